Background: an optimization exercise with open tools, aiming at small area and few clock cycles per item. Do not read the settings as production practice. In this exercise RTL edits were held to simulation tests only and were not proved equivalent to the original. Runs are listed by start time; runs that overlapped did not see each other's results, and the first one shown may already differ from the original design. The series may have gaps, and a smaller design here may also do less where the tests do not look. Power figures rest on the tool's default switching activity, not on a simulated workload.

===== design/flow/config.mk =====
export PLATFORM = sky130hd
export DESIGN_NAME = median_of_set_selector_top
export DESIGN_NICKNAME = median_of_set_selector_top
export VERILOG_FILES = /design/flow/design.v
export SDC_FILE = /design/flow/constraint.sdc
export NUM_CORES = 4
export LEC_CHECK = 0
export CAP_MARGIN = 20
export CORE_MARGIN = 2
export CORE_UTILIZATION = 40
export SLEW_MARGIN = 20

===== design/flow/constraint.sdc =====
create_clock -name core_clock -period 5.0 [get_ports {clk}]
set_input_delay 1.0000 -clock core_clock [delete_from_list [all_inputs] [get_ports {clk}]]
set_output_delay 1.0000 -clock core_clock [all_outputs]
set_load 0.01 [all_outputs]

===== design/flow/design.v =====
package mos_pkg;
  localparam int DEF_MAX_SET    = 64;
  localparam int DEF_VALUE_BITS = 32;
  localparam int SAMPLE_W = 32;
  localparam int SIZE_W   = 7;
  localparam int GRP_SIZE = 8;
  typedef enum logic [1:0] {
    ST_RUN,    
    ST_GRP,    
    ST_SEL     
  } mos_state_t;
endpackage
import mos_pkg::*;
module mos_cell
#(
  parameter int IDX        = 0,
  parameter int VALUE_BITS = DEF_VALUE_BITS,
  parameter int CW         = 7
) (
  input  logic                         clk,
  input  logic                         ins_en,      
  input  logic signed [VALUE_BITS-1:0] ins_val,     
  input  logic [CW-1:0]                count,       
  input  logic signed [VALUE_BITS-1:0] prev_val,    
  input  logic                         prev_gt,     
  output logic signed [VALUE_BITS-1:0] val,
  output logic                         gt           
);
  logic signed [VALUE_BITS-1:0] val_r;
  logic signed [VALUE_BITS-1:0] val_nxt;
  logic                         occ;
  logic                         at_end;
  logic                         wr_en;
  assign occ    = count > CW'(IDX);
  assign at_end = count == CW'(IDX);
  assign gt     = occ && (val_r > ins_val);
  assign wr_en   = ins_en && (gt || at_end);
  assign val_nxt = prev_gt ? prev_val : ins_val;
  always_ff @(posedge clk) begin
    if (wr_en) begin
      val_r <= val_nxt;
    end
  end
  assign val = val_r;
endmodule
import mos_pkg::*;
module median_of_set_selector_top
#(
  parameter int MAX_SET    = DEF_MAX_SET,
  parameter int VALUE_BITS = DEF_VALUE_BITS
) (
  input  logic                       clk,
  input  logic                       rst_n,
  input  logic                       in_valid,
  output logic                       in_stall,
  input  logic signed [SAMPLE_W-1:0] in_sample,
  input  logic                       in_last_of_set,
  output logic                       out_valid,
  input  logic                       out_stall,
  output logic signed [SAMPLE_W-1:0] out_median,
  output logic [SIZE_W-1:0]          out_set_size,
  output logic                       out_overflow
);
  localparam int CW = $clog2(MAX_SET + 1);
  localparam int IW = $clog2(MAX_SET);
  localparam int NG = (MAX_SET + GRP_SIZE - 1) / GRP_SIZE;
  localparam int HW = (NG > 1) ? $clog2(NG) : 1;
  localparam int LW = $clog2(GRP_SIZE);
  mos_pkg::mos_state_t state_r;
  mos_pkg::mos_state_t state_nxt;
  logic [CW-1:0]                count_r;
  logic                         dropped_r;
  logic [CW-1:0]                cnt_new;
  logic                         full;
  logic                         in_acc;
  logic                         ins_en;
  logic signed [VALUE_BITS-1:0] smp;
  logic [IW-1:0]                idx_r;
  logic [CW-1:0]                size_r;
  logic                         ovf_r;
  logic [LW-1:0]                idx_lo;
  logic [HW-1:0]                idx_hi;
  logic signed [VALUE_BITS-1:0] cell_val [MAX_SET];
  logic                         cell_gt  [MAX_SET];
  logic signed [VALUE_BITS-1:0] grp_r    [NG];
  logic signed [VALUE_BITS-1:0] grp_nxt  [NG];
  logic signed [VALUE_BITS-1:0] pick;
  logic                         out_valid_r;
  logic signed [SAMPLE_W-1:0]   median_r;
  logic [SIZE_W-1:0]            set_size_r;
  logic                         overflow_r;
  logic                         out_load;
  assign in_acc  = in_valid && !in_stall;
  assign full    = count_r == CW'(MAX_SET);
  assign ins_en  = in_acc && !full;
  assign cnt_new = full ? count_r : count_r + CW'(1);
  assign smp     = VALUE_BITS'(in_sample);
  for (genvar i = 0; i < MAX_SET; i++) begin : g_cell
    if (i == 0) begin : g_head
      mos_cell #(.IDX(i), .VALUE_BITS(VALUE_BITS), .CW(CW)) u_cell (
        .clk      (clk),
        .ins_en   (ins_en),
        .ins_val  (smp),
        .count    (count_r),
        .prev_val (smp),
        .prev_gt  (1'b0),
        .val      (cell_val[i]),
        .gt       (cell_gt[i])
      );
    end else begin : g_body
      mos_cell #(.IDX(i), .VALUE_BITS(VALUE_BITS), .CW(CW)) u_cell (
        .clk      (clk),
        .ins_en   (ins_en),
        .ins_val  (smp),
        .count    (count_r),
        .prev_val (cell_val[i-1]),
        .prev_gt  (cell_gt[i-1]),
        .val      (cell_val[i]),
        .gt       (cell_gt[i])
      );
    end
  end
  always_ff @(posedge clk) begin
    if (!rst_n) begin
      count_r   <= '0;
      dropped_r <= 1'b0;
    end else if (in_acc) begin
      if (in_last_of_set) begin
        count_r   <= '0;
        dropped_r <= 1'b0;
      end else begin
        count_r   <= cnt_new;
        dropped_r <= dropped_r | full;
      end
    end
  end
  always_ff @(posedge clk) begin
    if (in_acc && in_last_of_set) begin
      idx_r  <= IW'(cnt_new >> 1);
      size_r <= cnt_new;
      ovf_r  <= dropped_r | full;
    end
  end
  assign idx_lo = LW'(idx_r % GRP_SIZE);
  assign idx_hi = HW'(idx_r / GRP_SIZE);
  always_comb begin
    for (int g = 0; g < NG; g++) begin
      grp_nxt[g] = '0;
      for (int j = 0; j < GRP_SIZE; j++) begin
        if ((g * GRP_SIZE + j < MAX_SET) && (idx_lo == LW'(j))) begin
          grp_nxt[g] = cell_val[g * GRP_SIZE + j];
        end
      end
    end
  end
  always_ff @(posedge clk) begin
    if (state_r == ST_GRP) begin
      for (int g = 0; g < NG; g++) begin
        grp_r[g] <= grp_nxt[g];
      end
    end
  end
  always_comb begin
    pick = '0;
    for (int g = 0; g < NG; g++) begin
      if (idx_hi == HW'(g)) begin
        pick = grp_r[g];
      end
    end
  end
  always_comb begin
    state_nxt = state_r;
    unique case (state_r)
      ST_RUN: if (in_acc && in_last_of_set) state_nxt = ST_GRP;
      ST_GRP: state_nxt = ST_SEL;
      ST_SEL: if (!out_valid_r || !out_stall) state_nxt = ST_RUN;
      default: state_nxt = ST_RUN;
    endcase
  end
  always_comb begin
    in_stall = 1'b1;
    out_load = 1'b0;
    unique case (state_r)
      ST_RUN: in_stall = 1'b0;
      ST_GRP: in_stall = 1'b1;
      ST_SEL: out_load = !out_valid_r || !out_stall;
      default: in_stall = 1'b1;
    endcase
  end
  always_ff @(posedge clk) begin
    if (!rst_n) begin
      state_r <= ST_RUN;
    end else begin
      state_r <= state_nxt;
    end
  end
  always_ff @(posedge clk) begin
    if (!rst_n) begin
      out_valid_r <= 1'b0;
    end else if (out_load) begin
      out_valid_r <= 1'b1;
    end else if (!out_stall) begin
      out_valid_r <= 1'b0;
    end
  end
  always_ff @(posedge clk) begin
    if (out_load) begin
      median_r   <= SAMPLE_W'(pick);
      set_size_r <= SIZE_W'(size_r);
      overflow_r <= ovf_r;
    end
  end
  assign out_valid    = out_valid_r;
  assign out_median   = median_r;
  assign out_set_size = set_size_r;
  assign out_overflow = overflow_r;
endmodule

===== design/flow/run.sh =====
#!/bin/bash
# synth_recipe.tcl (not shown) runs the flow's synth.tcl, then flattens the netlist and writes it again
# the make line also repeats each setting of config.mk as NAME=value (left out here)
make -C /OpenROAD-flow-scripts/flow DESIGN_CONFIG=/design/flow/config.mk WORK_HOME=/design/flow/orfs CLKGATE_MAP_FILE= SYNTH_SCRIPT=/design/flow/synth_recipe.tcl finish

==> notes.md, run 1 <==
The share of total power consumed by net switching is 0.2648. The number of buffer and inverter stages on the critical path is 6. The cell row count came out at 231. The number of inserted filler cells in the final layout is 35,660. The area added between synthesis and finish is 15.00%.

The clock group share of total power is 0.434. The overall power after layout is 49.77 mW. After synthesis, the largest family of logic cells by area is multiplexers.

The worst relative slew slack came out at 0.08003. The I/O pin count is 79. Input and output buffers added on the ports amount to 78. The count of nets left with antenna violations once routing finished came out at 0. The die height is 635.2 um. The post-route minimum period came out at 4.445 ns. The first-pass GRT wire length came out at 943,900 um. The share of the clock period used by the worst path after layout came out at 0.8890. The critical path data required time is 5.66 ns. The mux contribution to synthesized area is 0.1947. In this run the cell area measured after placement is 173,900 sq um. The share of synthesized cell area in and, or, nand and nor gates is 0.07419.

For this configuration, the core starts out at a cell density of 0.4022. The transition time of the tightest slew-check pin came out at 1.380 ns. The proportion of layout cells with a drive suffix above 1 came out at 0.2761. In this design, the stage delay of the slowest critical-path cell is 0.84 ns. The setup slack of the critical path after layout came out at 0.5549 ns. The area enclosed by the die boundary came out at 403,500 sq um. The final hold slack is 0.4325 ns.

The leftover overflow at the end of global routing is 0. The synthesized net count is 14,920. The non-filler instance count after layout is 18,700. The signal on the critical path passes through buf_4, clkinvlp_4, buf_12, buf_4, ha_1, a21oi_1, nor2b_1, o21ai_0, o21ai_0, o21a_1, a2111oi_0, buf_4, mux2i_4, buf_4, mux2_2.

The startpoint identified for the worst register-to-register timing path is count_r[0]. In this run the worst setup path begins at in_sample[13]. The instance count along the most critical hold path is 0. The number of synthesized register bits came out at 2,363. The part of the power in registers came out at 0.443.

Setup repair after global routing left no endpoint under its margin. In the synthesized netlist the dominant register cell turns out to be sky130_fd_sc_hd__edfxtp_1. The number of antenna violations at the first check in global routing is 76. Among cell families on the critical path, the largest total delay comes from buffers and inverters. The flow ran to the end and the layout has no timing, DRC or antenna violations. The clock root buffer master is sky130_fd_sc_hd__clkbuf_16. The maximum root-to-sink buffer count is 4. Summing every instance area after synthesis gives 159,400 sq um. The classification of the worst setup path is in2reg.

Counting buffers and inverters, the worst setup path is 15 cells deep. The Yosys step of the flow raised 71 warnings. sky130_fd_sc_hd__edfxtp_1 takes more of the synthesized area than any other cell. The biggest fanout along the worst timing path came out at 34. The share of flip-flops with an asynchronous set or reset is 0. The sink count of the clock tree came out at 2,363. The critical hold path startpoint is ovf_r. Among all stages on the critical path, the largest delay is contributed by sky130_fd_sc_hd__a2111oi_0.

The number of global-route vias before repair came out at 118,600. Summed over all nets, the half-perimeter wirelength after detailed placement is 506,300 um. Between clock sinks in the finished design, the worst skew comes to 0.07390 ns.

In this run the worst hold path is classified as reg2reg. The vias after detailed routing is 123,900. The number of max-capacitance violations reported came out at 0. The final net count is 15,290. The element type at the critical path end is a flop. In the post-synthesis netlist, the biggest area contributors are sky130_fd_sc_hd__edfxtp_1, sky130_fd_sc_hd__ha_1, sky130_fd_sc_hd__mux2_2, sky130_fd_sc_hd__mux4_2, sky130_fd_sc_hd__a21oi_1. In this design, the critical path's most frequently occurring cell is sky130_fd_sc_hd__buf_4. The share of the synthesized area in compound gates (AO/OA/AOI/OAI) came out at 0.1027.

The number of iterations in the first detailed-routing pass is 6. The xor/xnor share of the synthesized area came out at 0.0006594. The number of placed cells counting well taps is 18,150. The post-synthesis cell type count came out at 80. Setup slack on the worst reg-to-reg path comes out at 0.68 ns. The share of synthesized area in the top cell type comes to 0.4431. The core region is 396,300 sq um. The length in cells of the worst reg-to-reg path is 9.

The count of final hold-check violations is 0. After technology mapping, the gate count stands at 12,830. TritonCTS built the clock tree.

The number of gates resized after cts is 0. The violation count after the first detailed-routing iteration is 18,070. Once layout is done, the placed cells without fillers occupy 183,300 sq um. The worst setup path is launched from an input pin. For this design the total switching power over the nets is 13.18 mW. After clock tree synthesis, the clock-pin slew on the worst setup and hold paths is 0.06 ns.

The weighted congestion reported at the end of routability-driven placement is 1.051. The clock latency on the worst-skew pair is 0.98 ns. The final count of pins violating max slew came out at 0. The leakage dissipation came out at 69.22 nW. Setup violations remaining at the end of the flow were counted as 0. Internal power comes to 36.59 mW. The worst slack at placement came out at -0.2582 ns. The post-detailed-route via-to-cell ratio is 6.628. The maximum operating frequency is 0.2250 GHz.

The share of the yosys chip area belonging to registers is 0.4445. The total power density per cell area is 271.5 nW/um^2. The number of clock buffers added by TritonCTS is 289.

Each instance of the synthesized netlist takes up on average 12.42 sq um. The overall routing resource usage came out at 0.3302. The adder and majority gate portion of the synthesized area came out at 0.1611.

The worst endpoint data arrival time is 5.10 ns. The post-cts hold buffer count came out at 0. The fraction of power consumed by combinational cells came out at 0.124. The maximum number of pins on one net before global-route repair came out at 113. After detailed routing, the number of remaining DRC violations is 0.

The total length of routed wires is 688,200 um. The number of buffers inserted by post-CTS setup repair came out at 0. VDD sags by at most 0.2475 mV. From left edge to right edge, the die measures 635.2 um. The number of flops mapped to enable cells by yosys is 2,352. The deepest level of the CTS H-tree came out at 5. The detail-routed net length per standard cell came out at 36.80 um.
-- cells in the final DEF (no fill, tap or decap), types with 72 or more instances in the layout --
master and count:
sky130_fd_sc_hd__a21o_1 368, sky130_fd_sc_hd__a21oi_1 827, sky130_fd_sc_hd__a22o_1 135, sky130_fd_sc_hd__buf_12 252, sky130_fd_sc_hd__buf_4 529, sky130_fd_sc_hd__clkbuf_16 310, sky130_fd_sc_hd__edfxtp_1 2352, sky130_fd_sc_hd__ha_1 2023
sky130_fd_sc_hd__inv_1 90, sky130_fd_sc_hd__mux2_2 2061, sky130_fd_sc_hd__mux2i_1 176, sky130_fd_sc_hd__mux4_2 227, sky130_fd_sc_hd__nand2_1 952, sky130_fd_sc_hd__nand3_1 130, sky130_fd_sc_hd__nand4_1 446, sky130_fd_sc_hd__nor2_1 442
sky130_fd_sc_hd__nor2b_1 106, sky130_fd_sc_hd__nor3_1 81, sky130_fd_sc_hd__nor4_1 72, sky130_fd_sc_hd__o211ai_1 135, sky130_fd_sc_hd__o21ai_0 402, sky130_fd_sc_hd__o221ai_1 132
-- registers in the layout, summed over array words and instances, names as in the netlist --
signal	flops
count_r	7
dropped_r	1
g_cell.g_body.u_cell.val_r	2016
g_cell.g_head.u_cell.val_r	32
grp_r	256
median_r	32
out_valid_r	1
overflow_r	1
ovf_r	1
set_size_r	7
size_r	7
state_r	2
-- per-layer routing --
metal | share of wire | vias to the layer above | track usage
met5 | 0.00036 | - | 0.0007090
met4 | 0.096 | 34 | 0.2597
met3 | 0.11 | 2092 | 0.08416
met2 | 0.42 | 8088 | 0.4895
met1 | 0.37 | 61970 | 0.4099
li1 | - | 51740 | -
-- synthesized netlist by cell type (132+ instances only) --
| cell type | number |
|---|---|
| sky130_fd_sc_hd__o211ai_1 | 135 |
| sky130_fd_sc_hd__a22o_1 | 135 |
| sky130_fd_sc_hd__ha_1 | 2052 |
| sky130_fd_sc_hd__mux2i_1 | 179 |
| sky130_fd_sc_hd__mux4_2 | 227 |
| sky130_fd_sc_hd__nand4_1 | 446 |
| sky130_fd_sc_hd__nand2_1 | 953 |
| sky130_fd_sc_hd__edfxtp_1 | 2352 |
| sky130_fd_sc_hd__mux2_2 | 2061 |
| sky130_fd_sc_hd__clkbuf_1 | 534 |
| sky130_fd_sc_hd__buf_2 | 133 |
| sky130_fd_sc_hd__a21oi_1 | 861 |
| sky130_fd_sc_hd__a21o_1 | 368 |
| sky130_fd_sc_hd__o21ai_0 | 407 |
| sky130_fd_sc_hd__o221ai_1 | 137 |
| sky130_fd_sc_hd__nor2_1 | 447 |
| sky130_fd_sc_hd__nand3_1 | 132 |
-- power groups by stage --
stage / combinational (mW) / sequential (mW) / clock (mW)
after floorplan: 3.27 / 22.4 / 0
after global placement: 5.78 / 22.4 / 0
after detailed placement: 5.88 / 22.4 / 0
after CTS: 5.92 / 22.0 / 21.6
after global routing: 6.40 / 22.0 / 22.3
final: 6.16 / 22.0 / 21.6
-- stage by stage --
| stage | TNS [ns] | util |
|---|---|---|
| final | 0 | 0.4626 |
| after global routing | 0 | 0.4624 |
| after CTS | 0 | 0.4622 |
| after detailed placement | -12.10 | 0.4388 |
| after global placement | -14.50 | 0.4387 |
| after floorplan | -2372.55 | - |
-- cell families after synthesis --
family | Yosys count
fa+ha+maj | 2052
mux | 2539
xor+xnor | 12
flops | 2363
buf+inv | 876
compound gates | 2527
simple gates | 2463
-- final cells by class --
cell class | count | area (sq um) | area share
antenna | 38 | 95.09 | 0.0005188
clock buffer | 377 | 8069 | 0.04402
clock inverter | 135 | 1224 | 0.006676
inverter | 122 | 574.3 | 0.003133
multi-input combinational | 9593 | 86430 | 0.4716
sequential | 2363 | 70850 | 0.3865
tap | 5242 | 6559 | 0.03578
timing repair buffer | 828 | 9488 | 0.05176
-- path summary, 6_finish.rpt --
kind | to
max reg2reg | g_cell[9].g_body.u_cell.val_r[13]
min | overflow_r
min reg2reg | overflow_r
max | g_cell[55].g_body.u_cell.val_r[7]
Testbench counts, summed over its fixed seeds: cycles 39,564, items 36,996.
==> run 2, diff against run 1 <==
==> design/flow/design.v (replaced) <==
package mos_pkg;
  localparam int DEF_MAX_SET    = 64;
  localparam int DEF_VALUE_BITS = 32;
  localparam int SAMPLE_W = 32;
  localparam int SIZE_W   = 7;
  localparam int WIN = DEF_MAX_SET / 2;
endpackage
import mos_pkg::*;
module mos_cell
#(
  parameter int VALUE_BITS = DEF_VALUE_BITS
) (
  input  logic                         clk,
  input  logic                         ins_en,     
  input  logic                         shift_l,    
  input  logic signed [VALUE_BITS-1:0] ins_val,    
  input  logic                         below,      
  input  logic                         above,      
  input  logic signed [VALUE_BITS-1:0] prev_val,   
  input  logic                         prev_le,    
  input  logic signed [VALUE_BITS-1:0] next_val,   
  input  logic                         next_le,    
  output logic signed [VALUE_BITS-1:0] val,
  output logic signed [VALUE_BITS-1:0] val_nxt,
  output logic                         le          
);
  logic signed [VALUE_BITS-1:0] val_r;
  logic                         take_p;
  logic                         take_n;
  logic                         take_x;
  logic                         hold;
  assign le = below || (!above && !(val_r > ins_val));
  always_comb begin
    if (shift_l) begin
      take_p = 1'b0;
      take_n = ins_en && next_le;
      take_x = ins_en && !next_le && le;
    end else begin
      take_p = ins_en && !prev_le;
      take_n = 1'b0;
      take_x = ins_en && prev_le && !le;
    end
    hold = !(take_p || take_n || take_x);
  end
  assign val_nxt = ({VALUE_BITS{take_p}} & prev_val) |
                   ({VALUE_BITS{take_n}} & next_val) |
                   ({VALUE_BITS{take_x}} & ins_val)  |
                   ({VALUE_BITS{hold}}   & val_r);
  always_ff @(posedge clk) begin
    val_r <= val_nxt;
  end
  assign val = val_r;
endmodule
import mos_pkg::*;
module median_of_set_selector_top
#(
  parameter int MAX_SET    = DEF_MAX_SET,
  parameter int VALUE_BITS = DEF_VALUE_BITS
) (
  input  logic                       clk,
  input  logic                       rst_n,
  input  logic                       in_valid,
  output logic                       in_stall,
  input  logic signed [SAMPLE_W-1:0] in_sample,
  input  logic                       in_last_of_set,
  output logic                       out_valid,
  input  logic                       out_stall,
  output logic signed [SAMPLE_W-1:0] out_median,
  output logic [SIZE_W-1:0]          out_set_size,
  output logic                       out_overflow
);
  localparam int CW = $clog2(MAX_SET + 1);
  localparam int NC = WIN;
  localparam int MC = NC / 2;
  logic [CW-1:0]                count_r;
  logic                         dropped_r;
  logic [CW-1:0]                cnt_new;
  logic [CW-1:0]                lo_lim;
  logic [CW-1:0]                hi_lim;
  logic                         full;
  logic                         in_acc;
  logic                         ins_en;
  logic                         set_end;
  logic signed [VALUE_BITS-1:0] smp;
  logic signed [VALUE_BITS-1:0] cell_val [NC];
  logic signed [VALUE_BITS-1:0] cell_nxt [NC];
  logic                         cell_le  [NC];
  logic                         cell_lo  [NC];
  logic                         cell_hi  [NC];
  logic                         out_valid_r;
  logic signed [SAMPLE_W-1:0]   median_r;
  logic [SIZE_W-1:0]            set_size_r;
  logic                         overflow_r;
  assign in_stall = in_last_of_set && out_valid_r && out_stall;
  assign in_acc   = in_valid && !in_stall;
  assign set_end  = in_acc && in_last_of_set;
  assign full     = count_r == CW'(MAX_SET);
  assign ins_en   = in_acc && !full;
  assign cnt_new  = full ? count_r : count_r + CW'(1);
  assign smp      = VALUE_BITS'(in_sample);
  assign lo_lim = CW'(MC) - ((count_r + CW'(1)) >> 1);
  assign hi_lim = CW'(MC) + (count_r >> 1);
  for (genvar i = 0; i < NC; i++) begin : g_cell
    assign cell_lo[i] = (count_r <= CW'(2 * MC)) && (CW'(i) < lo_lim);
    assign cell_hi[i] = (count_r <= CW'(2 * MC)) && (CW'(i) >= hi_lim);
    if (i == 0) begin : g_first
      mos_cell #(.VALUE_BITS(VALUE_BITS)) u_cell (
        .clk      (clk),
        .ins_en   (ins_en),
        .shift_l  (!count_r[0]),
        .ins_val  (smp),
        .below    (cell_lo[i]),
        .above    (cell_hi[i]),
        .prev_val (smp),
        .prev_le  (1'b1),
        .next_val (cell_val[i+1]),
        .next_le  (cell_le[i+1]),
        .val      (cell_val[i]),
        .val_nxt  (cell_nxt[i]),
        .le       (cell_le[i])
      );
    end else if (i == NC - 1) begin : g_last
      mos_cell #(.VALUE_BITS(VALUE_BITS)) u_cell (
        .clk      (clk),
        .ins_en   (ins_en),
        .shift_l  (!count_r[0]),
        .ins_val  (smp),
        .below    (cell_lo[i]),
        .above    (cell_hi[i]),
        .prev_val (cell_val[i-1]),
        .prev_le  (cell_le[i-1]),
        .next_val (smp),
        .next_le  (1'b0),
        .val      (cell_val[i]),
        .val_nxt  (cell_nxt[i]),
        .le       (cell_le[i])
      );
    end else begin : g_mid
      mos_cell #(.VALUE_BITS(VALUE_BITS)) u_cell (
        .clk      (clk),
        .ins_en   (ins_en),
        .shift_l  (!count_r[0]),
        .ins_val  (smp),
        .below    (cell_lo[i]),
        .above    (cell_hi[i]),
        .prev_val (cell_val[i-1]),
        .prev_le  (cell_le[i-1]),
        .next_val (cell_val[i+1]),
        .next_le  (cell_le[i+1]),
        .val      (cell_val[i]),
        .val_nxt  (cell_nxt[i]),
        .le       (cell_le[i])
      );
    end
  end
  always_ff @(posedge clk) begin
    if (!rst_n) begin
      count_r   <= '0;
      dropped_r <= 1'b0;
    end else if (in_acc) begin
      if (in_last_of_set) begin
        count_r   <= '0;
        dropped_r <= 1'b0;
      end else begin
        count_r   <= cnt_new;
        dropped_r <= dropped_r | full;
      end
    end
  end
  always_ff @(posedge clk) begin
    if (!rst_n) begin
      out_valid_r <= 1'b0;
    end else if (set_end) begin
      out_valid_r <= 1'b1;
    end else if (!out_stall) begin
      out_valid_r <= 1'b0;
    end
  end
  always_ff @(posedge clk) begin
    if (set_end) begin
      median_r   <= SAMPLE_W'(cnt_new[0] ? cell_nxt[MC-1] : cell_nxt[MC]);
      set_size_r <= SIZE_W'(cnt_new);
      overflow_r <= dropped_r | full;
    end
  end
  assign out_valid    = out_valid_r;
  assign out_median   = median_r;
  assign out_set_size = set_size_r;
  assign out_overflow = overflow_r;
endmodule
==> run 2 against run 1 <==
  * Still clean
  * Die area decreased by 56%
  * Combinational power rose to 2.6 times the previous value
  * Global-route usage is 0.060 points higher
  * Sequential share of layout area fell by 12 points
  * Utilization up 0.55 points
  * Maximum frequency is 6.0% lower
  * Count of clock-buffer cells in the layout down 191
  * Setup slack lost 0.28 ns
  * Wire length down 56%
  * Via count decreased by 45%
==> notes.md, run 2 <==
The run finished with no timing, DRC or antenna violations. For the worst setup path, the data arrival time is 5.22 ns. The total power density per cell area is 556.2 nW/um^2.

The core region area is 173,400 sq um. The leftover overflow at the end of global routing is 0. The number of buffers created by CTS came out at 132. The cell taking the most area after synthesis is sky130_fd_sc_hd__dfxtp_1. The instance count along the most critical hold path is 2. The number of buffers inserted by port buffering came out at 78. The critical path data required time is 5.49 ns. The clock latency on the worst-skew pair came out at 0.81 ns.

The final count of pins violating max slew is 0. The worst path in the final design needs a cycle of 4.730 ns, including I/O delays and setup. The synthesized instance count came out at 7,358. Leaving out fill and tap cells, the most frequent cell in the layout is sky130_fd_sc_hd__dfxtp_1.

The die height came out at 421.5 um. The number of buffers inserted by post-CTS setup repair is 0. The worst hold path belongs to the class reg2reg. The clock tree from TritonCTS is done. The flip-flop cell with the highest count after synthesis is sky130_fd_sc_hd__dfxtp_1. The first routing iteration left 8,771 violations. The maximum ir drop on the vdd rail came out at 0.4336 mV. The detail-routed net length per standard cell is 30.73 um. On the final layout, the worst clock skew is 0.03281 ns.

The biggest fanout along the worst timing path is 17. The initial standard-cell utilization of the core came out at 0.4019. The classification of the worst setup path is reg2reg. The HPWL after detailed placement is 227,600 um. The maximum number of pins on one net before global-route repair is 66.

Final hold analysis gives a worst-case slack of 0.5005 ns. The number of placed cells counting well taps is 9,695. For this block, the via count after detailed routing is 68,680. The register with the most flip-flops in the final layout is g_cell.genblk1.g_mid.u_cell.val_r. The finished layout holds 9,940 standard cells, fillers aside. The transition time of the tightest slew-check pin came out at 1.045 ns.

STA classifies the critical path endpoint as a flop. The number of flip-flops in the largest register came out at 960. In this run the critical register-to-register path is captured at median_r[22]. The total length of routed wires came out at 305,500 um.

The length in cells of the worst reg-to-reg path is 15. The clock drives 1,073 sinks. The congestion estimate from routability-driven global placement came to 0.9610. The proportion of netlist area held by the largest area contributor came out at 0.2966. The longest clock path from root to sink contains 3 buffers. The cell area reported after detailed placement is 76,740 sq um. The top cell types in the final layout, fill and taps aside, are sky130_fd_sc_hd__dfxtp_1, sky130_fd_sc_hd__ha_1, sky130_fd_sc_hd__a221o_1. The worst setup path is launched from a flop. The die covers 177,600 sq um. The setup violation total in the final timing report is 0. The number of synthesized register bits came out at 1,073.

The remaining antenna violation count came out at 0. The per-instance average area after synthesis came out at 9.474 sq um. The setup slack of the critical path after layout is 0.2703 ns. The floorplan has 153 rows.

Before CTS, the worst setup slack after placement is -0.1995 ns. For this run, asynchronously set or reset flops after synthesis account for 0. The most repeated cell in the gate-level netlist after synthesis is sky130_fd_sc_hd__dfxtp_1. The post-detailed-route via-to-cell ratio came out at 6.909.

The worst register-to-register path begins at count_r[1]. Setup repair after global routing left no endpoint under its margin. The synthesized area came out at 69,710 sq um. After routing the design area is 81,180 sq um. The endpoint of the worst hold-timing path is g_cell[12].genblk1.g_mid.u_cell.val_r[4]. After synthesis, the cell types taking the most area are sky130_fd_sc_hd__dfxtp_1, sky130_fd_sc_hd__ha_1, sky130_fd_sc_hd__a221o_1, sky130_fd_sc_hd__a22o_1, sky130_fd_sc_hd__nand2_1.

The critical hold path startpoint is g_cell[12].genblk1.g_mid.u_cell.val_r[4]. The deepest level of the CTS H-tree came out at 4. The number of global-route vias before repair is 64,200.

The yosys synthesis warning count came out at 9. The worst relative slew slack came out at 0.2963. The number of max-capacitance violations reported came out at 0.

The first-pass GRT wire length came out at 445,100 um. Counting flops with a built-in enable in the synthesized netlist gives 40. The number of antenna violations at the first check in global routing is 10.

The share of the clock period used by the worst path after layout came out at 0.9459. Counting instances in the post-synthesis netlist gives the leading cell types as sky130_fd_sc_hd__dfxtp_1, sky130_fd_sc_hd__ha_1, sky130_fd_sc_hd__a221o_1, sky130_fd_sc_hd__a22o_1, sky130_fd_sc_hd__nand2_1. The number of gates resized after cts is 0.

The post-cts hold buffer count came out at 0. The leakage dissipation is 36.43 nW. The filler cells instantiated in the layout total 16,140. Synthesis instantiated 94 different standard cells from the library. The share of the yosys chip area belonging to registers came out at 0.3139. For this run, the detailed router's first-pass iteration total came to 13. The number of DRC violations after detailed routing came out at 0. The die outline width is 421.5 um.

The overall routing resource usage is 0.3308. Summing internal, switching and leakage power gives 45.15 mW. The clock-pin transition on the worst setup and hold timing paths came out at 0.06 ns. During I/O placement, the number of pins put on the boundary was 79. The flop-to-flop setup slack came out at 0.27 ns. Timing would allow up to 0.2114 GHz. CTS placed an instance of sky130_fd_sc_hd__clkbuf_16 at the clock tree root. The area added between synthesis and finish came out at 16.45%. The final net count is 8,569. The proportion of layout cells with a drive suffix above 1 is 0.1200.

The count of final hold-check violations came to 0. The number of nets in the synthesized netlist is 8,422.
-- run 2: cell count changes after synthesis, moves of 227 or more --
| cell | change |
|---|---|
| sky130_fd_sc_hd__edfxtp_1 | -2312 |
| sky130_fd_sc_hd__mux2_2 | -2061 |
| sky130_fd_sc_hd__ha_1 | -1025 |
| sky130_fd_sc_hd__dfxtp_1 | +1022 |
| sky130_fd_sc_hd__a221o_1 | +739 |
| sky130_fd_sc_hd__a22o_1 | +607 |
| sky130_fd_sc_hd__a21oi_1 | -484 |
| sky130_fd_sc_hd__nand2_1 | -282 |
| sky130_fd_sc_hd__nand4_1 | -272 |
| sky130_fd_sc_hd__o21ai_0 | -257 |
| sky130_fd_sc_hd__nor2_1 | -249 |
| sky130_fd_sc_hd__mux4_2 | -227 |
-- run 2: how the worst max path moves through the flow --
stage | start | to | depth (start not counted)
finish | count_r[1] | median_r[22] | 15
global route | count_r[1] | g_cell[4].genblk1.g_mid.u_cell.val_r[6] | 14
CTS | count_r[1] | g_cell[24].genblk1.g_mid.u_cell.val_r[21] | 13
detailed placement | in_sample[14] | g_cell[24].genblk1.g_mid.u_cell.val_r[30] | 14
global placement | in_sample[12] | g_cell[4].genblk1.g_mid.u_cell.val_r[22] | 14
floorplan | in_sample[29] | median_r[10] | 15
-- run 2: metal layers --
layer | part of all wire | global-route usage | vias to the layer above
met4 | 0.067 | 0.1930 | 8
met5 | 0.00018 | 0 | -
met1 | 0.42 | 0.4504 | 33800
met2 | 0.41 | 0.4859 | 3758
li1 | - | - | 30320
met3 | 0.098 | 0.06216 | 784
-- run 2: cell type report --
cell class | count | area, sq um | area share
sequential | 1073 | 21880 | 0.2695
antenna | 8 | 20.02 | 0.0002466
clock inverter | 50 | 556.8 | 0.006859
timing repair buffer | 594 | 5871 | 0.07232
multi-input combinational | 5485 | 45270 | 0.5576
inverter | 219 | 829.5 | 0.01022
clock buffer | 186 | 3845 | 0.04736
tap | 2325 | 2909 | 0.03584
-- run 2: through the flow --
stage                     utilization  setup TNS [ns]
final                          0.4680               0
after global routing           0.4679               0
after CTS                      0.4678               0
after detailed placement       0.4425          -8.447
after global placement         0.4423          -5.671
after floorplan                     -               0
-- run 2: cells by family (layout without fill, tap and decap cells) --
logic type               after synthesis  in the layout  share of synthesized area
AO/OA/AOI/OAI                       2966           2966                     0.3535
XOR/XNOR                              12             12                   0.001813
adder cells (fa/ha/maj)             1027           1027                     0.1843
buffers and inverters                800           1049                    0.04505
flip-flops                          1073           1073                     0.3139
multiplexers                           9              9                   0.001364
other                                  0              8                          0
AND/OR/NAND/NOR                     1471           1471                     0.1001
-- run 2: worst max-delay path, stage by stage (launching register included) --
cell and delay [ns]:
sky130_fd_sc_hd__dfxtp_1 0.50, sky130_fd_sc_hd__ha_1 0.33, sky130_fd_sc_hd__xnor2_1 0.12, sky130_fd_sc_hd__ha_1 0.33, sky130_fd_sc_hd__and2_1 0.21, sky130_fd_sc_hd__mux2_4 0.28, sky130_fd_sc_hd__a211oi_2 0.42, sky130_fd_sc_hd__o21a_1 0.25
sky130_fd_sc_hd__nand2b_1 0.45, sky130_fd_sc_hd__o2111a_1 0.31, sky130_fd_sc_hd__buf_4 0.15, sky130_fd_sc_hd__nor2_2 0.04, sky130_fd_sc_hd__a22o_1 0.22, sky130_fd_sc_hd__buf_4 0.23, sky130_fd_sc_hd__a221oi_1 0.39, sky130_fd_sc_hd__a22oi_1 0.17
-- run 2: power breakdown --
part	switching (mW)	internal, mW
logic	7.87	8.09
registers	6.66	12.5
clock network	4.14	5.84
Testbench counts for the RTL of run 2, summed over its fixed seeds: cycles 37,004, items 36,996.
==> run 3, diff against run 2 <==
==> design/flow/design.v (replaced) <==
package mos_pkg;
  localparam int DEF_MAX_SET    = 64;
  localparam int DEF_VALUE_BITS = 32;
  localparam int SAMPLE_W = 32;
  localparam int SIZE_W   = 7;
  localparam int WIN = DEF_MAX_SET / 2;
  localparam int ANC = 4;
endpackage
import mos_pkg::*;
module mos_cell
#(
  parameter int VALUE_BITS = DEF_VALUE_BITS
) (
  input  logic                         clk,
  input  logic                         ins_en,     
  input  logic                         shift_l,    
  input  logic signed [VALUE_BITS-1:0] ins_val,    
  input  logic                         le,         
  input  logic signed [VALUE_BITS-1:0] prev_val,   
  input  logic                         prev_le,    
  input  logic signed [VALUE_BITS-1:0] next_val,   
  input  logic                         next_le,    
  output logic signed [VALUE_BITS-1:0] val,
  output logic signed [VALUE_BITS-1:0] val_nxt,
  output logic                         take_p,     
  output logic                         take_n,     
  output logic                         take_x      
);
  logic signed [VALUE_BITS-1:0] val_r;
  logic                         hold;
  always_comb begin
    if (shift_l) begin
      take_p = 1'b0;
      take_n = ins_en && next_le;
      take_x = ins_en && !next_le && le;
    end else begin
      take_p = ins_en && !prev_le;
      take_n = 1'b0;
      take_x = ins_en && prev_le && !le;
    end
    hold = !(take_p || take_n || take_x);
  end
  assign val_nxt = ({VALUE_BITS{take_p}} & prev_val) |
                   ({VALUE_BITS{take_n}} & next_val) |
                   ({VALUE_BITS{take_x}} & ins_val)  |
                   ({VALUE_BITS{hold}}   & val_r);
  always_ff @(posedge clk) begin
    val_r <= val_nxt;
  end
  assign val = val_r;
endmodule
module mos_le
#(
  parameter int W = 32
) (
  input  logic [W-1:0] a,
  input  logic [W-1:0] b,
  output logic         le
);
  localparam int LV = $clog2(W);
  logic [W-1:0] g_l [LV+1];
  logic [W-1:0] p_l [LV+1];
  for (genvar i = 0; i < W; i++) begin : g_leaf
    if (i == W - 1) begin : g_sign
      assign g_l[0][i] = !a[i] && b[i];
      assign p_l[0][i] = !a[i] || b[i];
    end else begin : g_mag
      assign g_l[0][i] = a[i] && !b[i];
      assign p_l[0][i] = a[i] || !b[i];
    end
  end
  for (genvar l = 1; l <= LV; l++) begin : g_lvl
    for (genvar i = 0; i < (W >> l); i++) begin : g_node
      assign g_l[l][i] = g_l[l-1][2*i+1] || (p_l[l-1][2*i+1] && g_l[l-1][2*i]);
      assign p_l[l][i] = p_l[l-1][2*i+1] && p_l[l-1][2*i];
    end
    for (genvar i = (W >> l); i < W; i++) begin : g_pad
      assign g_l[l][i] = 1'b0;
      assign p_l[l][i] = 1'b0;
    end
  end
  assign le = !g_l[LV][0];
endmodule
import mos_pkg::*;
module median_of_set_selector_top
#(
  parameter int MAX_SET    = DEF_MAX_SET,
  parameter int VALUE_BITS = DEF_VALUE_BITS
) (
  input  logic                       clk,
  input  logic                       rst_n,
  input  logic                       in_valid,
  output logic                       in_stall,
  input  logic signed [SAMPLE_W-1:0] in_sample,
  input  logic                       in_last_of_set,
  output logic                       out_valid,
  input  logic                       out_stall,
  output logic signed [SAMPLE_W-1:0] out_median,
  output logic [SIZE_W-1:0]          out_set_size,
  output logic                       out_overflow
);
  localparam int CW = $clog2(MAX_SET + 1);
  localparam int NC = WIN;
  localparam int MC = NC / 2;
  localparam int NG = NC / ANC;
  localparam int PW = $clog2(NC + 1);
  logic                         p_valid_r;
  logic                         p_last_r;
  logic signed [VALUE_BITS-1:0] p_val_r;
  logic [PW-1:0]                pos_r;
  logic                         le_r     [NC];
  logic [CW-1:0]                count_r;
  logic [CW-1:0]                count_nxt;
  logic                         dropped_r;
  logic [CW-1:0]                cnt_new;
  logic                         full;
  logic                         full_r;
  logic                         ins_en;
  logic                         set_end;
  logic signed [VALUE_BITS-1:0] cell_val [NC];
  logic signed [VALUE_BITS-1:0] cell_nxt [NC];
  logic                         take_p   [NC];
  logic                         take_n   [NC];
  logic                         take_x   [NC];
  logic                         q_valid_r;
  logic                         q_last_r;
  logic signed [VALUE_BITS-1:0] q_val_r;
  logic                         anc_r    [NG];
  logic                         cell_lo  [NC];
  logic                         cell_hi  [NC];
  logic                         gap_lo   [ANC-1];
  logic                         gap_hi   [ANC-1];
  logic                         gap_f    [ANC-1];
  logic [PW-1:0]                pos_lo;
  logic [PW-1:0]                pos_sub  [ANC];
  logic [PW-1:0]                pos_nxt;
  logic                         gap      [NG];
  logic signed [VALUE_BITS-1:0] gap_val  [ANC-1];
  logic                         gap_le   [ANC-1];
  logic                         p_le_q;
  logic                         go;
  logic                         in_acc;
  logic                         anc_lo   [NG];
  logic                         anc_hi   [NG];
  logic                         anc_cmp  [NG];
  logic                         anc      [NG];
  logic                         out_valid_r;
  logic signed [SAMPLE_W-1:0]   median_r;
  logic [SIZE_W-1:0]            set_size_r;
  logic                         overflow_r;
  assign full     = full_r;
  assign ins_en   = p_valid_r && !full;
  assign set_end  = p_valid_r && p_last_r;
  assign cnt_new  = full ? count_r : count_r + CW'(1);
  assign count_nxt = set_end ? '0 : (ins_en ? count_r + CW'(1) : count_r);
  assign go       = !(in_last_of_set && ((q_valid_r && q_last_r) ||
                                   (p_valid_r && p_last_r) ||
                                   (out_valid_r && out_stall)));
  assign in_stall = !go;
  assign in_acc   = in_valid && !in_stall;
  for (genvar i = 0; i < NC; i++) begin : g_le
    assign le_r[i] = pos_r > PW'(i);
  end
  for (genvar i = 0; i < NC; i++) begin : g_cell
    if (i == 0) begin : g_first
      mos_cell #(.VALUE_BITS(VALUE_BITS)) u_cell (
        .clk      (clk),
        .ins_en   (ins_en),
        .shift_l  (!count_r[0]),
        .ins_val  (p_val_r),
        .le       (le_r[i]),
        .prev_val (p_val_r),
        .prev_le  (1'b1),
        .next_val (cell_val[i+1]),
        .next_le  (le_r[i+1]),
        .val      (cell_val[i]),
        .val_nxt  (cell_nxt[i]),
        .take_p   (take_p[i]),
        .take_n   (take_n[i]),
        .take_x   (take_x[i])
      );
    end else if (i == NC - 1) begin : g_last
      mos_cell #(.VALUE_BITS(VALUE_BITS)) u_cell (
        .clk      (clk),
        .ins_en   (ins_en),
        .shift_l  (!count_r[0]),
        .ins_val  (p_val_r),
        .le       (le_r[i]),
        .prev_val (cell_val[i-1]),
        .prev_le  (le_r[i-1]),
        .next_val (p_val_r),
        .next_le  (1'b0),
        .val      (cell_val[i]),
        .val_nxt  (cell_nxt[i]),
        .take_p   (take_p[i]),
        .take_n   (take_n[i]),
        .take_x   (take_x[i])
      );
    end else begin : g_mid
      mos_cell #(.VALUE_BITS(VALUE_BITS)) u_cell (
        .clk      (clk),
        .ins_en   (ins_en),
        .shift_l  (!count_r[0]),
        .ins_val  (p_val_r),
        .le       (le_r[i]),
        .prev_val (cell_val[i-1]),
        .prev_le  (le_r[i-1]),
        .next_val (cell_val[i+1]),
        .next_le  (le_r[i+1]),
        .val      (cell_val[i]),
        .val_nxt  (cell_nxt[i]),
        .take_p   (take_p[i]),
        .take_n   (take_n[i]),
        .take_x   (take_x[i])
      );
    end
  end
  for (genvar g = 0; g < NG; g++) begin : g_anc
    localparam int C = g * ANC + ANC - 1;
    if (2 * MC - 2 - 2 * C >= 0) begin : g_lo
      assign anc_lo[g] = count_nxt <= CW'(2 * MC - 2 - 2 * C);
    end else begin : g_no_lo
      assign anc_lo[g] = 1'b0;
    end
    if (2 * C - 2 * MC + 1 >= 0) begin : g_hi
      assign anc_hi[g] = count_nxt <= CW'(2 * C - 2 * MC + 1);
    end else begin : g_no_hi
      assign anc_hi[g] = 1'b0;
    end
    mos_le #(.W(VALUE_BITS)) u_le (
      .a  (cell_nxt[C]),
      .b  (VALUE_BITS'(in_sample)),
      .le (anc_cmp[g])
    );
    assign anc[g] = anc_lo[g] || (!anc_hi[g] && anc_cmp[g]);
  end
  for (genvar i = 0; i < NC; i++) begin : g_range
    if (2 * MC - 2 - 2 * i >= 0) begin : g_lo
      assign cell_lo[i] = count_r <= CW'(2 * MC - 2 - 2 * i);
    end else begin : g_no_lo
      assign cell_lo[i] = 1'b0;
    end
    if (2 * i - 2 * MC + 1 >= 0) begin : g_hi
      assign cell_hi[i] = count_r <= CW'(2 * i - 2 * MC + 1);
    end else begin : g_no_hi
      assign cell_hi[i] = 1'b0;
    end
  end
  for (genvar g = 0; g < NG; g++) begin : g_gap
    if (g == 0) begin : g_first
      assign gap[g] = !anc_r[g];
    end else begin : g_rest
      assign gap[g] = anc_r[g-1] && !anc_r[g];
    end
  end
  for (genvar o = 0; o < ANC - 1; o++) begin : g_share
    always_comb begin
      gap_val[o] = '0;
      for (int g = 0; g < NG; g++) begin
        gap_val[o] = gap_val[o] | ({VALUE_BITS{gap[g]}} & cell_val[g*ANC + o]);
      end
    end
    mos_le #(.W(VALUE_BITS)) u_le (
      .a  (gap_val[o]),
      .b  (q_val_r),
      .le (gap_le[o])
    );
  end
  for (genvar o = 0; o < ANC - 1; o++) begin : g_gapf
    always_comb begin
      gap_lo[o] = 1'b0;
      gap_hi[o] = 1'b0;
      for (int g = 0; g < NG; g++) begin
        gap_lo[o] = gap_lo[o] | (gap[g] & cell_lo[g*ANC + o]);
        gap_hi[o] = gap_hi[o] | (gap[g] & cell_hi[g*ANC + o]);
      end
    end
    assign gap_f[o] = !anc_r[NG-1] && (gap_lo[o] || (!gap_hi[o] && gap_le[o]));
  end
  mos_le #(.W(VALUE_BITS)) u_le_prev (
    .a  (p_val_r),
    .b  (q_val_r),
    .le (p_le_q)
  );
  always_comb begin
    pos_lo = '0;
    for (int g = 0; g < NG; g++) begin
      pos_lo = pos_lo | ({PW{gap[g]}} & PW'(g * ANC));
    end
    if (anc_r[NG-1]) begin
      pos_lo = PW'(NC);
    end
  end
  for (genvar t = 0; t < ANC; t++) begin : g_sub
    logic [PW:0] base;
    always_comb begin
      base = {1'b0, pos_lo} | (PW+1)'(t);
      if (set_end) begin
        pos_sub[t] = PW'(MC);
      end else if (!ins_en) begin
        pos_sub[t] = base[PW-1:0];
      end else if (p_le_q && count_r[0]) begin
        pos_sub[t] = (base >= (PW+1)'(NC)) ? PW'(NC) : PW'(base + 1'b1);
      end else if (!p_le_q && !count_r[0]) begin
        pos_sub[t] = (base == '0) ? '0 : PW'(base - 1'b1);
      end else begin
        pos_sub[t] = base[PW-1:0];
      end
    end
  end
  assign pos_nxt = gap_f[1] ? (gap_f[2] ? pos_sub[3] : pos_sub[2])
                            : (gap_f[0] ? pos_sub[1] : pos_sub[0]);
  always_ff @(posedge clk) begin
    q_val_r  <= VALUE_BITS'(in_sample);
    q_last_r <= in_last_of_set;
    for (int g = 0; g < NG; g++) begin
      anc_r[g] <= anc[g];
    end
    p_val_r  <= q_val_r;
    p_last_r <= q_last_r;
    pos_r    <= pos_nxt;
  end
  always_ff @(posedge clk) begin
    if (!rst_n) begin
      q_valid_r <= 1'b0;
      p_valid_r <= 1'b0;
    end else begin
      q_valid_r <= in_acc;
      p_valid_r <= q_valid_r;
    end
  end
  always_ff @(posedge clk) begin
    if (!rst_n) begin
      count_r   <= '0;
      full_r    <= 1'b0;
      dropped_r <= 1'b0;
    end else begin
      count_r <= count_nxt;
      full_r  <= count_nxt == CW'(MAX_SET);
      if (set_end) begin
        dropped_r <= 1'b0;
      end else if (p_valid_r) begin
        dropped_r <= dropped_r | full;
      end
    end
  end
  always_ff @(posedge clk) begin
    if (!rst_n) begin
      out_valid_r <= 1'b0;
    end else if (set_end) begin
      out_valid_r <= 1'b1;
    end else if (!out_stall) begin
      out_valid_r <= 1'b0;
    end
  end
  always_ff @(posedge clk) begin
    if (set_end) begin
      median_r   <= SAMPLE_W'(cnt_new[0] ? cell_nxt[MC-1] : cell_nxt[MC]);
      set_size_r <= SIZE_W'(cnt_new);
      overflow_r <= dropped_r | full;
    end
  end
  assign out_valid    = out_valid_r;
  assign out_median   = median_r;
  assign out_set_size = set_size_r;
  assign out_overflow = overflow_r;
endmodule
==> design/flow/flow/run.sh (new file) <==
#!/bin/bash
# The standard layout (standard.sh), with one change: synthesis maps the logic
# with an area-oriented ABC script (flow/abc_area.script) instead of ORFS's
# speed script. Everything else, registers included, is the standard flow.
set -euo pipefail
W=$(pwd)
ABC_SCRIPT="$W/flow/abc_area.script"

# synth_recipe.tcl with ABC's -script argument pointed at our script
{
  echo "proc abc {args} {"
  echo "  set i [lsearch \$args -script]"
  echo "  if {\$i >= 0} { lset args [expr {\$i + 1}] {$ABC_SCRIPT} }"
  echo "  yosys abc {*}\$args"
  echo "}"
  cat "$W/synth_recipe.tcl"
} > "$W/flow_synth.tcl"

sed "s#SYNTH_SCRIPT=[^ ]*#SYNTH_SCRIPT=$W/flow_synth.tcl#" "$W/standard.sh" > "$W/flow_standard.sh"
grep -q "SYNTH_SCRIPT=$W/flow_synth.tcl" "$W/flow_standard.sh"

bash "$W/flow_standard.sh" > "$W/flow_standard.log" 2>&1
==> design/flow/flow/abc_area.script (new file) <==
strash
dch -f
map -a
topo
==> design/flow/standard.sh (new file) <==
#!/bin/bash
# synth_recipe.tcl (not shown) runs the flow's synth.tcl, then flattens the netlist and writes it again
# the make line also repeats each setting of config.mk as NAME=value (left out here)
make -C /OpenROAD-flow-scripts/flow DESIGN_CONFIG=/design/flow/config.mk WORK_HOME=/design/flow/orfs CLKGATE_MAP_FILE= SYNTH_SCRIPT=/design/flow/synth_recipe.tcl "${@:-finish}"
--- a/design/flow/config.mk
+++ b/design/flow/config.mk
@@ -5,7 +5,11 @@
 export SDC_FILE = /design/flow/constraint.sdc
 export NUM_CORES = 4
 export LEC_CHECK = 0
-export CAP_MARGIN = 20
+export CAP_MARGIN = 0
 export CORE_MARGIN = 2
-export CORE_UTILIZATION = 40
-export SLEW_MARGIN = 20
+export CORE_UTILIZATION = 50
+export CTS_BUF_LIST = sky130_fd_sc_hd__clkbuf_16
+export CTS_CLUSTER_DIAMETER = 80
+export CTS_CLUSTER_SIZE = 24
+export SETUP_SLACK_MARGIN = 0.05
+export SLEW_MARGIN = 0
removed: design/flow/run.sh
==> run 3 against run 2 <==
  * Now fails the layout checks on setup timing
  * Wire length grew 4.7%
  * Synthesized area shrank 20%
  * Largest cell class unchanged
  * Clock skew grew 0.0013 ns
  * Utilization grew 12 points
  * Clock power shrank 37%
  * Global-route usage grew 22 points
==> notes.md, run 3 <==
The share of flip-flops with an asynchronous set or reset came out at 0. Timing would allow up to 0.1960 GHz. The number of DRC violations after detailed routing came out at 0.

The flop-to-flop setup slack is -0.10 ns. For this design the static power due to leakage is 22.06 nW. The post-cts hold buffer count is 0.

The leftover overflow at the end of global routing came out at 0. TritonCTS built the clock tree. The core region area came out at 110,400 sq um. The number of iterations in the first detailed-routing pass is 9. The synthesized area is 55,430 sq um.

The worst clock skew on the final layout is 0.03415 ns. The maximum number of pins on one net before global-route repair is 73. The area enclosed by the die boundary came out at 113,500 sq um. The share of total power dissipated in sequential elements is 0.415. Leaving out fill and tap cells, the most frequent cell in the layout is sky130_fd_sc_hd__dfxtp_1.

After layout, the worst setup slack is -0.1021 ns. The path with the worst hold slack has its endpoint at p_last_r. The area taken by multi-input logic gates came out at 30,210 sq um. Once layout is complete, the cells apart from fillers number 8,784.

After the first detailed-routing iteration, the DRC count stood at 11,370. The die height is 337.0 um. The number of max-capacitance violations reported came out at 0. The final count of pins violating max slew is 0. The maximum ir drop on the vdd rail is 0.4873 mV. After synthesis, the cell types taking the most area are sky130_fd_sc_hd__dfxtp_1, sky130_fd_sc_hd__a22oi_1, sky130_fd_sc_hd__o221ai_1, sky130_fd_sc_hd__nand2_1, sky130_fd_sc_hd__o211ai_1. The area added between synthesis and finish came out at 17.53%. The overall routing resource usage came out at 0.5513. The cell area reported after detailed placement is 62,500 sq um. The per-instance average area after synthesis came out at 8.391 sq um. The number of inserted filler cells in the final layout is 9,927. Of the post-synthesis cell area, the dominant cell type holds 0.4031. The cell row count is 122.

The final net count came out at 7,283. The post-synthesis cell type count came out at 54. The worst hold path begins at q_last_r. The share of the yosys chip area belonging to registers is 0.4247. The number of flops mapped to enable cells by yosys came out at 40. The count of final hold-check violations came out at 0. The net load switching power is 21.21 mW. The detail-routed net length per standard cell came out at 36.40 um. The flip-flop cell with the highest count after synthesis is sky130_fd_sc_hd__dfxtp_1. The sequential cell area came out at 23,550 sq um. The share of total power consumed by net switching came out at 0.4864. The H-tree was split into 3 levels.

The die outline width is 337.0 um. The number of buffers inserted by port buffering came out at 78. Yosys instantiated no cell more often than sky130_fd_sc_hd__dfxtp_1. The number of buffers created by CTS came out at 66. STA classifies the critical path startpoint as a flop. The transition time of the tightest slew-check pin came out at 1.339 ns. The weighted congestion reported at the end of routability-driven placement is 1.196.

The number of antenna violations at the first check in global routing is 24. The fraction of power consumed by combinational cells came out at 0.440. The number of placed cells counting well taps is 8,653. The register with the most flip-flops in the layout has 960 of them. The violated checks flagged are setup timing. The I/O pin count is 79. Setup repair after global routing could not meet its margin everywhere. The startpoint identified for the worst register-to-register timing path is anc_r[1].

The setup violation total in the final timing report came out at 3. The share of the clock period used by the worst path after layout is 1.020. Power spread over the standard cell area amounts to 669.4 nW/um^2. The classification of the worst setup path is reg2reg. The number of global-route vias before repair came out at 61,110.

Counting cells, the worst reg-to-reg path comes to 19. The worst endpoint data arrival time came out at 5.66 ns. Subtracting the final worst setup slack from the clock period gives 5.102 ns. The synthesized instance count came out at 6,606.

The library cells used most frequently in the layout, excluding fill and tap cells, are sky130_fd_sc_hd__dfxtp_1, sky130_fd_sc_hd__a22oi_1, sky130_fd_sc_hd__nand2_1. In the final timing run, aggregate negative setup slack is -0.1851 ns. The half-perimeter wire length of the detailed placement result is 242,600 um. The worst relative slew slack came out at 0.1039.

sky130_fd_sc_hd__dfxtp_1 takes more of the synthesized area than any other cell. The synthesized net count came out at 6,650. The total length of routed wires came out at 319,700 um. The clock group share of total power came out at 0.145. The maximum root-to-sink buffer count came out at 3.

The most flop-heavy register is g_cell.genblk1.g_mid.u_cell.val_r. Clock tree synthesis selected as its root buffer the cell sky130_fd_sc_hd__clkbuf_16. The biggest fanout along the worst timing path is 9.

The instance count along the most critical hold path came out at 0. The vias after detailed routing is 66,570. The yosys synthesis warning count is 38. The post-detailed-route via-to-cell ratio is 7.579. Clock-pin slew was measured on the worst setup and hold paths at 0.10 ns.

By count the netlist is led by sky130_fd_sc_hd__dfxtp_1, sky130_fd_sc_hd__a22oi_1, sky130_fd_sc_hd__nand2_1, sky130_fd_sc_hd__clkinv_1, sky130_fd_sc_hd__nor2_1. The sink count of the clock tree is 1,156. STA puts the critical path data required time at 5.55 ns. At the end of the flow the core is filled with cells to 0.5903. The run finished, with violations left. The clock latency on the worst-skew pair is 0.73 ns. The path class of the lowest-slack min-delay path is reg2reg.

In this run, synthesis produced a sequential element count of 1,156. The remaining antenna violation count came out at 0. The worst setup path is captured at a flop. The initial utilization of the core area, before any placement, comes to 0.5022. The first-pass GRT wire length is 451,300 um. The design internal power came out at 22.40 mW. Of the cells placed in the final design, the portion with a size suffix greater than 1 is 0.1245. The critical register-to-register path endpoint is pos_r[4]. The final standard cell area without fillers came out at 65,150 sq um.
## run 3: cell types whose count changed in the layout (fill, tap and decap cells not counted), moves of 273 or more
cell,previous run,this run
sky130_fd_sc_hd__a221o_1,775,0
sky130_fd_sc_hd__a22o_1,742,0
sky130_fd_sc_hd__a22oi_1,74,972
sky130_fd_sc_hd__clkinv_1,0,720
sky130_fd_sc_hd__ha_1,1027,7
sky130_fd_sc_hd__o211ai_1,106,379
sky130_fd_sc_hd__o221ai_1,8,418
## run 3: layout make-up
cell class	instances	share of cell area
Antenna cell	18	0.0006914
Tap cell	1488	0.02858
Inverter	737	0.04319
Timing Repair Buffer	565	0.07045
Multi-Input combinational cell	4713	0.4638
Sequential cell	1156	0.3615
Clock buffer	69	0.02650
Clock inverter	38	0.005339
## run 3: worst max path at each step
stage	start	end	slack [ns]	cells after the start
final	anc_r[1]	pos_r[4]	-0.10	19
after global routing	pos_r[4]	anc_r[0]	-0.01	24
after CTS	pos_r[2]	anc_r[0]	0.04	24
after detailed placement	anc_r[7]	pos_r[2]	-0.42	19
after global placement	anc_r[7]	pos_r[2]	-0.45	19
after floorplan	full_r	anc_r[6]	-0.07	19
## run 3: per-stage QoR
stage	hold slack [ns]	setup slack (ns)	power (mW)
after CTS	0.3553	0.04063	41.51
final	0.3553	-0.1021	43.61
after detailed placement	0.3361	-0.4193	35.34
after global placement	0.3370	-0.4487	35.07
after floorplan	0.3311	-0.06619	25.93
after global routing	0.3627	-0.01004	44.70
## run 3: logic make-up after synthesis
kind of cell | Yosys count | synth area share
compound gates | 2866 | 0.3835
mux | 19 | 0.003837
buf+inv | 737 | 0.04991
xor+xnor | 3 | 0.0004741
fa+ha+maj | 9 | 0.001941
flops | 1156 | 0.4247
simple gates | 1816 | 0.1356
## run 3: power by group through the flow
stage	Clock (mW)	Sequential, mW	Combinational [mW]
final	6.33	18.1	19.2
after global routing	6.54	18.3	19.9
after CTS	6.23	17.8	17.5
after detailed placement	0	17.9	17.4
after global placement	0	17.9	17.1
after floorplan	0	16.0	9.89
## run 3: layer usage
metal,routed length [um],GRT usage,vias up
met4,44450,0.5752,14
met1,103800,0.6273,31170
met3,42760,0.1752,1885
li1,-,-,27360
met5,89,0,-
met2,128600,0.7917,6141
## run 3: what timing repair did
action	in CTS	in global routing
resized for setup	11	90
cloned	0	0
pin swaps	0	13
setup buffers	0	5
setup endpoints to repair	9	14
## run 3: critical path, stage by stage, from the launching register on
cell and delay [ns]:
sky130_fd_sc_hd__dfxtp_1 0.40, sky130_fd_sc_hd__clkinv_1 0.12, sky130_fd_sc_hd__nor2_4 0.16, sky130_fd_sc_hd__clkinvlp_4 0.29
sky130_fd_sc_hd__buf_4 0.28, sky130_fd_sc_hd__buf_4 0.22, sky130_fd_sc_hd__o221ai_1 0.47, sky130_fd_sc_hd__a21oi_1 0.21
sky130_fd_sc_hd__o221ai_1 0.20, sky130_fd_sc_hd__a21oi_1 0.15, sky130_fd_sc_hd__a21oi_1 0.15, sky130_fd_sc_hd__o21ai_0 0.16
sky130_fd_sc_hd__a21oi_2 0.38, sky130_fd_sc_hd__nand4_1 0.24, sky130_fd_sc_hd__a21oi_2 0.39, sky130_fd_sc_hd__o21ai_0 0.28
sky130_fd_sc_hd__nand2_1 0.14, sky130_fd_sc_hd__buf_4 0.14, sky130_fd_sc_hd__nor3_1 0.04, sky130_fd_sc_hd__o21ai_0 0.49
Testbench counts for the RTL of run 3, summed over its fixed seeds: cycles 37,033, items 36,996.
==> run 4, diff against run 3 <==
--- a/design/flow/design.v
+++ b/design/flow/design.v
@@ -103,11 +103,9 @@
   localparam int NC = WIN;
   localparam int MC = NC / 2;
   localparam int NG = NC / ANC;
-  localparam int PW = $clog2(NC + 1);
   logic                         p_valid_r;
   logic                         p_last_r;
   logic signed [VALUE_BITS-1:0] p_val_r;
-  logic [PW-1:0]                pos_r;
   logic                         le_r     [NC];
   logic [CW-1:0]                count_r;
   logic [CW-1:0]                count_nxt;
@@ -128,16 +126,12 @@
   logic                         anc_r    [NG];
   logic                         cell_lo  [NC];
   logic                         cell_hi  [NC];
-  logic                         gap_lo   [ANC-1];
-  logic                         gap_hi   [ANC-1];
-  logic                         gap_f    [ANC-1];
-  logic [PW-1:0]                pos_lo;
-  logic [PW-1:0]                pos_sub  [ANC];
-  logic [PW-1:0]                pos_nxt;
+  logic                         raw      [NC];
   logic                         gap      [NG];
   logic signed [VALUE_BITS-1:0] gap_val  [ANC-1];
   logic                         gap_le   [ANC-1];
   logic                         p_le_q;
+  logic                         le_nxt   [NC];
   logic                         go;
   logic                         in_acc;
   logic                         anc_lo   [NG];
@@ -158,9 +152,6 @@
                                    (out_valid_r && out_stall)));
   assign in_stall = !go;
   assign in_acc   = in_valid && !in_stall;
-  for (genvar i = 0; i < NC; i++) begin : g_le
-    assign le_r[i] = pos_r > PW'(i);
-  end
   for (genvar i = 0; i < NC; i++) begin : g_cell
     if (i == 0) begin : g_first
       mos_cell #(.VALUE_BITS(VALUE_BITS)) u_cell (
@@ -266,50 +257,39 @@
       .le (gap_le[o])
     );
   end
-  for (genvar o = 0; o < ANC - 1; o++) begin : g_gapf
-    always_comb begin
-      gap_lo[o] = 1'b0;
-      gap_hi[o] = 1'b0;
-      for (int g = 0; g < NG; g++) begin
-        gap_lo[o] = gap_lo[o] | (gap[g] & cell_lo[g*ANC + o]);
-        gap_hi[o] = gap_hi[o] | (gap[g] & cell_hi[g*ANC + o]);
+  for (genvar g = 0; g < NG; g++) begin : g_fill
+    for (genvar o = 0; o < ANC; o++) begin : g_off
+      if (o == ANC - 1) begin : g_anchor
+        assign raw[g*ANC + o] = anc_r[g];
+      end else if (g == 0) begin : g_low
+        assign raw[g*ANC + o] = cell_lo[g*ANC + o] || (!cell_hi[g*ANC + o] &&
+                                (anc_r[g] || gap_le[o]));
+      end else begin : g_mid
+        assign raw[g*ANC + o] = cell_lo[g*ANC + o] || (!cell_hi[g*ANC + o] &&
+                                (anc_r[g] || (anc_r[g-1] && gap_le[o])));
       end
     end
-    assign gap_f[o] = !anc_r[NG-1] && (gap_lo[o] || (!gap_hi[o] && gap_le[o]));
   end
   mos_le #(.W(VALUE_BITS)) u_le_prev (
     .a  (p_val_r),
     .b  (q_val_r),
     .le (p_le_q)
   );
-  always_comb begin
-    pos_lo = '0;
-    for (int g = 0; g < NG; g++) begin
-      pos_lo = pos_lo | ({PW{gap[g]}} & PW'(g * ANC));
-    end
-    if (anc_r[NG-1]) begin
-      pos_lo = PW'(NC);
-    end
-  end
-  for (genvar t = 0; t < ANC; t++) begin : g_sub
-    logic [PW:0] base;
+  for (genvar i = 0; i < NC; i++) begin : g_flag
     always_comb begin
-      base = {1'b0, pos_lo} | (PW+1)'(t);
       if (set_end) begin
-        pos_sub[t] = PW'(MC);
-      end else if (!ins_en) begin
-        pos_sub[t] = base[PW-1:0];
-      end else if (p_le_q && count_r[0]) begin
-        pos_sub[t] = (base >= (PW+1)'(NC)) ? PW'(NC) : PW'(base + 1'b1);
-      end else if (!p_le_q && !count_r[0]) begin
-        pos_sub[t] = (base == '0) ? '0 : PW'(base - 1'b1);
+        le_nxt[i] = i < MC;
+      end else if (take_x[i]) begin
+        le_nxt[i] = p_le_q;
+      end else if (take_p[i]) begin
+        le_nxt[i] = (i == 0) ? 1'b1 : raw[(i == 0) ? 0 : i-1];
+      end else if (take_n[i]) begin
+        le_nxt[i] = (i == NC - 1) ? 1'b0 : raw[(i == NC - 1) ? i : i+1];
       end else begin
-        pos_sub[t] = base[PW-1:0];
+        le_nxt[i] = raw[i];
       end
     end
   end
-  assign pos_nxt = gap_f[1] ? (gap_f[2] ? pos_sub[3] : pos_sub[2])
-                            : (gap_f[0] ? pos_sub[1] : pos_sub[0]);
   always_ff @(posedge clk) begin
     q_val_r  <= VALUE_BITS'(in_sample);
     q_last_r <= in_last_of_set;
@@ -318,7 +298,9 @@
     end
     p_val_r  <= q_val_r;
     p_last_r <= q_last_r;
-    pos_r    <= pos_nxt;
+    for (int i = 0; i < NC; i++) begin
+      le_r[i] <= le_nxt[i];
+    end
   end
   always_ff @(posedge clk) begin
     if (!rst_n) begin
==> run 4 against run 3 <==
  * The run now finishes clean
  * Sequential share of layout area increased by 0.80 points
  * Global-route usage shrank 0.19 points
  * Count of clock-buffer cells in the layout shrank 6
  * Cell count grew 0.43%
  * Maximum frequency grew 4.0%
  * Worst hold slack gained 0.00075 ns
  * Setup slack better by 0.20 ns
  * Critical path type unchanged
  * Largest cell class unchanged
  * Largest power group is now registers
  * Highest routed layer unchanged
==> notes.md, run 4 <==
The run finished with no timing, DRC or antenna violations. The die outline width is 338.4 um. The post-cts hold buffer count came out at 0. By instance count, the leading cell after synthesis is sky130_fd_sc_hd__dfxtp_1. The cell area reported after detailed placement is 62,870 sq um. The share of the yosys chip area belonging to registers came out at 0.4305. The number of different library cells used by synthesis comes to 52. The leading cell type in the layout, fill and taps excluded is sky130_fd_sc_hd__dfxtp_1. The yosys synthesis warning count is 34.

The first global-routing pass estimated 458,900 um of wire. The number of max-capacitance violations reported is 0. In this run the top signal layer used is met5. TritonCTS built the clock tree. The number of DRC violations after detailed routing came out at 0. The synthesized design contains 40 enable-type register cells. The maximum operating frequency is 0.2039 GHz. The classification of the worst setup path is reg2reg. The worst relative slew slack came out at 0.1468.

Counting flops per register, the top entry is g_cell.genblk1.g_mid.u_cell.val_r. After synthesis, the cell types taking the most area are sky130_fd_sc_hd__dfxtp_1, sky130_fd_sc_hd__a22oi_1, sky130_fd_sc_hd__nand2_1, sky130_fd_sc_hd__o211ai_1, sky130_fd_sc_hd__clkinv_1. The initial standard-cell utilization of the core is 0.5044. Entering global routing, the biggest net connects 79 pins. The total length of routed wires is 326,600 um. The remaining antenna violation count came out at 0. From synthesis to final layout, the design area changed by 16.57%.

The number of global-route vias before repair was 61,910. The post-detailed-route via-to-cell ratio came out at 7.641. Clock-pin slew was measured on the worst setup and hold paths at 0.11 ns. The met2 layer wire length in the routed design is 132,600 um. The number of inserted filler cells in the final layout came out at 10,070. Of the total power, the clock network draws 0.143. In the final layout, the multi-input gates occupy 30,510 sq um. The core region area is 110,800 sq um.

The final hold slack is 0.3561 ns. For this run, asynchronously set or reset flops after synthesis account for 0. The longest clock path from root to sink contains 3 buffers. The tree is rooted in a sky130_fd_sc_hd__clkbuf_16. Global routing finished with a remaining overflow of 0.

Summed over all nets, wire length on met3 after detailed routing comes to 43,900 um. The number of buffers created by CTS came out at 61. 79 I/O pins were placed. The transition time of the tightest slew-check pin is 1.266 ns. The fraction of power consumed by combinational cells is 0.398. In the final routing, the length of wire on met1 measures 105,000 um. The length in cells of the worst reg-to-reg path came out at 23.

The die height is 338.4 um. Of all cell types, the one taking the most synthesized area is sky130_fd_sc_hd__dfxtp_1. Data arrives at the worst endpoint at 5.65 ns. Of the cells placed in the final design, the portion with a size suffix greater than 1 is 0.1216. The register with the most flip-flops in the layout has 960 of them.

The deepest level of the CTS H-tree came out at 2. For this block, the initial DRC count from the detailed router was 11,800. The biggest fanout along the worst timing path is 38. The part of the power in registers came out at 0.460.

The sink count of the clock tree is 1,182. Leaving out fill and tap cells, the most frequent cells in the layout are sky130_fd_sc_hd__dfxtp_1, sky130_fd_sc_hd__nand2_1, sky130_fd_sc_hd__a22oi_1. Of the total power, the share spent switching nets is 0.4818. The area enclosed by the die boundary came out at 114,500 sq um. The worst clock skew on the final layout is 0.03159 ns. Setup repair after global routing left no endpoint under its margin.

The critical path data required time came out at 5.75 ns. The flop-to-flop setup slack is 0.1 ns. The final standard cell area without fillers is 65,160 sq um.

The instance count along the most critical hold path is 0. After the last flow step, the layout net total stands at 7,322. VDD sags by at most 0.4370 mV.

The vias after detailed routing is 67,410. Power spread over the standard cell area amounts to 646.4 nW/um^2. The setup violation total in the final timing report came out at 0.

The share of the clock period used by the worst path after layout came out at 0.9808. The synthesized instance count is 6,681. The overall routing resource usage is 0.5495. Ranked by instance count, the synthesized netlist is headed by sky130_fd_sc_hd__dfxtp_1, sky130_fd_sc_hd__nand2_1, sky130_fd_sc_hd__a22oi_1, sky130_fd_sc_hd__clkinv_1, sky130_fd_sc_hd__o211ai_1. Summed over all nets, the half-perimeter wirelength after detailed placement is 246,600 um.

STA classifies the critical path endpoint as a flop. Among all flip-flop cells after synthesis, the most frequent one is sky130_fd_sc_hd__dfxtp_1. The number of nets handed over by synthesis was 6,721. The number of synthesized register bits came out at 1,182. The per-instance average area after synthesis came out at 8.366 sq um.

The share of synthesized area in the top cell type comes to 0.4090. The net load switching power came out at 20.29 mW. The weighted congestion reported at the end of routability-driven placement came out at 1.089.

The number of iterations in the first detailed-routing pass is 9. Dividing the detail-routed wire length by the instance count gives 37.02 um. The clock latency on the worst-skew pair is 0.81 ns. The synthesized area came out at 55,890 sq um. The final count of pins violating max slew is 0. The cell row count came out at 122.

The number of antenna violations at the first check in global routing was 29. The count of final hold-check violations came to 0. The leakage dissipation is 22.32 nW. STA classifies the critical path startpoint as a flop.

The number of buffers inserted by port buffering is 78. The clock period could shrink to 4.904 ns. The sequential cell area is 24,070 sq um. The design internal power came out at 21.82 mW. The path class of the lowest-slack min-delay path is reg2reg.
-- run 4: cell types whose count changed after synthesis, sizes merged, moves of 79 or more --
cell and delta:
nand2 +187, o221ai -164, nand3 -79, a22oi -111, o21ai +89, clkinv -127
-- run 4: cells by family after synthesis --
family	Yosys count	synth area share
AOI/OAI and AO/OA	2960	0.3867
and+or+nand+nor	1920	0.1402
DFF	1182	0.4305
xor gates and xnor gates	4	0.0006269
adders and majority gates	4	0.0008507
buffers and inverters	610	0.04096
muxes	1	0.0002014
-- run 4: worst max-delay path, cell delays in order, from the launching register on --
cell and delay [ns]:
sky130_fd_sc_hd__dfxtp_2 0.38, sky130_fd_sc_hd__inv_8 0.17, sky130_fd_sc_hd__nor2_4 0.07, sky130_fd_sc_hd__buf_12 0.21, sky130_fd_sc_hd__a22oi_1 0.32, sky130_fd_sc_hd__nand3_1 0.34, sky130_fd_sc_hd__a221o_2 0.42, sky130_fd_sc_hd__a221oi_1 0.22
sky130_fd_sc_hd__buf_4 0.20, sky130_fd_sc_hd__nor2_1 0.05, sky130_fd_sc_hd__o211ai_1 0.18, sky130_fd_sc_hd__o211ai_1 0.15, sky130_fd_sc_hd__a211oi_2 0.43, sky130_fd_sc_hd__o21ai_2 0.17, sky130_fd_sc_hd__buf_4 0.16, sky130_fd_sc_hd__nand2_1 0.07
sky130_fd_sc_hd__nand2_1 0.12, sky130_fd_sc_hd__clkinv_1 0.07, sky130_fd_sc_hd__buf_4 0.18, sky130_fd_sc_hd__a21oi_1 0.08, sky130_fd_sc_hd__nor2_1 0.32, sky130_fd_sc_hd__nand2_1 0.10, sky130_fd_sc_hd__a21oi_1 0.18, sky130_fd_sc_hd__o221a_2 0.21
-- run 4: power by group through the flow --
stage	clock network (mW)	logic [mW]	registers (mW)
finish	6.00	16.8	19.4
detailed placement	0	15.4	19.0
CTS	5.86	15.5	18.8
floorplan	0	9.20	16.4
global route	6.21	17.5	19.4
global placement	0	15.1	19.0
-- run 4: routing by layer --
layer / GRT usage / vias up
li1: - / 27450
met3: 0.1580 / 1950
met5: 0 / -
met1: 0.6313 / 31490
met2: 0.7981 / 6507
met4: 0.5647 / 8
-- run 4: metrics by stage --
stage          utilization  total power, mW  std cells  setup slack, ns  TNS, ns
2_1_floorplan            -            25.56       6681          -0.1969  -0.1969
3_3_place_gp        0.5673            34.15       8697          -0.2342   -2.013
3_5_place_dp        0.5673            34.34       8697          -0.1767   -1.643
4_1_cts             0.5841            40.13       8791          0.03881        0
5_1_grt             0.5875            43.14       8802          0.04510        0
6_report            0.5879            42.12       8822          0.09611        0
-- run 4: final timing paths --
path	from	to
min reg2reg	q_last_r	p_last_r
min	q_last_r	p_last_r
max reg2reg	anc_r[0]	le_r[29]
max	anc_r[0]	le_r[29]
-- run 4: layout make-up --
type,count,share of cell area
diodes,21,0.0008065
clock buffers,63,0.02420
clock inverters,31,0.003745
inverters,610,0.03564
multi-input cells,4889,0.4683
flip-flops and latches,1182,0.3694
well taps,1488,0.02857
repair buffers,538,0.06932
-- run 4: timing repair --
item                                    in CTS  in global routing
gates cloned                                 0                  0
endpoints found under the setup margin      23                 39
pin swaps                                    1                  6
setup buffers                                0                  9
resized for setup                           10                 64
Testbench counts for the RTL of run 4, summed over its fixed seeds: cycles 37,033, items 36,996.
==> run 5, diff against run 4 <==
--- a/design/flow/config.mk
+++ b/design/flow/config.mk
@@ -11,5 +11,5 @@
 export CTS_BUF_LIST = sky130_fd_sc_hd__clkbuf_16
 export CTS_CLUSTER_DIAMETER = 80
 export CTS_CLUSTER_SIZE = 24
-export SETUP_SLACK_MARGIN = 0.05
+export SETUP_SLACK_MARGIN = 0.5
 export SLEW_MARGIN = 0
==> run 5 against run 4 <==
  * Cell count is essentially flat
  * Power grew 1.7%
  * Via count shrank 0.39%
  * Die area is the same
  * Worst hold slack gained 0.0064 ns
  * Critical endpoint is now le_r[0]
  * Largest power group unchanged
==> notes.md, run 5 <==
The setup violation total in the final timing report is 0. Dividing the synthesized area by the synthesized cell count gives 8.366 sq um. Ranked by flip-flop count, first place goes to g_cell.genblk1.g_mid.u_cell.val_r. The worst relative slew slack came out at 0.1722. The remaining antenna violation count came out at 0. The net load switching power came out at 20.58 mW. The clock latency on the worst-skew pair is 0.82 ns.

In the synthesized netlist, the cells that appear most often are sky130_fd_sc_hd__dfxtp_1, sky130_fd_sc_hd__nand2_1, sky130_fd_sc_hd__a22oi_1, sky130_fd_sc_hd__clkinv_1, sky130_fd_sc_hd__o211ai_1. The share of the yosys chip area belonging to registers is 0.4305. TritonCTS built the clock tree. The post-route minimum period came out at 4.649 ns. The die height is 338.4 um. In this run the cell area of the synthesized design comes to 55,890 sq um.

The share of the clock period used by the worst path after layout came out at 0.9297. The library cell used most frequently in the layout, excluding fill and tap cells, is sky130_fd_sc_hd__dfxtp_1. The critical path in this run is classified as reg2reg.

The part of the power in registers is 0.446. The yosys synthesis warning count came out at 34. For this run, global-route usage on met1 was measured as 0.6258.

The die outline width is 338.4 um. The final count of pins violating max slew is 0. The setup TNS is 0 ns. The number of DRC violations after detailed routing came out at 0. The worst endpoint data arrival time is 5.32 ns. Power spread over the standard cell area amounts to 649.1 nW/um^2. The path class of the lowest-slack min-delay path is reg2reg. For this run, global-route usage on met3 was measured as 0.1385.

The final net count is 7,328. Across all layers, the routed design uses 67,140 vias. The number of antenna violations at the first check in global routing came out at 19. The fraction of power consumed by combinational cells came out at 0.413. Among all flip-flop cells after synthesis, the most frequent one is sky130_fd_sc_hd__dfxtp_1. The violation count after the first detailed-routing iteration is 11,990. The detail-routed net length per standard cell came out at 36.48 um. Setup repair after global routing could not meet its margin everywhere. The run finished with no timing, DRC or antenna violations. The most frequent cell on the critical path is sky130_fd_sc_hd__buf_4.

The deepest level of the CTS H-tree came out at 2. In the final layout, the share of cells above drive strength 1 is 0.1398. The stage delay of the slowest cell on the critical path came out at 0.80 ns.

The first global-routing pass estimated 451,600 um of wire. The overall routing resource usage is 0.5383. The core region area came out at 110,800 sq um. Counting every instance in the synthesized netlist gives 6,681. Of all cell types, the one taking the most synthesized area is sky130_fd_sc_hd__dfxtp_1. The sink count of the clock tree is 1,182. Yosys instantiated no cell more often than sky130_fd_sc_hd__dfxtp_1. Of the total power, the share spent switching nets is 0.4804. The global routing stage identified its most utilized layer as met2.

The longest clock path from root to sink contains 3 buffers. The number of global-route vias before repair came out at 61,730. Clock tree synthesis selected as its root buffer the cell sky130_fd_sc_hd__clkbuf_16. For the pin with the worst max-slew slack, the measured transition is 1.234 ns. The met2 track demand over resource in global routing is 0.7845. The post-cts hold buffer count came out at 0.

The floorplan has 122 rows. The number of iterations in the first detailed-routing pass is 9. The number of flip-flops in the largest register is 960. The share of synthesized area in the top cell type comes to 0.4090.

The maximum ir drop on the vdd rail came out at 0.3728 mV. For this design, the slowest cell found on the critical path is sky130_fd_sc_hd__o21ai_0. The worst clock skew on the final layout is 0.06036 ns. The number of buffers inserted by port buffering is 78. STA classifies the critical path startpoint as a flop. Once placement completed, the tool counted placed cells totaling 8,664. The post-detailed-route via-to-cell ratio came out at 7.608. The area taken by multi-input logic gates is 31,150 sq um. The number of max-capacitance violations reported came out at 0. The count of final hold-check violations came out at 0.

Ranked by total cell area, the synthesized netlist is headed by sky130_fd_sc_hd__dfxtp_1, sky130_fd_sc_hd__a22oi_1, sky130_fd_sc_hd__nand2_1, sky130_fd_sc_hd__o211ai_1, sky130_fd_sc_hd__clkinv_1. The clock group share of total power is 0.141. The number of inserted filler cells in the final layout is 9,954. The maximum number of pins on one net before global-route repair is 67.

The leftover overflow at the end of global routing came out at 0. The design internal power came out at 22.26 mW. In the final layout, flip-flops and latches occupy 24,080 sq um. The maximum operating frequency came out at 0.2151 GHz. Yosys mapped the design onto 52 distinct sky130hd cell types. The biggest fanout along the worst timing path came out at 8. The synthesized design contains 40 enable-type register cells. The wire-length estimate of the detail-placed layout is 243,900 um. The weighted congestion reported at the end of routability-driven placement came out at 1.114. Counting the buffers created by CTS gives 61. The library cells used most frequently in the layout, excluding fill and tap cells, are sky130_fd_sc_hd__dfxtp_1, sky130_fd_sc_hd__nand2_1, sky130_fd_sc_hd__a22oi_1. The number of synthesized register bits is 1,182. The area added between synthesis and finish came out at 18.08%. The analysis attributes to cell leakage a power of 22.59 nW. The critical path data required time came out at 5.67 ns.

The initial standard-cell utilization of the core came out at 0.5044. The I/O pin count is 79. In the synthesized netlist the async set-or-reset flop fraction comes to 0.

The non-filler instance count after layout came out at 8,825. The area enclosed by the die boundary is 114,500 sq um. The synthesized net count is 6,721. STA classifies the critical path endpoint as a flop.

The total length of routed wires came out at 321,900 um. The critical path goes through clkinv_8, nor2_4, buf_4, inv_4, buf_4, o21ai_0, a2111oi_2, o22a_2, nor2_1, a21oi_1, o22ai_1, a211oi_2, nand2_1, buf_4, clkinv_1, nor3_1, buf_4, nand2_1, nand2_1, o221ai_1. The clock-pin transition on the worst setup and hold timing paths came out at 0.10 ns.
==> run 5: cell count changes in the layout (fill, tap and decap cells not counted), sizes merged <==
cell / before / now
clkbuf: 64 / 65
clkinv: 618 / 599
clkinvlp: 4 / 8
buf: 459 / 463
bufbuf: 0 / 1
inv: 19 / 32
bufinv: 0 / 1
diode: 21 / 19
==> run 5: per-stage QoR <==
stage	hold WS, ns	worst slack (ns)	total power [mW]	util	area [sq um]
floorplan	0.3311	0.2005	25.58	-	56130
global placement	0.3456	-0.2793	34.11	0.5647	62580
detailed placement	0.3505	-0.3456	34.35	0.5647	62580
CTS	0.3643	0.4867	40.48	0.5853	64860
global route	0.3744	0.4452	43.81	0.5952	65960
finish	0.3625	0.3514	42.84	0.5956	66000
==> run 5: kinds of logic (layout without fill, tap and decap cells) <==
| logic type | Yosys count | after routing | share of synthesized area |
|---|---|---|---|
| and+or+nand+nor | 1920 | 1920 | 0.1402 |
| muxes | 1 | 1 | 0.0002014 |
| AOI/OAI and AO/OA | 2960 | 2960 | 0.3867 |
| buffers and inverters | 610 | 1247 | 0.04096 |
| xor gates and xnor gates | 4 | 4 | 0.0006269 |
| other | 0 | 19 | 0 |
| adders and majority gates | 4 | 4 | 0.0008507 |
| DFF | 1182 | 1182 | 0.4305 |
==> run 5: routing by layer <==
layer  vias up  part of all wire
li1      27470                 -
met1     31420              0.32
met2      6395              0.41
met3      1852              0.13
met4        10              0.13
met5         -           0.00020
==> run 5: power by group through the flow <==
stage	registers [mW]	clock network (mW)	logic [mW]
global route	19.2	6.26	18.3
floorplan	16.4	0	9.21
global placement	18.8	0	15.3
finish	19.1	6.04	17.7
CTS	18.7	5.93	15.9
detailed placement	18.8	0	15.5
==> run 5: path summary, 6_finish.rpt <==
check / from / end / slack [ns] / depth (start not counted)
setup / recovery: anc_r[0] / le_r[0] / 0.35 / 20
hold / removal: q_last_r / p_last_r / 0.36 / 0
setup reg to reg: anc_r[0] / le_r[0] / 0.35 / 20
hold reg to reg: q_last_r / p_last_r / 0.36 / 0
==> run 5: timing repair <==
item                       in CTS  in global routing
setup buffers                  12                 34
pin swaps                       8                 42
setup endpoints to repair      39                 56
resized for setup              67                193
cloned                          1                  2
==> run 5: cell type report <==
type | instances | area share
Timing Repair Buffer | 544 | 0.07048
Inverter | 610 | 0.03600
Clock inverter | 30 | 0.003943
Sequential cell | 1182 | 0.3649
Tap cell | 1488 | 0.02821
Multi-Input combinational cell | 4889 | 0.4719
Clock buffer | 63 | 0.02389
Antenna cell | 19 | 0.0007204
==> run 5: critical path: cells and delay by family, from the launching register on <==
family	cells	cell delay, ns
buffers and inverters	7	1.04
and+or+nand+nor	6	1.13
AOI/OAI and AO/OA	7	1.89
DFF	1	0.41

## what the ideal ports hide
Ports are ideal in the flow. The routed layouts listed here were re-timed in OpenROAD.
Step 1 (the two cells are an assumption about what drives the block):
set clk [get_ports {clk}]
set_driving_cell -lib_cell sky130_fd_sc_hd__clkbuf_16 $clk
set_driving_cell -lib_cell sky130_fd_sc_hd__buf_2 [delete_from_list [all_inputs] $clk]
Step 2, shift: input delay + t, output delay - t, t = (earliest + latest rising clock arrival at the registers) / 2. This alone moves slack from input paths to output paths.
a / b / c = ideal / step 1 / step 2; a / b = the first two.
run	t (ns)	setup WS [ns]	latest minus earliest clock arrival (ns)
run 1	1.071	0.555 / 0.661 / -0.410	0.075 / 0.074
run 2	0.876	0.270 / 0.270 / -0.200	0.040 / 0.040
run 3	0.784	-0.102 / -0.102 / -0.102	0.045 / 0.044
run 4	0.881	0.096 / 0.096 / 0.083	0.034 / 0.033
run 5	0.874	0.351 / 0.351 / -0.043	0.062 / 0.062
With both steps, setup timing fails in run 1, run 2 and run 5, where it was met with ideal ports. For run 1, which loses most, drivers alone change the setup slack by +0.106 ns; drivers and shift together by -0.965 ns.
